This design comes from an exercise in tuning for small area and a short achievable clock period on the open sky130 flow, not from production work.
Only simulation tests tie the RTL to the original design; equivalence was not proved.
Runs are listed by start time; runs that overlapped did not see each other's results, and the first one shown may already differ from the original design.
Some runs may be left out. An edit can pass the tests and still lose a function that they never use.
Power figures rest on the tool's default switching activity, not on a simulated workload.

===== design/flow/design.v =====
package cap_pkg;
  localparam int unsigned cap_addr_w = 12;
  localparam logic [31:0] who_am_i_value = 32'h5A7E_0C01;
  localparam logic [31:0] dead_value     = 32'hDEAD_DEAD;
  localparam logic [3:0] reg_who_am_i   = 4'd0;
  localparam logic [3:0] reg_capt_depth = 4'd1;
  localparam logic [3:0] reg_data_w     = 4'd2;
  localparam logic [3:0] reg_trig_mode  = 4'd3;
  localparam logic [3:0] reg_trig_count = 4'd4;
  localparam logic [3:0] reg_capt_count = 4'd5;
  localparam logic [3:0] reg_go         = 4'd6;
  localparam logic [3:0] reg_capt_state = 4'd7;
  localparam logic [3:0] reg_trig_mask1 = 4'd8;
  localparam logic [3:0] reg_trig_mask2 = 4'd9;
  localparam logic [3:0] reg_trig_val1  = 4'd10;
  localparam logic [3:0] reg_trig_val2  = 4'd11;
  localparam logic [1:0] trig_none       = 2'd0;
  localparam logic [1:0] trig_single     = 2'd1;
  localparam logic [1:0] trig_continuous = 2'd2;
  localparam logic [1:0] st_idle    = 2'd0;
  localparam logic [1:0] st_armed   = 2'd1;
  localparam logic [1:0] st_capture = 2'd2;
  localparam logic [1:0] st_done    = 2'd3;
endpackage
`timescale 1ns/1ps
module cap_dec #(
  parameter int aw = 7
) (
  input  logic [aw-1:0]      a_i,
  output logic [(1<<aw)-1:0] sel_o
);
  always_comb begin
    for (int i = 0; i < (1 << aw); i++) sel_o[i] = (a_i == aw'(i));
  end
endmodule
module cap_aoi3 (
  input  logic [2:0] d_i,
  input  logic [2:0] s_i,
  output logic       yn_o
);
  assign yn_o = ~|(d_i & s_i);
endmodule
module cap_ortree #(
  parameter int n = 43
) (
  input  logic [n-1:0] yn_i,
  output logic         y_o
);
  assign y_o = ~&yn_i;
endmodule
`timescale 1ns/1ps
module wave_capture #(
  parameter int data_w     = 16,
  parameter int capt_depth = 128
) (
  input  logic              clk,
  input  logic              rst,
  input  logic [data_w-1:0] din_i,
  input  logic [31:0]       paddr_i,
  input  logic              pwrite_i,
  input  logic [31:0]       pwdata_i,
  input  logic              psel_i,
  input  logic              penable_i,
  output logic              pready_o,
  output logic [31:0]       prdata_o,
  output logic              pslverr_o
);
  localparam int aw = $clog2(capt_depth);
  localparam logic [aw-1:0] last_addr = aw'(capt_depth - 1);
  assign pslverr_o = 1'b0;
  logic [11:0] addr;
  logic        mem_sel;
  logic        reg_ok;
  logic [3:0]  reg_idx;
  logic        setup;
  logic        reg_wr;
  assign addr    = paddr_i[13:2];
  assign mem_sel = addr[11];
  assign reg_ok  = (addr[10:4] == 7'd0);
  assign reg_idx = addr[3:0];
  assign setup   = psel_i && !penable_i;
  assign reg_wr  = setup && pwrite_i && !mem_sel && reg_ok;
  logic [1:0]        trig_mode;
  logic              go;
  logic [data_w-1:0] trig_mask1;
  logic [data_w-1:0] trig_mask2;
  logic [data_w-1:0] trig_val1;
  logic [data_w-1:0] trig_val2;
  logic [31:0]       trig_count;
  logic [31:0]       capt_count;
  logic              mem_rd_pend;
  logic              trig_event;
  logic              capt_done;
  logic [1:0]        state;
  always_ff @(posedge clk) begin
    if (rst) begin
      pready_o    <= 1'b0;
      mem_rd_pend <= 1'b0;
      trig_mode   <= cap_pkg::trig_none;
      go          <= 1'b0;
      trig_mask1  <= '0;
      trig_mask2  <= '0;
      trig_val1   <= '0;
      trig_val2   <= '0;
      trig_count  <= '0;
      capt_count  <= '0;
    end else begin
      pready_o    <= (setup && (pwrite_i || !mem_sel)) || mem_rd_pend;
      mem_rd_pend <= setup && !pwrite_i && mem_sel;
      if (reg_wr && reg_idx == cap_pkg::reg_trig_count) trig_count <= pwdata_i;
      else if (trig_event)                                trig_count <= trig_count + 32'd1;
      if (reg_wr && reg_idx == cap_pkg::reg_capt_count) capt_count <= pwdata_i;
      else if (capt_done)                                 capt_count <= capt_count + 32'd1;
      if (reg_wr) begin
        case (reg_idx)
          cap_pkg::reg_trig_mode:  trig_mode  <= pwdata_i[1:0];
          cap_pkg::reg_go:         go         <= pwdata_i[0];
          cap_pkg::reg_trig_mask1: trig_mask1 <= pwdata_i[data_w-1:0];
          cap_pkg::reg_trig_mask2: trig_mask2 <= pwdata_i[data_w-1:0];
          cap_pkg::reg_trig_val1:  trig_val1  <= pwdata_i[data_w-1:0];
          cap_pkg::reg_trig_val2:  trig_val2  <= pwdata_i[data_w-1:0];
          default: ;
        endcase
      end
    end
  end
  logic [31:0] reg_rdata;
  always_comb begin
    reg_rdata = cap_pkg::dead_value;
    if (reg_ok) begin
      case (reg_idx)
        cap_pkg::reg_who_am_i:   reg_rdata = cap_pkg::who_am_i_value;
        cap_pkg::reg_capt_depth: reg_rdata = 32'(capt_depth);
        cap_pkg::reg_data_w:     reg_rdata = 32'(data_w);
        cap_pkg::reg_trig_mode:  reg_rdata = {30'd0, trig_mode};
        cap_pkg::reg_trig_count: reg_rdata = trig_count;
        cap_pkg::reg_capt_count: reg_rdata = capt_count;
        cap_pkg::reg_go:         reg_rdata = {31'd0, go};
        cap_pkg::reg_capt_state: reg_rdata = {30'd0, state};
        cap_pkg::reg_trig_mask1: reg_rdata = 32'(trig_mask1);
        cap_pkg::reg_trig_mask2: reg_rdata = 32'(trig_mask2);
        cap_pkg::reg_trig_val1:  reg_rdata = 32'(trig_val1);
        cap_pkg::reg_trig_val2:  reg_rdata = 32'(trig_val2);
        default:                 reg_rdata = cap_pkg::dead_value;
      endcase
    end
  end
  logic [data_w-1:0] din_d;
  logic [data_w-1:0] din_dd;
  logic              hit;
  always_ff @(posedge clk) begin
    din_d  <= din_i;
    din_dd <= din_d;
  end
  always_ff @(posedge clk) begin
    if (rst) hit <= 1'b0;
    else     hit <= (((din_dd ^ trig_val1) & trig_mask1) == '0) &&
                    (((din_d  ^ trig_val2) & trig_mask2) == '0);
  end
  logic [aw-1:0] wr_addr;
  logic [aw-1:0] wr_addr_n;
  logic [1:0]    state_n;
  logic          restart;
  logic          in_cap;
  logic          armed_hit;
  assign restart   = (trig_mode == cap_pkg::trig_continuous) && hit;
  assign in_cap    = (state == cap_pkg::st_capture);
  assign armed_hit = (state == cap_pkg::st_armed) && hit;
  always_comb begin
    state_n   = state;
    wr_addr_n = wr_addr;
    capt_done = 1'b0;
    case (state)
      cap_pkg::st_idle: begin
        wr_addr_n = '0;
        if (go) state_n = (trig_mode == cap_pkg::trig_none) ? cap_pkg::st_capture : cap_pkg::st_armed;
      end
      cap_pkg::st_armed: begin
        if (hit) begin
          wr_addr_n = aw'(1);
          state_n   = cap_pkg::st_capture;
        end
      end
      cap_pkg::st_capture: begin
        if (restart) begin
          wr_addr_n = aw'(1);
        end else if (wr_addr == last_addr) begin
          capt_done = 1'b1;
          wr_addr_n = '0;
          state_n   = (trig_mode == cap_pkg::trig_continuous) ? cap_pkg::st_armed : cap_pkg::st_done;
        end else begin
          wr_addr_n = wr_addr + aw'(1);
        end
      end
      default: ;
    endcase
    if (!go) state_n = cap_pkg::st_idle;
  end
  always_ff @(posedge clk) begin
    if (rst) begin
      state   <= cap_pkg::st_idle;
      wr_addr <= '0;
    end else begin
      state   <= state_n;
      wr_addr <= wr_addr_n;
    end
  end
  assign trig_event = hit && go && (trig_mode != cap_pkg::trig_none);
  logic [capt_depth-1:0]        we;
  logic [capt_depth*data_w-1:0] mem;
  logic [capt_depth-1:0] wdec;
  cap_dec #(.aw(aw)) u_wdec (.a_i(wr_addr), .sel_o(wdec));
  always_comb begin
    we    = wdec & {capt_depth{in_cap && !restart}};
    we[0] = we[0] || armed_hit || (in_cap && restart);
  end
  for (genvar i = 0; i < capt_depth; i++) begin : g_word
    always_ff @(posedge clk) begin
      if (we[i]) mem[i*data_w +: data_w] <= din_dd;
    end
  end
  localparam int n_grp = (capt_depth + 2) / 3;
  logic                      mem_rd;
  logic [capt_depth-1:0]     rsel;
  logic [3*n_grp-1:0]        rsel_x;
  logic [3*n_grp*data_w-1:0] mem_x;
  logic [data_w-1:0]         grp_n [n_grp];
  logic [data_w-1:0]         rd_data;
  assign mem_rd = setup && !pwrite_i && mem_sel;
  always_ff @(posedge clk) begin
    for (int i = 0; i < capt_depth; i++) rsel[i] <= mem_rd && (addr[aw-1:0] == aw'(i));
  end
  assign rsel_x = (3*n_grp)'(rsel);
  assign mem_x  = (3*n_grp*data_w)'(mem);
  for (genvar k = 0; k < n_grp; k++) begin : g_grp
    for (genvar b = 0; b < data_w; b++) begin : g_bit
      cap_aoi3 u_aoi (
        .d_i  ({mem_x[(k*3+2)*data_w+b], mem_x[(k*3+1)*data_w+b], mem_x[(k*3)*data_w+b]}),
        .s_i  (rsel_x[k*3 +: 3]),
        .yn_o (grp_n[k][b])
      );
    end
  end
  for (genvar b = 0; b < data_w; b++) begin : g_or
    logic [n_grp-1:0] col;
    for (genvar k = 0; k < n_grp; k++) begin : g_col
      assign col[k] = grp_n[k][b];
    end
    cap_ortree #(.n(n_grp)) u_or (.yn_i(col), .y_o(rd_data[b]));
  end
  always_ff @(posedge clk) begin
    prdata_o <= 32'(rd_data) | (reg_rdata & {32{!mem_sel}});
  end
endmodule

===== design/flow/run.sh =====
#!/bin/bash
# synth_recipe.tcl (not shown) runs the flow's synth.tcl, then flattens the netlist and writes it again
# the make line also repeats each setting of config.mk as NAME=value (left out here)
make -C /OpenROAD-flow-scripts/flow DESIGN_CONFIG=/design/flow/config.mk WORK_HOME=/design/flow/orfs CLKGATE_MAP_FILE= SYNTH_SCRIPT=/design/flow/synth_recipe.tcl finish

===== design/flow/config.mk =====
export PLATFORM = sky130hd
export DESIGN_NAME = wave_capture
export DESIGN_NICKNAME = wave_capture
export VERILOG_FILES = /design/flow/design.v
export SDC_FILE = /design/flow/constraint.sdc
export NUM_CORES = 4
export LEC_CHECK = 0
export CAP_MARGIN = 20
export CORE_MARGIN = 2
export CORE_UTILIZATION = 50
export CTS_CLUSTER_DIAMETER = 60
export CTS_CLUSTER_SIZE = 30
export GPL_TIMING_DRIVEN = 0
export SETUP_SLACK_MARGIN = 1.2
export SLEW_MARGIN = 20
export SYNTH_HIERARCHICAL = 1
export SYNTH_MINIMUM_KEEP_SIZE = 0

===== design/flow/constraint.sdc =====
create_clock -name core_clock -period 3.5 [get_ports {clk}]
set_input_delay 0.7000 -clock core_clock [delete_from_list [all_inputs] [get_ports {clk}]]
set_output_delay 0.7000 -clock core_clock [all_outputs]
set_load 0.01 [all_outputs]

==> impl_metrics.env, run 1 <==
export IMPL_status="complete, no violations"
export IMPL_avgSynthCellArea_um2=17.9
export IMPL_p_clk_share_pct=37.4
export IMPL_synth_comb_area_leader="compound AO/OA/AOI/OAI gates"
export IMPL_grt_max_degree=66
export IMPL_drc=0
export IMPL_p_seq_share_pct=60.7
export IMPL_fin_crit_sh_pct=84.0
export IMPL_tightest_slew_ps=971
export IMPL_synth_xor_area_share_pct=0.975
export IMPL_grt_pass1_vias=47300
export IMPL_finalSetupViolCount=0
export IMPL_final_hold_viol_count=0
export IMPL_multi_input_area_mm2=0.0182
export IMPL_syn_area_mm2=0.0845
export IMPL_rsz0062_at_grt="true"
export IMPL_peakVddDrop_v=0.000542
export IMPL_max_clock_path_buffers=3
export IMPL_maxCapViolations=0
export IMPL_grtUsageTotal_pct=28.2
export IMPL_drtPass1Iterations=12
export IMPL_synth_edf_count=2048
export IMPL_power_density_mw_per_mm2=518
export IMPL_stdcell_area_mm2=0.0983
export IMPL_die_area_mm2=0.172
export IMPL_yosys_area_share_simple_pct=6.80
export IMPL_rows=150
export IMPL_yosys_cell_types_count=69
export IMPL_crit_arrival_ps=3640
export IMPL_numCtsBuffers=141
export IMPL_finalMaxSlewViolations=0
export IMPL_io_buffer_count=91
export IMPL_start_kind="register"
export IMPL_final_fill_count=12600
export IMPL_hold_class="in -> reg"
export IMPL_fin_nets=5286
export IMPL_fin_crit_ps=2940
export IMPL_clock_sinks=2383
export IMPL_p_switching_uw=11100
export IMPL_tns_ps=0
export IMPL_gr_max_usage_layer="met2"
export IMPL_die_h_um=415
export IMPL_overflow=0
export IMPL_crit_type="reg -> reg"
export IMPL_cp_end_kind="register"
export IMPL_cts_htree_levels=4
export IMPL_yosysWarnings=9
export IMPL_ys_seq_elements=2383
export IMPL_dp_hpwl_mm=158
export IMPL_fmax_mhz=340
export IMPL_area_growth_pct=16.4
export IMPL_insertion_delay_ps=820
export IMPL_grtUsageMet1_pct=40.0
export IMPL_ys_seq_area_share_pct=80.8
export IMPL_wl_per_cell_um=34.5
export IMPL_design_core_area_mm2=0.167
export IMPL_start_util_pct=50.5
export IMPL_root_buffer="clkbuf_16"
export IMPL_cts_hold_buf=0
export IMPL_ant_nets=0
export IMPL_cts_reportedPaths_clkPinSlew_ps=90
export IMPL_internal_power_uw=39900
export IMPL_power_combinational_fraction_pct=1.9
export IMPL_vias=51500
export IMPL_ff_latch_area_mm2=0.0684
export IMPL_cts_tree="done"
export IMPL_synth_cells=4714
export IMPL_ys_async_sr_fraction_pct=0
export IMPL_cp_max_fo=16
export IMPL_total_leakage_power_uw=0.0312
export IMPL_use_met3_pct=4.91
export IMPL_layout_drive_gt1_share_pct=18.3
export IMPL_muxShareOfSynthArea_pct=0.172
export IMPL_die_x_um=415
export IMPL_use_met2_pct=43.6
export IMPL_synth_fa_ha_area_share_pct=0.0889
export IMPL_io_pin_count=119
export IMPL_drt_iter0_drc=10500
export IMPL_slew_headroom_pct=35.3
export IMPL_routed_wl_mm=259
export IMPL_synth_ff_type="edfxtp_1"
export IMPL_grt_pass1_wl_mm=348
export IMPL_place_area_mm2=0.0893
export IMPL_fin_skew_ps=43.4
export IMPL_viasPerCell=6.85
export IMPL_synth_compound_area_share_pct=10.3
export IMPL_cp_data_required_time_ps=4200
export IMPL_antenna_found_initial=0
export IMPL_gp_congestion=0.936
export IMPL_p_sw_share_pct=21.7
[worst max-delay path, cell delays in order, from the launching register on]
cell and delay, ps:
dfxtp_1 560, a222oi_1 520, nand3_1 340, nor3_1 810, nand3_2 260, or2_1 300
[repair_timing]
| action | in CTS | in global routing |
|---|---|---|
| hold endpoints to repair | 0 | 0 |
| setup endpoints to repair | 2376 | 2313 |
| pin swaps | 93 | 143 |
| gates resized for setup | 348 | 434 |
| setup buffers | 48 | 45 |
| gates cloned | 11 | 71 |
[area by class of cell]
cell class	count	share of cell area, %
flip-flops and latches	2383	69.6
well taps	2204	2.80
multi-input cells	2281	18.5
diodes	2	0.00509
inverters	11	0.0420
clock buffers	151	3.69
repair buffers	225	2.97
plain buffers	152	0.973
clock inverters	111	1.45
[per-module statistics from Yosys, one instance, submodules excluded, excerpt]
module,area [um^2],times used
cap_aoi3,10.0,688
wave_capture,75200,1
[path summary, 6_finish.rpt]
check / from / to / slack, ps / cells after the start
setup / recovery: rsel[75] / prdata_o[10] / 560 / 5
hold / removal: din_i[14] / din_d[14] / 320 / 1
setup reg to reg: rsel[75] / prdata_o[10] / 560 / 5
hold reg to reg: din_d[8] / din_dd[8] / 360 / 0
[stage by stage]
step	cells	total power, uW	utilization, %	hold WS [ps]	setup WS (ps)
2_1_floorplan	4746	31800	-	342	1200
3_3_place_gp	7041	32400	52.7	352	-943
3_5_place_dp	7081	32500	53.4	351	-626
4_1_cts	7402	51100	57.4	278	596
5_1_grt	7518	52200	58.7	297	593
6_report	7520	50900	58.7	324	561
[registers in the layout, summed over array words and instances, names as in the netlist, 2 cells and up]
register / cells
trig_val2: 16
state: 2
trig_count: 32
rsel: 128
capt_count: 32
din_d: 16
wr_addr: 7
trig_mode: 2
prdata_o: 32
din_dd: 16
trig_mask1: 16
trig_val1: 16
mem: 2048
trig_mask2: 16
[routing by layer]
| layer | routed length (um) | up-vias |
|---|---|---|
| met5 | 0 | - |
| met1 | 102000 | 26400 |
| met2 | 120000 | 3148 |
| li1 | - | 21500 |
| met3 | 26700 | 423 |
| met4 | 10900 | 0 |
[power by group through the flow]
| stage | clock [uW] | sequential (uW) | combinational [uW] |
|---|---|---|---|
| final | 19000 | 30900 | 988 |
| after global routing | 20300 | 30900 | 1020 |
| after CTS | 19300 | 30900 | 959 |
| after detailed placement | 0 | 31600 | 931 |
| after global placement | 0 | 31900 | 496 |
| after floorplan | 0 | 31700 | 163 |
[placed cells by master, fill, tap and decap left out, types with 58 or more instances in the layout]
master           Yosys  final
buf_4                4     67
nand4_1            186    186
and3_4               0    187
dfxtp_1            335    254
nor2_1             332    297
a21oi_1             85     85
edfxtp_1          2048   2048
nand2_1            176    164
clkdlybuf4s50_1      0     58
a222oi_1           689    689
clkbuf_16            0    145
[kinds of logic after synthesis]
| kind of cell | count (synthesis) |
|---|---|
| AOI/OAI and AO/OA | 948 |
| xor gates and xnor gates | 94 |
| adders and majority gates | 6 |
| buffers and inverters | 163 |
| DFF | 2383 |
| muxes | 13 |
| other | 1 |
| and+or+nand+nor | 1106 |
[synthesized netlist by cell type (7+ instances only)]
cell type,instances,area share (%)
and4_1,10,0.10
a21o_1,8,0.071
xor2_1,57,0.59
mux2i_1,10,0.12
a211oi_1,44,0.39
a221oi_1,16,0.17
a31oi_1,17,0.13
or2_1,8,0.059
nand4_1,186,1.4
nand2_1,176,0.78
nand4bb_1,7,0.093
clkbuf_1,100,0.44
a22oi_1,43,0.38
a21oi_1,85,0.50
nor2_1,332,1.5
buf_6,8,0.11
buf_2,35,0.21
and3_1,139,1.0
o21ai_0,7,0.041
nand3_1,72,0.43
nand3b_1,8,0.071
a222oi_1,689,8.2
a211oi_2,15,0.22
nor3_1,44,0.26
xnor2_1,37,0.38
nor4_1,43,0.32
inv_1,11,0.049
nand4b_1,7,0.073
dfxtp_1,335,7.9
edfxtp_1,2048,73
a22o_1,12,0.12
nor2_2,16,0.12
and2_1,9,0.067
==> inputs of run 2 (changes only) <==
--- a/design/flow/design.v
+++ b/design/flow/design.v
@@ -25,26 +25,20 @@
 `timescale 1ns/1ps
-module cap_dec #(
-  parameter int aw = 7
-) (
-  input  logic [aw-1:0]      a_i,
-  output logic [(1<<aw)-1:0] sel_o
-);
-  always_comb begin
-    for (int i = 0; i < (1 << aw); i++) sel_o[i] = (a_i == aw'(i));
-  end
-endmodule
-module cap_aoi3 (
-  input  logic [2:0] d_i,
-  input  logic [2:0] s_i,
-  output logic       yn_o
-);
-  assign yn_o = ~|(d_i & s_i);
-endmodule
-module cap_ortree #(
-  parameter int n = 43
-) (
-  input  logic [n-1:0] yn_i,
-  output logic         y_o
-);
-  assign y_o = ~&yn_i;
+module cap_oai2 (
+  input  logic [1:0] qn_i,
+  input  logic [1:0] sn_i,
+  output logic       y_o
+);
+  assign y_o = ~((sn_i[0] | qn_i[0]) & (sn_i[1] | qn_i[1]));
+endmodule
+module cap_nor2 (
+  input  logic [1:0] a_i,
+  output logic       y_o
+);
+  assign y_o = ~|a_i;
+endmodule
+module cap_nand4 (
+  input  logic [3:0] a_i,
+  output logic       y_o
+);
+  assign y_o = ~&a_i;
 endmodule
@@ -150,2 +144,5 @@
   logic              hit;
+  logic              match;
+  assign match = (((din_dd ^ trig_val1) & trig_mask1) == '0) &&
+                 (((din_d  ^ trig_val2) & trig_mask2) == '0);
   always_ff @(posedge clk) begin
@@ -156,4 +153,3 @@
     if (rst) hit <= 1'b0;
-    else     hit <= (((din_dd ^ trig_val1) & trig_mask1) == '0) &&
-                    (((din_d  ^ trig_val2) & trig_mask2) == '0);
+    else     hit <= match;
   end
@@ -163,7 +159,8 @@
   logic          restart;
-  logic          in_cap;
-  logic          armed_hit;
   assign restart   = (trig_mode == cap_pkg::trig_continuous) && hit;
-  assign in_cap    = (state == cap_pkg::st_capture);
-  assign armed_hit = (state == cap_pkg::st_armed) && hit;
+  logic [1:0] trig_mode_n;
+  assign trig_mode_n = (reg_wr && reg_idx == cap_pkg::reg_trig_mode) ? pwdata_i[1:0] : trig_mode;
+  logic cap_seq_n;
+  assign cap_seq_n = (state_n == cap_pkg::st_capture) &&
+                     !(match && trig_mode_n == cap_pkg::trig_continuous);
   always_comb begin
@@ -171,3 +168,2 @@
     wr_addr_n = wr_addr;
-    capt_done = 1'b0;
     case (state)
@@ -187,3 +183,2 @@
         end else if (wr_addr == last_addr) begin
-          capt_done = 1'b1;
           wr_addr_n = '0;
@@ -207,10 +202,27 @@
   end
+  always_ff @(posedge clk) begin
+    if (rst) capt_done <= 1'b0;
+    else     capt_done <= cap_seq_n && (wr_addr_n == last_addr);
+  end
   assign trig_event = hit && go && (trig_mode != cap_pkg::trig_none);
   logic [capt_depth-1:0]        we;
-  logic [capt_depth*data_w-1:0] mem;
-  logic [capt_depth-1:0] wdec;
-  cap_dec #(.aw(aw)) u_wdec (.a_i(wr_addr), .sel_o(wdec));
+  logic [capt_depth*data_w-1:0] mem;    
+  logic [15:0] wr_hi;
+  logic [7:0]  wr_lo;
+  logic        w0_force;
+  always_ff @(posedge clk) begin
+    if (rst) begin
+      wr_hi    <= '0;
+      wr_lo    <= '0;
+      w0_force <= 1'b0;
+    end else begin
+      for (int i = 0; i < 16; i++) wr_hi[i] <= (wr_addr_n[6:3] == 4'(i));
+      for (int j = 0; j < 8; j++)  wr_lo[j] <= cap_seq_n && (wr_addr_n[2:0] == 3'(j));
+      w0_force <= match && ((state_n == cap_pkg::st_armed) ||
+                            (state_n == cap_pkg::st_capture && trig_mode_n == cap_pkg::trig_continuous));
+    end
+  end
   always_comb begin
-    we    = wdec & {capt_depth{in_cap && !restart}};
-    we[0] = we[0] || armed_hit || (in_cap && restart);
+    for (int i = 0; i < capt_depth; i++) we[i] = wr_hi[i/8] && wr_lo[i%8];
+    we[0] = we[0] || w0_force;
   end
@@ -218,33 +230,35 @@
     always_ff @(posedge clk) begin
-      if (we[i]) mem[i*data_w +: data_w] <= din_dd;
-    end
-  end
-  localparam int n_grp = (capt_depth + 2) / 3;
-  logic                      mem_rd;
-  logic [capt_depth-1:0]     rsel;
-  logic [3*n_grp-1:0]        rsel_x;
-  logic [3*n_grp*data_w-1:0] mem_x;
-  logic [data_w-1:0]         grp_n [n_grp];
-  logic [data_w-1:0]         rd_data;
+      if (we[i]) mem[i*data_w +: data_w] <= ~din_dd;
+    end
+  end
+  localparam int n_grp = capt_depth / 2;
+  logic                    mem_rd;
+  logic [capt_depth-1:0]   rsel_n;
+  logic [n_grp-1:0]        grp [data_w];
+  logic [data_w-1:0]       rd_data;
   assign mem_rd = setup && !pwrite_i && mem_sel;
   always_ff @(posedge clk) begin
-    for (int i = 0; i < capt_depth; i++) rsel[i] <= mem_rd && (addr[aw-1:0] == aw'(i));
-  end
-  assign rsel_x = (3*n_grp)'(rsel);
-  assign mem_x  = (3*n_grp*data_w)'(mem);
-  for (genvar k = 0; k < n_grp; k++) begin : g_grp
-    for (genvar b = 0; b < data_w; b++) begin : g_bit
-      cap_aoi3 u_aoi (
-        .d_i  ({mem_x[(k*3+2)*data_w+b], mem_x[(k*3+1)*data_w+b], mem_x[(k*3)*data_w+b]}),
-        .s_i  (rsel_x[k*3 +: 3]),
-        .yn_o (grp_n[k][b])
+    for (int i = 0; i < capt_depth; i++) rsel_n[i] <= !(mem_rd && (addr[aw-1:0] == aw'(i)));
+  end
+  for (genvar b = 0; b < data_w; b++) begin : g_bit
+    for (genvar k = 0; k < n_grp; k++) begin : g_grp
+      cap_oai2 u_oai (
+        .qn_i ({mem[(k*2+1)*data_w+b], mem[(k*2)*data_w+b]}),
+        .sn_i (rsel_n[k*2 +: 2]),
+        .y_o  (grp[b][k])
       );
     end
-  end
-  for (genvar b = 0; b < data_w; b++) begin : g_or
-    logic [n_grp-1:0] col;
-    for (genvar k = 0; k < n_grp; k++) begin : g_col
-      assign col[k] = grp_n[k][b];
-    end
-    cap_ortree #(.n(n_grp)) u_or (.yn_i(col), .y_o(rd_data[b]));
+    logic [31:0] l1_n;
+    logic [7:0]  l2;
+    logic [3:0]  l3_n;
+    for (genvar k = 0; k < 32; k++) begin : g_l1
+      cap_nor2 u_nor (.a_i(grp[b][k*2 +: 2]), .y_o(l1_n[k]));
+    end
+    for (genvar k = 0; k < 8; k++) begin : g_l2
+      cap_nand4 u_nand (.a_i(l1_n[k*4 +: 4]), .y_o(l2[k]));
+    end
+    for (genvar k = 0; k < 4; k++) begin : g_l3
+      cap_nor2 u_nor (.a_i(l2[k*2 +: 2]), .y_o(l3_n[k]));
+    end
+    cap_nand4 u_l4 (.a_i(l3_n), .y_o(rd_data[b]));
   end
--- a/design/flow/config.mk
+++ b/design/flow/config.mk
@@ -13,3 +13,3 @@
 export GPL_TIMING_DRIVEN = 0
-export SETUP_SLACK_MARGIN = 1.2
+export SETUP_SLACK_MARGIN = 1.8
 export SLEW_MARGIN = 20
==> run 2 against run 1 <==
Routed wire length down 0.29%. Cell count is 11% higher. Combinational power increased by 19%. Synthesized cell count is 14% higher. Sequential power is essentially flat. Global-route usage increased by 1.0 points. Clock power is 2% higher.
==> impl_metrics.env, run 2 <==
export IMPL_status="complete, no violations"
export IMPL_power_density_mw_per_mm2=504
export IMPL_start_kind="register"
export IMPL_grt_pass1_wl_mm=361
export IMPL_total_leakage_power_uw=0.0326
export IMPL_whs_path_depth=3
export IMPL_crit_type="reg -> reg"
export IMPL_start_util_pct=50.3
export IMPL_drc=0
export IMPL_cts_htree_levels=4
export IMPL_fin_crit_sh_pct=65.6
export IMPL_cts_reportedPaths_clkPinSlew_ps=100
export IMPL_syn_area_mm2=0.0852
export IMPL_synthTopCellsByArea="edfxtp_1 72%, dfxtp_1 8.5%, o22ai_1 7.5%"
export IMPL_drt_iter0_drc=7234
export IMPL_peakVddDrop_v=0.000547
export IMPL_io_buffer_count=91
export IMPL_numCtsBuffers=140
export IMPL_cp_data_required_time_ps=4170
export IMPL_synth_top_cell_area_share_pct=72.2
export IMPL_cts_hold_buf=0
export IMPL_routed_wl_mm=258
export IMPL_cpPeakStageDelay_ps=470
export IMPL_viasPerCell=6.29
export IMPL_gp_congestion=0.897
export IMPL_finalSetupViolCount=0
export IMPL_clock_sinks=2409
export IMPL_path_cells="o22ai_1 -> nor2_2 -> nand4_1 -> nor2_2 -> nand4_1 -> o21bai_4"
export IMPL_max_clock_path_buffers=3
export IMPL_cp_max_fo=11
export IMPL_pre_cts_slack_ps=-546
export IMPL_insertion_delay_ps=820
export IMPL_dp_hpwl_mm=164
export IMPL_placed_cells=7782
export IMPL_tns_ps=0
export IMPL_io_pin_count=119
export IMPL_design_core_area_mm2=0.169
export IMPL_overflow=0
export IMPL_yosysMostFrequentCell="edfxtp_1"
export IMPL_yosys_cell_types_count=68
export IMPL_final_hold_viol_count=0
export IMPL_top_register="mem"
export IMPL_die_area_mm2=0.174
export IMPL_synth_cells=5391
export IMPL_internal_power_uw=40500
export IMPL_rr_worst_depth=6
export IMPL_avgSynthCellArea_um2=15.8
export IMPL_drtPass1Iterations=7
export IMPL_p_sw_share_pct=21.7
export IMPL_grtUsageTotal_pct=29.2
export IMPL_fin_nets=6127
export IMPL_fmax_mhz=435
export IMPL_grt_max_degree=41
export IMPL_power_combinational_fraction_pct=2.3
export IMPL_layout_common_cells="2048 x edfxtp_1, 998 x o22ai_1, 528 x nor2_1"
export IMPL_synth_commonest_cells="2048 x edfxtp_1, 1025 x o22ai_1, 687 x nor2_1"
export IMPL_ys_seq_area_share_pct=80.7
export IMPL_synth_area_leader_cell="edfxtp_1"
export IMPL_rsz0062_at_grt="true"
export IMPL_fin_skew_ps=40.4
export IMPL_antenna_found_initial=14
export IMPL_final_common_cell="edfxtp_1"
export IMPL_slew_headroom_pct=34.3
export IMPL_cts_tree="done"
export IMPL_wl_per_cell_um=30.8
export IMPL_tightest_slew_ps=985
export IMPL_r2r_start="rsel_n[122]"
export IMPL_synth_edf_count=2048
export IMPL_fin_crit_ps=2300
export IMPL_instances_no_fill=8384
export IMPL_area_growth_pct=20.4
export IMPL_synth_ff_type="edfxtp_1"
export IMPL_rr_endpoint="prdata_o[6]"
export IMPL_p_seq_share_pct=60.1
export IMPL_p_clk_share_pct=37.6
export IMPL_maxCapViolations=0
export IMPL_min_from="paddr_i[6]"
export IMPL_largest_reg_flops=2048
export IMPL_ys_async_sr_fraction_pct=0
export IMPL_root_buffer="clkbuf_16"
export IMPL_finalMaxSlewViolations=0
export IMPL_min_to="rsel_n[74]"
export IMPL_reg_top3="mem (2048), rsel_n (128)"
export IMPL_total_power_uw=51700
export IMPL_rows=151
export IMPL_grt_pass1_vias=49400
export IMPL_p_switching_uw=11200
export IMPL_layout_drive_gt1_share_pct=24.7
export IMPL_yosysWarnings=8
export IMPL_hold_class="in -> reg"
export IMPL_ant_nets=0
export IMPL_fin_ws_ps=1200
export IMPL_crit_slowest_cell="dfxtp_4"
export IMPL_die_x_um=417
export IMPL_place_area_mm2=0.0914
export IMPL_vias=52800
export IMPL_r2r_slack_ps=1200
export IMPL_crit_arrival_ps=2970
export IMPL_stdcell_area_mm2=0.103
export IMPL_die_h_um=417
export IMPL_cp_end_kind="register"
export IMPL_ys_seq_elements=2409
==> run 2: changes by cell type in the layout (fill, tap and decap cells not counted), moves of 47 or more <==
cell and change:
a222oi_1 -686, and2_4 +70, and3_4 -181, buf_4 +170, buf_6 +81, dfxtp_1 -128, dfxtp_2 +69, dfxtp_4 +85
nand2_1 +122, nor2_1 +231, nor2_2 +63, nor2_4 +47, o22ai_1 +998
==> run 2: worst max-delay path, delay by kind of cell, from the launching register on <==
kind | cells | cell delay, ps
compound gates | 2 | 420
flops | 1 | 470
simple gates | 4 | 1240
==> run 2: kinds of logic (layout without fill, tap and decap cells) <==
| kind of cell | Yosys count | in the layout | synth area share, % |
|---|---|---|---|
| other cells | 1 | 9 | 0.00440 |
| simple gates | 1455 | 1457 | 7.94 |
| flops | 2409 | 2409 | 80.7 |
| fa+ha+maj | 3 | 3 | 0.0441 |
| compound gates | 1301 | 1301 | 9.71 |
| mux | 6 | 6 | 0.0720 |
| xor+xnor | 90 | 90 | 0.925 |
| buf+inv | 126 | 891 | 0.618 |
==> run 2: power by group through the flow <==
stage                     registers (uW)  logic (uW)  clock network, uW
after CTS                          31100        1160              19700
after global routing               31000        1230              20700
final                              31000        1180              19400
after floorplan                    31800         355                  0
after global placement             31900         910                  0
after detailed placement           31800        1110                  0
==> run 2: final cells by class <==
cell class | instances | area (um^2)
repair inverters | 7 | 40.0
multi-input cells | 2858 | 18300
flip-flops and latches | 2409 | 69300
inverters | 27 | 164
diodes | 8 | 20.0
repair buffers | 497 | 5700
plain buffers | 99 | 992
clock buffers | 156 | 3760
well taps | 2218 | 2780
fillers | 12500 | 66800
clock inverters | 105 | 1430
==> run 2: how the worst max path moves through the flow <==
stage | from | to
after global placement | psel_i | rsel_n[2]
final | rsel_n[122] | prdata_o[6]
after CTS | rsel_n[12] | prdata_o[1]
after detailed placement | paddr_i[2] | prdata_o[6]
after floorplan | paddr_i[6] | capt_done
after global routing | rsel_n[15] | prdata_o[1]
==> run 2: Yosys stat by module, one instance, submodules excluded <==
module        times used  flip-flops and latches  cells inside
wave_capture           1                    2409          3647
cap_nand4            144                       0             1
cap_nor2             576                       0             1
cap_oai2            1024                       0             1
==> run 2: metrics by stage <==
step | utilization, % | hold slack [ps]
after floorplan | - | 342
after detailed placement | 54.0 | 349
after global routing | 60.5 | 194
after CTS | 59.5 | 164
final | 60.6 | 211
after global placement | 53.0 | 345
==> run 2: what timing repair did <==
action | 4_1_cts | 5_1_grt
endpoints found under the setup margin | 2950 | 441
setup buffers | 237 | 81
gates resized for setup | 988 | 256
cloned | 9 | 6
pin swaps | 184 | 170
==> run 2: routing by layer <==
layer | track usage, % | vias to the layer above | share of wire, %
met1 | 41.7 | 26800 | 40
li1 | - | 22800 | -
met4 | 11.1 | 6 | 4.6
met3 | 5.24 | 468 | 9.9
met2 | 45.2 | 2754 | 46
met5 | 0 | - | 0.014
==> inputs of run 3 (changes only) <==
--- a/design/flow/design.v
+++ b/design/flow/design.v
@@ -38,2 +38,8 @@
 endmodule
+module cap_nor3 (
+  input  logic [2:0] a_i,
+  output logic       y_o
+);
+  assign y_o = ~|a_i;
+endmodule
 module cap_nand4 (
@@ -206,3 +212,8 @@
   end
-  assign trig_event = hit && go && (trig_mode != cap_pkg::trig_none);
+  logic go_n;
+  assign go_n = (reg_wr && reg_idx == cap_pkg::reg_go) ? pwdata_i[0] : go;
+  always_ff @(posedge clk) begin
+    if (rst) trig_event <= 1'b0;
+    else     trig_event <= match && go_n && (trig_mode_n != cap_pkg::trig_none);
+  end
   logic [capt_depth-1:0]        we;
@@ -238,2 +249,4 @@
   logic [data_w-1:0]       rd_data;
+  logic [31:0]             reg_part;
+  assign reg_part = reg_rdata & {32{!mem_sel}};
   assign mem_rd = setup && !pwrite_i && mem_sel;
@@ -259,3 +272,4 @@
     end
-    for (genvar k = 0; k < 4; k++) begin : g_l3
+    cap_nor3 u_l3r (.a_i({reg_part[b], l2[1:0]}), .y_o(l3_n[0]));
+    for (genvar k = 1; k < 4; k++) begin : g_l3
       cap_nor2 u_nor (.a_i(l2[k*2 +: 2]), .y_o(l3_n[k]));
@@ -265,4 +279,4 @@
   always_ff @(posedge clk) begin
-    prdata_o <= 32'(rd_data) | (reg_rdata & {32{!mem_sel}});
-  end
-endmodule
+    prdata_o <= {reg_part[31:data_w], rd_data};
+  end
+endmodule
==> design/flow/flow/run.sh (new file) <==
#!/bin/bash
# Layout flow: the standard flow, unchanged, except that the port buffers that global
# placement inserts are plain sky130_fd_sc_hd__buf_4 cells instead of the delay-cell buffers
# buffer_ports picks by itself. Every input and output port still gets its buffer.
set -o pipefail
cp standard.sh standard_sh.log
export BUFFER_PORTS_ARGS="-buffer_cell sky130_fd_sc_hd__buf_4"
bash standard.sh > standard.log 2>&1
==> design/flow/standard.sh (new file) <==
#!/bin/bash
# synth_recipe.tcl (not shown) runs the flow's synth.tcl, then flattens the netlist and writes it again
# the make line also repeats each setting of config.mk as NAME=value (left out here)
make -C /OpenROAD-flow-scripts/flow DESIGN_CONFIG=/design/flow/config.mk WORK_HOME=/design/flow/orfs CLKGATE_MAP_FILE= SYNTH_SCRIPT=/design/flow/synth_recipe.tcl "${@:-finish}"
removed: design/flow/run.sh
==> run 3 against run 2 <==
Flip-flop and latch count is 1 higher. Hold slack got worse by 42 ps. First-iteration DRC count fell by 1.9%. Synthesized cell count about the same. Core utilization shrank 0.59 points. Total power grew 0.17%. Routed wire length down 3.5%. Register-to-register slack got worse by 120 ps. Clock skew is 5.1 ps higher. Via count down 1.2%. Sequential share of layout area up 0.64 points. Largest cell class unchanged. Largest power group unchanged. Highest routed layer unchanged.
==> impl_metrics.env, run 3 <==
export IMPL_die_area_mm2=0.173
export IMPL_cts_tree="done"
export IMPL_io_pin_count=119
export IMPL_viasPerCell=6.28
export IMPL_synth_xor_area_share_pct=0.917
export IMPL_reg_top3="mem (2048), rsel_n (128)"
export IMPL_synth_compound_area_share_pct=9.66
export IMPL_yosysMostFrequentCell="edfxtp_1"
export IMPL_routed_wl_mm=249
export IMPL_rsz0062_at_grt="true"
export IMPL_cp_data_required_time_ps=4070
export IMPL_largest_reg_flops=2048
export IMPL_drt_iter0_drc=7097
export IMPL_yosys_area_share_simple_pct=7.85
export IMPL_utilization_pct=60.0
export IMPL_wl_per_cell_um=30.1
export IMPL_ant_nets=0
export IMPL_p_seq_share_pct=60.1
export IMPL_power_density_mw_per_mm2=510
export IMPL_slew_headroom_pct=30.2
export IMPL_fin_crit_ps=2420
export IMPL_startpoint="rsel_n[14]"
export IMPL_start_kind="register"
export IMPL_layout_drive_gt1_share_pct=23.1
export IMPL_vias=52100
export IMPL_cts_htree_levels=4
export IMPL_critical_path_buf_inv_count=1
export IMPL_root_buffer="clkbuf_16"
export IMPL_ys_seq_elements=2410
export IMPL_crit_arrival_ps=2990
export IMPL_min_from="pwdata_i[12]"
export IMPL_grtUsageTotal_pct=27.9
export IMPL_ys_seq_area_share_pct=80.8
export IMPL_synth_fa_ha_area_share_pct=0.0441
export IMPL_cp_end_kind="register"
export IMPL_drc=0
export IMPL_fin_nets=6043
export IMPL_place_area_mm2=0.0904
export IMPL_crit_slowest_cell="nor3_4"
export IMPL_cp_max_fo=5
export IMPL_fin_ws_ps=1080
export IMPL_yosys_cell_types_count=57
export IMPL_p_switching_uw=11200
export IMPL_maxCapViolations=0
export IMPL_path_cells="buf_12 -> o22ai_1 -> nor2_2 -> nand4_1 -> nor3_4 -> nand4_1"
export IMPL_fmax_mhz=414
export IMPL_avgSynthCellArea_um2=15.8
export IMPL_total_power_uw=51800
export IMPL_start_util_pct=50.3
export IMPL_peakVddDrop_v=0.000590
export IMPL_p_sw_share_pct=21.7
export IMPL_rows=151
export IMPL_crit_type="reg -> reg"
export IMPL_crit_family="simple AND/OR/NAND/NOR gates"
export IMPL_final_common_cell="edfxtp_1"
export IMPL_die_h_um=416
export IMPL_numCtsBuffers=145
export IMPL_synth_ff_type="edfxtp_1"
export IMPL_fin_skew_ps=45.4
export IMPL_synth_top_cell_area_share_pct=72.3
export IMPL_synth_edf_count=2048
export IMPL_stdcell_area_mm2=0.101
export IMPL_synthTopCellsByArea="edfxtp_1 72%, dfxtp_1 8.5%, o22ai_1 7.5%"
export IMPL_final_hold_viol_count=0
export IMPL_synth_comb_area_leader="compound AO/OA/AOI/OAI gates"
export IMPL_grt_pass1_wl_mm=346
export IMPL_clock_sinks=2410
export IMPL_synth_commonest_cells="2048 x edfxtp_1, 1024 x o22ai_1, 689 x nor2_1"
export IMPL_max_clock_path_buffers=3
export IMPL_antenna_found_initial=12
export IMPL_worst_hold_slack_ps=169
export IMPL_dp_hpwl_mm=156
export IMPL_ys_async_sr_fraction_pct=0
export IMPL_pre_cts_slack_ps=-767
export IMPL_finalSetupViolCount=0
export IMPL_r2r_start="rsel_n[14]"
export IMPL_r2r_slack_ps=1080
export IMPL_crit_top_cell="nand4_1"
export IMPL_top_register="mem"
export IMPL_layout_common_cells="2048 x edfxtp_1, 996 x o22ai_1, 594 x nor2_1"
export IMPL_muxShareOfSynthArea_pct=0.127
export IMPL_io_buffer_count=91
export IMPL_total_leakage_power_uw=0.0320
export IMPL_synth_area_leader_cell="edfxtp_1"
export IMPL_area_growth_pct=19.2
export IMPL_grt_max_degree=45
export IMPL_synth_cells=5389
export IMPL_tightest_slew_ps=1040
export IMPL_hold_class="in -> reg"
export IMPL_drtPass1Iterations=6
export IMPL_syn_area_mm2=0.0850
export IMPL_yosysWarnings=8
export IMPL_overflow=0
export IMPL_status="complete, no violations"
export IMPL_power_combinational_fraction_pct=2.3
export IMPL_fin_crit_sh_pct=69.1
export IMPL_cpPeakStageDelay_ps=460
export IMPL_design_core_area_mm2=0.169
export IMPL_die_x_um=416
export IMPL_insertion_delay_ps=840
export IMPL_cts_reportedPaths_clkPinSlew_ps=100
export IMPL_internal_power_uw=40500
export IMPL_gp_congestion=0.906
export IMPL_grt_pass1_vias=47900
export IMPL_finalMaxSlewViolations=0
export IMPL_p_clk_share_pct=37.7
[run 3: cell count changes after synthesis, sizes merged, moves of 9 or more]
cell | previous run | this run
xor2 | 73 | 64
or2 | 13 | 3
nor3 | 16 | 43
and3 | 23 | 12
clkbuf | 64 | 92
nor2b | 8 | 19
buf | 35 | 6
[run 3: what timing repair did]
action,CTS,global route
gates resized for setup,813,254
setup endpoints to repair,3026,511
gates cloned,15,8
pin swaps,149,149
setup buffers,156,77
endpoints found under the hold margin,16,0
hold buffers,16,0
[run 3: worst min-delay path: stages]
cell,delay [ps]
buf_4,150
nand2_1,60
a21oi_1,50
[run 3: per-module statistics from Yosys (local to each module, per instance)]
module | cell area [um^2] | copies in the design
cap_nor3 | 10.0 | 16
wave_capture | 75500 | 1
cap_nor2 | 3.75 | 560
cap_oai2 | 6.26 | 1024
cap_nand4 | 6.26 | 144
[run 3: power groups by stage]
stage	combinational (uW)	sequential [uW]	clock (uW)
floorplan	332	31800	0
global placement	839	31900	0
detailed placement	1020	31800	0
CTS	1150	31100	19700
global route	1220	31100	20700
finish	1180	31100	19500
[run 3: path summary, 6_finish.rpt]
kind | to | cells past startpoint
max reg2reg | prdata_o[6] | 6
min reg2reg | din_dd[6] | 0
min | trig_val2[12] | 3
max | prdata_o[6] | 6
[run 3: cell families (layout without fill, tap and decap cells)]
kind of cell,after synthesis,after routing
adder cells (fa/ha/maj),3,3
flip-flops,2410,2410
buffers and inverters,122,807
AND/OR/NAND/NOR,1460,1462
XOR/XNOR,89,89
other,1,8
AO/OA/AOI/OAI,1294,1294
multiplexers,10,10
[run 3: per-stage QoR]
stage	setup TNS [ps]	std cells
CTS	0	8209
global route	0	8295
finish	0	8301
global placement	-30770	7698
detailed placement	-7270	7754
floorplan	0	5389
[run 3: final cells by class]
type	instances	area, um^2
tap	2218	2780
multi-input combinational	2859	18300
inverter	24	150
clock inverter	106	1300
sequential	2410	69200
fill	12500	67700
buffer	98	1040
timing repair buffer	404	4610
antenna	7	17.5
clock buffer	162	3910
timing repair inverter	13	72.6
[run 3: layer usage]
metal  GRT usage (%)  wire length [um]  up-vias
li1                -                 -    22600
met1            40.3            102000    26600
met2            43.2            116000     2563
met3            5.09             22800      361
met4            9.05              8570       10
met5               0                58        -
==> inputs of run 4 (changes only) <==
--- a/design/flow/design.v
+++ b/design/flow/design.v
@@ -38,8 +38,2 @@
 endmodule
-module cap_nor3 (
-  input  logic [2:0] a_i,
-  output logic       y_o
-);
-  assign y_o = ~|a_i;
-endmodule
 module cap_nand4 (
@@ -248,2 +242,3 @@
   logic [n_grp-1:0]        grp [data_w];
+  logic [3:0]              part_n [data_w];
   logic [data_w-1:0]       rd_data;
@@ -252,4 +247,4 @@
   assign mem_rd = setup && !pwrite_i && mem_sel;
-  always_ff @(posedge clk) begin
-    for (int i = 0; i < capt_depth; i++) rsel_n[i] <= !(mem_rd && (addr[aw-1:0] == aw'(i)));
+  always_comb begin
+    for (int i = 0; i < capt_depth; i++) rsel_n[i] = !(mem_rd && (addr[aw-1:0] == aw'(i)));
   end
@@ -272,11 +267,13 @@
     end
-    cap_nor3 u_l3r (.a_i({reg_part[b], l2[1:0]}), .y_o(l3_n[0]));
-    for (genvar k = 1; k < 4; k++) begin : g_l3
+    for (genvar k = 0; k < 4; k++) begin : g_l3
       cap_nor2 u_nor (.a_i(l2[k*2 +: 2]), .y_o(l3_n[k]));
     end
-    cap_nand4 u_l4 (.a_i(l3_n), .y_o(rd_data[b]));
-  end
-  always_ff @(posedge clk) begin
-    prdata_o <= {reg_part[31:data_w], rd_data};
-  end
-endmodule
+    always_ff @(posedge clk) begin
+      part_n[b] <= l3_n;
+    end
+    assign rd_data[b] = ~&part_n[b];
+  end
+  always_ff @(posedge clk) begin
+    prdata_o <= {reg_part[31:data_w], rd_data | reg_part[data_w-1:0]};
+  end
+endmodule
==> design/flow/run.sh (new file) <==
#!/bin/bash
# synth_recipe.tcl (not shown) runs the flow's synth.tcl, then flattens the netlist and writes it again
# the make line also repeats each setting of config.mk as NAME=value (left out here)
make -C /OpenROAD-flow-scripts/flow DESIGN_CONFIG=/design/flow/config.mk WORK_HOME=/design/flow/orfs CLKGATE_MAP_FILE= SYNTH_SCRIPT=/design/flow/synth_recipe.tcl finish
removed: design/flow/flow/run.sh
removed: design/flow/standard.sh
==> run 4 against run 3 <==
Sequential power shrank 2%. Synthesized cell count shrank 0.50%. Cell count shrank 0.61%. Highest routed layer unchanged.
==> impl_metrics.env, run 4 <==
export IMPL_startpoint="paddr_i[2]"
export IMPL_maxCapViolations=0
export IMPL_cp_data_required_time_ps=4180
export IMPL_power_density_mw_per_mm2=492
export IMPL_finalMaxSlewViolations=0
export IMPL_instances_no_fill=8250
export IMPL_dp_hpwl_mm=158
export IMPL_synth_top_cell_area_share_pct=73.2
export IMPL_ys_seq_elements=2346
export IMPL_drtPass1Iterations=6
export IMPL_fmax_mhz=456
export IMPL_viasPerCell=6.39
export IMPL_synth_commonest_cells="2048 x edfxtp_1, 1025 x o22ai_1, 728 x nor2_1"
export IMPL_drc=0
export IMPL_root_buffer="clkbuf_16"
export IMPL_die_area_mm2=0.171
export IMPL_clock_sinks=2346
export IMPL_fin_nets=6013
export IMPL_total_leakage_power_uw=0.0332
export IMPL_p_sw_share_pct=21.9
export IMPL_cts_reportedPaths_clkPinSlew_ps=90
export IMPL_drt_iter0_drc=7570
export IMPL_reg_top3="mem (2048), part_n (64)"
export IMPL_largest_reg_flops=2048
export IMPL_grt_pass1_vias=47600
export IMPL_slew_headroom_pct=35.4
export IMPL_yosysWarnings=10
export IMPL_rsz0062_at_grt="true"
export IMPL_placed_cells=7726
export IMPL_r2r_start="trig_mode[1]"
export IMPL_die_h_um=414
export IMPL_rows=150
export IMPL_overflow=0
export IMPL_avgSynthCellArea_um2=15.7
export IMPL_hold_class="in -> reg"
export IMPL_start_util_pct=50.3
export IMPL_critical_path_buf_inv_count=4
export IMPL_syn_area_mm2=0.0840
export IMPL_status="complete, no violations"
export IMPL_cts_tree="done"
export IMPL_cts_htree_levels=4
export IMPL_antenna_found_initial=10
export IMPL_final_hold_viol_count=0
export IMPL_crit_slowest_cell="or3_4"
export IMPL_min_from="penable_i"
export IMPL_synthTopCellsByArea="edfxtp_1 73%, o22ai_1 7.6%, dfxtp_1 7.1%"
export IMPL_fin_crit_sh_pct=62.7
export IMPL_crit_arrival_ps=2880
export IMPL_max_clock_path_buffers=3
export IMPL_peakVddDrop_v=0.000530
export IMPL_synth_area_leader_cell="edfxtp_1"
export IMPL_p_switching_uw=11100
export IMPL_top_register="mem"
export IMPL_yosysMostFrequentCell="edfxtp_1"
export IMPL_synth_cells=5362
export IMPL_vias=52700
export IMPL_utilization_pct=61.8
export IMPL_io_pin_count=119
export IMPL_cp_end_kind="register"
export IMPL_finalSetupViolCount=0
export IMPL_p_seq_share_pct=59.9
export IMPL_fin_skew_ps=44.7
export IMPL_synth_ff_type="edfxtp_1"
export IMPL_design_core_area_mm2=0.167
export IMPL_layout_common_cells="2048 x edfxtp_1, 862 x o22ai_1, 528 x nor2_1"
export IMPL_cp_max_fo=8
export IMPL_die_x_um=414
export IMPL_area_growth_pct=22.9
export IMPL_ant_nets=0
export IMPL_fin_crit_ps=2190
export IMPL_insertion_delay_ps=820
export IMPL_routed_wl_mm=255
export IMPL_start_kind="input port"
export IMPL_ys_async_sr_fraction_pct=0
export IMPL_numCtsBuffers=141
export IMPL_path_cells="buf_6 -> or2_4 -> clkbuf_16 -> or3_4 -> nor2_4 -> buf_12 -> buf_6 -> nand2_8 -> o22ai_4 -> nor2_2 -> nand4_1 -> nor2_4"
export IMPL_final_common_cell="edfxtp_1"
export IMPL_io_buffer_count=89
export IMPL_wl_per_cell_um=31.0
export IMPL_tightest_slew_ps=963
export IMPL_grtUsageTotal_pct=28.3
export IMPL_synth_edf_count=2048
export IMPL_cts_hold_buf=0
export IMPL_gp_congestion=0.885
export IMPL_final_fill_count=12100
export IMPL_grt_pass1_wl_mm=346
export IMPL_grt_max_degree=41
export IMPL_p_clk_share_pct=37.6
export IMPL_cpPeakStageDelay_ps=360
export IMPL_crit_family="simple AND/OR/NAND/NOR gates"
export IMPL_internal_power_uw=39600
export IMPL_crit_type="in -> reg"
export IMPL_layout_drive_gt1_share_pct=27.2
export IMPL_ys_seq_area_share_pct=80.3
export IMPL_power_combinational_fraction_pct=2.6
export IMPL_yosys_cell_types_count=63
==> run 4: changes by cell type in the layout (fill, tap and decap cells not counted), sizes merged, moves of 12 or more <==
cell / change
nand2: +15
clkdlybuf4s50: +46
nor3: -17
nor2: +39
buf: -40
a22oi: -25
clkbuf: -20
dlygate4sd3: -16
nand3: +13
and4: +12
dfxtp: -64
==> run 4: per-stage QoR <==
| step | power, uW | area [um^2] | setup TNS [ps] | hold slack, ps | setup slack, ps |
|---|---|---|---|---|---|
| final | 50800 | 103000 | 0 | 249 | 1310 |
| after global routing | 52000 | 103000 | 0 | 250 | 1310 |
| after CTS | 50900 | 98600 | 0 | 181 | 1390 |
| after detailed placement | 32100 | 89800 | -79500 | 349 | -1480 |
| after global placement | 32000 | 88300 | -238180 | 351 | -3630 |
| after floorplan | 31400 | 84700 | 0 | 342 | 897 |
==> run 4: worst paths after layout <==
| path | to | slack, ps | depth (start not counted) |
|---|---|---|---|
| setup reg to reg | capt_done | 1380 | 8 |
| hold / removal | pready_o | 250 | 4 |
| hold reg to reg | din_dd[7] | 360 | 0 |
| setup / recovery | part_n[13][3] | 1310 | 12 |
==> run 4: worst reg2reg max path, stage by stage (launching register included) <==
cell and delay, ps:
dfxtp_1 380, and3b_1 230, buf_6 140, or4_4 500, a31oi_4 240, o211ai_1 150, buf_4 180, nor2_4 90
and3_4 170
==> run 4: layout make-up <==
cell class                      instances  area [um^2]  area share (%)
Inverter                               25          159           0.154
Antenna cell                            6         15.0          0.0145
Timing Repair inverter                  9         45.0          0.0436
Clock inverter                        104         1320            1.28
Multi-Input combinational cell       2921        21700            21.0
Clock buffer                          154         3770            3.65
Tap cell                             2204         2760            2.67
Sequential cell                      2346        67700            65.5
Timing Repair Buffer                  387         4770            4.62
Buffer                                 94         1060            1.02
==> run 4: per-layer routing <==
| metal | GRT usage (%) | share of wire, % | up-vias |
|---|---|---|---|
| met4 | 8.26 | 3.7 | 12 |
| met2 | 44.7 | 47 | 2752 |
| met5 | 0 | 0.028 | - |
| met3 | 5.39 | 9.7 | 463 |
| li1 | - | - | 22600 |
| met1 | 40.4 | 40 | 26900 |
==> run 4: kinds of logic after synthesis <==
| kind of cell | synth area share (%) |
|---|---|
| adder cells (fa/ha/maj) | 0.0447 |
| AO/OA/AOI/OAI | 9.68 |
| XOR/XNOR | 0.980 |
| AND/OR/NAND/NOR | 8.17 |
| multiplexers | 0.246 |
| buffers and inverters | 0.550 |
| flip-flops | 80.3 |
| other | 0.00447 |
==> run 4: repair_timing <==
item | 4_1_cts | 5_1_grt
endpoints found under the setup margin | 2848 | 2942
pin swaps | 153 | 230
gates resized for setup | 796 | 933
gates cloned | 17 | 30
setup buffers | 78 | 135
==> run 4: modules after synthesis, one instance, submodules excluded <==
module | copies in the design | cell area (um^2) | cells
cap_nand4 | 128 | 6.26 | 1
cap_nor2 | 576 | 3.75 | 1
cap_oai2 | 1024 | 6.26 | 1
wave_capture | 1 | 74600 | 3634
==> run 4: power by group through the flow <==
stage	Sequential [uW]	Clock (uW)	Combinational, uW
6_report	30400	19100	1310
5_1_grt	30400	20300	1350
4_1_cts	30400	19300	1180
3_5_place_dp	31000	0	1070
3_3_place_gp	31100	0	890
2_1_floorplan	31100	0	349
==> inputs of run 5 (changes only) <==
--- a/design/flow/design.v
+++ b/design/flow/design.v
@@ -162,33 +162,30 @@
   assign trig_mode_n = (reg_wr && reg_idx == cap_pkg::reg_trig_mode) ? pwdata_i[1:0] : trig_mode;
+  logic st_idle, st_armed, st_cap, st_done;
+  logic at_last;
+  logic nx_cap, nx_armed;
   logic cap_seq_n;
-  assign cap_seq_n = (state_n == cap_pkg::st_capture) &&
-                     !(match && trig_mode_n == cap_pkg::trig_continuous);
-  always_comb begin
-    state_n   = state;
-    wr_addr_n = wr_addr;
-    case (state)
-      cap_pkg::st_idle: begin
-        wr_addr_n = '0;
-        if (go) state_n = (trig_mode == cap_pkg::trig_none) ? cap_pkg::st_capture : cap_pkg::st_armed;
-      end
-      cap_pkg::st_armed: begin
-        if (hit) begin
-          wr_addr_n = aw'(1);
-          state_n   = cap_pkg::st_capture;
-        end
-      end
-      cap_pkg::st_capture: begin
-        if (restart) begin
-          wr_addr_n = aw'(1);
-        end else if (wr_addr == last_addr) begin
-          wr_addr_n = '0;
-          state_n   = (trig_mode == cap_pkg::trig_continuous) ? cap_pkg::st_armed : cap_pkg::st_done;
-        end else begin
-          wr_addr_n = wr_addr + aw'(1);
-        end
-      end
-      default: ;
-    endcase
-    if (!go) state_n = cap_pkg::st_idle;
-  end
+  assign st_idle  = (state == cap_pkg::st_idle);
+  assign st_armed = (state == cap_pkg::st_armed);
+  assign st_cap   = (state == cap_pkg::st_capture);
+  assign st_done  = (state == cap_pkg::st_done);
+  assign at_last  = (wr_addr == last_addr);
+  assign nx_cap   = go && ((st_idle && trig_mode == cap_pkg::trig_none) ||
+                           (st_armed && hit) ||
+                           (st_cap && (restart || !at_last)));
+  assign nx_armed = go && ((st_idle && trig_mode != cap_pkg::trig_none) ||
+                           (st_armed && !hit) ||
+                           (st_cap && !restart && at_last && trig_mode == cap_pkg::trig_continuous));
+  always_comb begin
+    if (nx_cap)                    state_n = cap_pkg::st_capture;
+    else if (nx_armed)             state_n = cap_pkg::st_armed;
+    else if (go && (st_done || (st_cap && !restart && at_last)))
+                                   state_n = cap_pkg::st_done;
+    else                           state_n = cap_pkg::st_idle;
+    if (st_idle)                   wr_addr_n = '0;
+    else if (st_armed && hit)      wr_addr_n = aw'(1);
+    else if (st_cap && restart)    wr_addr_n = aw'(1);
+    else if (st_cap)               wr_addr_n = wr_addr + aw'(1);
+    else                           wr_addr_n = wr_addr;
+  end
+  assign cap_seq_n = nx_cap && !(match && trig_mode_n == cap_pkg::trig_continuous);
   always_ff @(posedge clk) begin
@@ -204,3 +201,4 @@
     if (rst) capt_done <= 1'b0;
-    else     capt_done <= cap_seq_n && (wr_addr_n == last_addr);
+    else     capt_done <= go && st_cap && !restart && (wr_addr == last_addr - aw'(1)) &&
+                          !(match && trig_mode_n == cap_pkg::trig_continuous);
   end
@@ -225,4 +223,3 @@
       for (int j = 0; j < 8; j++)  wr_lo[j] <= cap_seq_n && (wr_addr_n[2:0] == 3'(j));
-      w0_force <= match && ((state_n == cap_pkg::st_armed) ||
-                            (state_n == cap_pkg::st_capture && trig_mode_n == cap_pkg::trig_continuous));
+      w0_force <= match && (nx_armed || (nx_cap && trig_mode_n == cap_pkg::trig_continuous));
     end
@@ -242,3 +239,3 @@
   logic [n_grp-1:0]        grp [data_w];
-  logic [3:0]              part_n [data_w];
+  logic [7:0]              part [data_w];
   logic [data_w-1:0]       rd_data;
@@ -260,3 +257,2 @@
     logic [7:0]  l2;
-    logic [3:0]  l3_n;
     for (genvar k = 0; k < 32; k++) begin : g_l1
@@ -267,9 +263,6 @@
     end
-    for (genvar k = 0; k < 4; k++) begin : g_l3
-      cap_nor2 u_nor (.a_i(l2[k*2 +: 2]), .y_o(l3_n[k]));
-    end
     always_ff @(posedge clk) begin
-      part_n[b] <= l3_n;
-    end
-    assign rd_data[b] = ~&part_n[b];
+      part[b] <= l2;
+    end
+    assign rd_data[b] = |part[b];
   end
--- a/design/flow/config.mk
+++ b/design/flow/config.mk
@@ -13,3 +13,3 @@
 export GPL_TIMING_DRIVEN = 0
-export SETUP_SLACK_MARGIN = 1.8
+export SETUP_SLACK_MARGIN = 1.6
 export SLEW_MARGIN = 20
==> run 5 against run 4 <==
Clock power about the same. Hold slack better by 58 ps. Total power rose by 1.3%. Sequential share of layout area rose by 1.3 points. Synthesized area up 1.4%. Synthesized cell count about the same. Fmax grew 1.4%. Die area increased by 1.4%. Routed wire length increased by 0.58%. Highest routed layer unchanged.
==> impl_metrics.env, run 5 <==
export IMPL_status="complete, no violations"
export IMPL_place_area_mm2=0.0910
export IMPL_cts_htree_levels=4
export IMPL_start_kind="input port"
export IMPL_crit_type="in -> reg"
export IMPL_rr_worst_depth=9
export IMPL_final_common_cell="edfxtp_1"
export IMPL_start_util_pct=50.3
export IMPL_top_register="mem"
export IMPL_overflow=0
export IMPL_cp_max_fo=16
export IMPL_slew_headroom_pct=7.99
export IMPL_final_fill_count=12400
export IMPL_max_clock_path_buffers=3
export IMPL_drtPass1Iterations=8
export IMPL_synth_top_cell_area_share_pct=72.2
export IMPL_power_density_mw_per_mm2=500
export IMPL_dp_hpwl_mm=164
export IMPL_whs_path_depth=3
export IMPL_grt_max_degree=43
export IMPL_crit_arrival_ps=2850
export IMPL_layout_common_cells="2048 x edfxtp_1, 855 x o22ai_1, 494 x nor2_1"
export IMPL_peakVddDrop_v=0.000469
export IMPL_cp_end_kind="register"
export IMPL_rsz0062_at_grt="true"
export IMPL_fmax_mhz=462
export IMPL_total_power_uw=51400
export IMPL_insertion_delay_ps=810
export IMPL_routed_wl_mm=257
export IMPL_placed_cells=7750
export IMPL_die_area_mm2=0.174
export IMPL_instances_no_fill=8261
export IMPL_ys_seq_elements=2410
export IMPL_synth_area_leader_cell="edfxtp_1"
export IMPL_clock_sinks=2410
export IMPL_numCtsBuffers=142
export IMPL_fin_crit_ps=2160
export IMPL_yosys_cell_types_count=63
export IMPL_vias=52900
export IMPL_largest_reg_flops=2048
export IMPL_io_pin_count=119
export IMPL_drc=0
export IMPL_synth_edf_count=2048
export IMPL_fin_crit_sh_pct=61.8
export IMPL_tightest_slew_ps=1370
export IMPL_fin_skew_ps=41.4
export IMPL_avgSynthCellArea_um2=15.9
export IMPL_cts_tree="done"
export IMPL_reg_top3="mem (2048), part (128)"
export IMPL_grt_pass1_vias=48900
export IMPL_r2r_slack_ps=1400
export IMPL_grt_pass1_wl_mm=354
export IMPL_grtUsageTotal_pct=28.4
export IMPL_wl_per_cell_um=31.1
export IMPL_fin_nets=5997
export IMPL_finalMaxSlewViolations=0
export IMPL_cp_data_required_time_ps=4190
export IMPL_die_h_um=417
export IMPL_drt_iter0_drc=7633
export IMPL_gp_congestion=0.939
export IMPL_total_leakage_power_uw=0.0331
export IMPL_yosysWarnings=10
export IMPL_finalSetupViolCount=0
export IMPL_stdcell_area_mm2=0.103
export IMPL_maxCapViolations=0
export IMPL_synth_cells=5360
export IMPL_synth_ff_type="edfxtp_1"
export IMPL_io_buffer_count=91
export IMPL_antenna_found_initial=14
export IMPL_ys_async_sr_fraction_pct=0
export IMPL_design_core_area_mm2=0.169
export IMPL_cts_hold_buf=0
export IMPL_final_hold_viol_count=0
export IMPL_synth_commonest_cells="2048 x edfxtp_1, 1026 x o22ai_1, 624 x nor2_1"
export IMPL_rows=151
export IMPL_tns_ps=0
export IMPL_syn_area_mm2=0.0851
export IMPL_synthTopCellsByArea="edfxtp_1 72%, dfxtp_1 8.5%, o22ai_1 7.5%"
export IMPL_die_x_um=417
export IMPL_root_buffer="clkbuf_16"
export IMPL_ant_nets=0
export IMPL_cts_reportedPaths_clkPinSlew_ps=90
export IMPL_hold_class="in -> reg"
export IMPL_utilization_pct=60.8
export IMPL_viasPerCell=6.40
export IMPL_layout_drive_gt1_share_pct=23.2
export IMPL_yosysMostFrequentCell="edfxtp_1"
export IMPL_area_growth_pct=20.9
export IMPL_ys_seq_area_share_pct=80.7
run 5: power breakdown:
part           internal, uW  switching [uW]
clock network          8720           10300
registers             31100            48.9
logic                   349             902
run 5: area by class of cell:
class                      instances  area, um^2  share of cell area (%)
antenna                           17        42.5                  0.0413
buffer                           107         835                   0.811
timing repair inverter             4        20.0                  0.0195
timing repair buffer             381        4630                    4.49
tap                             2218        2780                    2.70
sequential                      2410       68800                    66.9
multi-input combinational       2832       20600                    20.0
clock buffer                     155        3770                    3.66
clock inverter                   107        1280                    1.25
inverter                          30         173                   0.168
run 5: worst max-delay path, stage by stage:
cell      delay (ps)
buf_12            90
nor2b_4          140
nand3b_1          90
buf_6            150
buf_6            120
nor4_4           300
buf_4            240
buf_6            210
nand2_4          170
o22ai_1          250
nor2_2            90
nand4_1          270
run 5: logic make-up (layout without fill, tap and decap cells):
family	after synthesis	count (layout)	share of synthesized area [%]
muxes	5	5	0.0735
adders and majority gates	4	4	0.0588
DFF	2410	2410	80.7
AOI/OAI and AO/OA	1307	1307	9.81
buffers and inverters	137	784	0.629
other	1	18	0.00440
xor gates and xnor gates	97	97	0.998
and+or+nand+nor	1399	1418	7.69
run 5: per-module statistics from Yosys (local to each module, per instance):
module,flops+latches,cells
wave_capture,2410,3696
cap_nand4,0,1
cap_oai2,0,1
cap_nor2,0,1
run 5: path summary, 6_finish.rpt:
check	startpoint	endpoint
min	paddr_i[13]	prdata_o[3]
min reg2reg	din_d[10]	din_dd[10]
max reg2reg	state[0]	wr_hi[7]
max	psel_i	part[5][1]
run 5: repair_timing:
item                                    4_1_cts  5_1_grt
gates resized for setup                     666      731
cloned                                       10       17
endpoints found under the setup margin     2577     1896
pin swaps                                    99      151
setup buffers                               108       97
run 5: metrics by stage:
step	hold WS, ps	setup WS [ps]
6_report	307	1340
5_1_grt	277	1360
4_1_cts	246	1300
3_5_place_dp	353	-1390
3_3_place_gp	362	-3350
2_1_floorplan	349	1030
run 5: metal layers:
metal | track usage [%] | vias to the layer above | wire [um]
li1 | - | 22600 | -
met5 | 0 | - | 28
met3 | 5.55 | 482 | 25300
met2 | 43.0 | 2786 | 116000
met4 | 11.1 | 4 | 12200
met1 | 41.0 | 26900 | 104000
==> inputs of run 6 (changes only) <==
--- a/design/flow/config.mk
+++ b/design/flow/config.mk
@@ -12,3 +12,3 @@
 export CTS_CLUSTER_SIZE = 30
-export GPL_TIMING_DRIVEN = 0
+export GPL_TIMING_DRIVEN = 1
 export SETUP_SLACK_MARGIN = 1.6
==> run 6 against run 5 <==
Cell count down 0.18%. Die area unchanged. Highest routed layer unchanged. Sequential power hardly changed.
==> impl_metrics.env, run 6 <==
export IMPL_syn_area_mm2=0.0851
export IMPL_clock_sinks=2410
export IMPL_yosysWarnings=10
export IMPL_largest_reg_flops=2048
export IMPL_hold_class="in -> reg"
export IMPL_r2r_slack_ps=1280
export IMPL_routed_wl_mm=249
export IMPL_cts_reportedPaths_clkPinSlew_ps=80
export IMPL_status="complete, no violations"
export IMPL_min_from="din_i[0]"
export IMPL_fmax_mhz=451
export IMPL_startpoint="din_dd[12]"
export IMPL_vias=52200
export IMPL_peakVddDrop_v=0.000389
export IMPL_grt_max_degree=129
export IMPL_grtUsageTotal_pct=27.7
export IMPL_synth_commonest_cells="2048 x edfxtp_1, 1026 x o22ai_1, 624 x nor2_1"
export IMPL_drc=0
export IMPL_place_area_mm2=0.0917
export IMPL_yosysMostFrequentCell="edfxtp_1"
export IMPL_synth_cells=5360
export IMPL_crit_type="reg -> reg"
export IMPL_wl_per_cell_um=30.2
export IMPL_cts_tree="done"
export IMPL_tightest_slew_ps=1230
export IMPL_min_to="din_d[0]"
export IMPL_fin_crit_sh_pct=63.3
export IMPL_die_area_mm2=0.174
export IMPL_die_h_um=417
export IMPL_root_buffer="clkbuf_16"
export IMPL_drt_iter0_drc=7658
export IMPL_ant_nets=0
export IMPL_drtPass1Iterations=5
export IMPL_gp_congestion=0.888
export IMPL_final_common_cell="edfxtp_1"
export IMPL_synth_ff_type="edfxtp_1"
export IMPL_final_hold_viol_count=0
export IMPL_cp_end_kind="register"
export IMPL_final_fill_count=12400
export IMPL_numCtsBuffers=146
export IMPL_design_core_area_mm2=0.169
export IMPL_total_leakage_power_uw=0.0327
export IMPL_start_util_pct=50.3
export IMPL_synthTopCellsByArea="edfxtp_1 72%, dfxtp_1 8.5%, o22ai_1 7.5%"
export IMPL_layout_drive_gt1_share_pct=23.9
export IMPL_die_x_um=417
export IMPL_ys_seq_elements=2410
export IMPL_insertion_delay_ps=830
export IMPL_cp_max_fo=46
export IMPL_multi_input_area_mm2=0.0203
export IMPL_ys_seq_area_share_pct=80.7
export IMPL_cp_data_required_time_ps=4020
export IMPL_ff_latch_area_mm2=0.0688
export IMPL_synth_edf_count=2048
export IMPL_cts_hold_buf=0
export IMPL_maxCapViolations=0
export IMPL_instances_no_fill=8246
export IMPL_stdcell_area_mm2=0.103
export IMPL_rsz0062_at_grt="true"
export IMPL_whs_path_depth=1
export IMPL_io_pin_count=119
export IMPL_r2r_start="din_dd[12]"
export IMPL_placed_cells=7837
export IMPL_overflow=0
export IMPL_antenna_found_initial=10
export IMPL_fin_crit_ps=2220
export IMPL_io_buffer_count=97
export IMPL_fin_skew_ps=48.1
export IMPL_fin_ws_ps=1280
export IMPL_finalMaxSlewViolations=0
export IMPL_worst_hold_slack_ps=324
export IMPL_avgSynthCellArea_um2=15.9
export IMPL_utilization_pct=60.8
export IMPL_finalSetupViolCount=0
export IMPL_yosys_cell_types_count=63
export IMPL_synth_area_leader_cell="edfxtp_1"
export IMPL_slew_headroom_pct=17.3
export IMPL_power_density_mw_per_mm2=504
export IMPL_cts_htree_levels=4
export IMPL_fin_nets=5988
export IMPL_pre_cts_slack_ps=-128
export IMPL_grt_pass1_wl_mm=346
export IMPL_layout_common_cells="2048 x edfxtp_1, 756 x o22ai_1, 492 x nor2_1"
export IMPL_ys_async_sr_fraction_pct=0
export IMPL_max_clock_path_buffers=3
export IMPL_rows=151
export IMPL_viasPerCell=6.33
export IMPL_rr_endpoint="mem[956]"
export IMPL_grt_pass1_vias=48200
export IMPL_area_growth_pct=20.8
export IMPL_crit_arrival_ps=2730
export IMPL_reg_top3="mem (2048), part (128)"
export IMPL_dp_hpwl_mm=151
export IMPL_rr_worst_depth=2
export IMPL_synth_top_cell_area_share_pct=72.2
export IMPL_start_kind="register"
export IMPL_top_register="mem"
[run 6: cell count changes in the layout (fill, tap and decap cells not counted), sizes merged, moves of 3 or more]
cell | previous run | this run
clkinvlp | 28 | 25
diode | 17 | 8
buf | 359 | 419
bufinv | 4 | 8
clkdlybuf4s15 | 1 | 4
clkbuf | 236 | 181
nand2 | 256 | 241
clkinv | 41 | 37
[run 6: area by class of cell]
type / instances / share of cell area, %
Timing Repair inverter: 4 / 0.0219
Clock inverter: 103 / 1.25
Sequential cell: 2410 / 66.9
Antenna cell: 8 / 0.0195
Inverter: 30 / 0.168
Timing Repair Buffer: 488 / 5.31
Clock buffer: 166 / 3.87
Multi-Input combinational cell: 2819 / 19.7
Tap cell: 2218 / 2.70
[run 6: modules after synthesis (local to each module, per instance)]
module,cells,flops+latches
cap_nor2,1,0
cap_oai2,1,0
wave_capture,3696,2410
cap_nand4,1,0
[run 6: cell families (layout without fill, tap and decap cells)]
family / count (synthesis) / after routing / share of synthesized area [%]
DFF: 2410 / 2410 / 80.7
and+or+nand+nor: 1399 / 1403 / 7.69
AOI/OAI and AO/OA: 1307 / 1308 / 9.81
buffers and inverters: 137 / 791 / 0.629
xor gates and xnor gates: 97 / 97 / 0.998
muxes: 5 / 6 / 0.0735
adders and majority gates: 4 / 4 / 0.0588
other: 1 / 9 / 0.00440
[run 6: where the power goes]
part	total (uW)	leakage, uW	switching (uW)	internal (uW)
Sequential	31200	0.0214	66.0	31100
Clock	19600	0.00257	10200	9350
Combinational	1080	0.00875	808	272
[run 6: per-stage QoR]
stage               power, uW  TNS, ps
floorplan               32200        0
global placement        32800    -2930
detailed placement      32800    -2130
CTS                     52000        0
global route            53100        0
finish                  51800        0
[run 6: routing by layer]
| layer | wire (um) | track usage [%] | up-vias |
|---|---|---|---|
| met5 | 13 | 0 | - |
| met4 | 7730 | 8.44 | 2 |
| met3 | 23600 | 4.91 | 361 |
| met2 | 114000 | 42.1 | 2557 |
| met1 | 103000 | 41.1 | 26700 |
| li1 | - | - | 22600 |
[run 6: worst max-delay path, cell delays in order (launching register included)]
cell and delay (ps):
dfxtp_1 400, clkinvlp_4 870, buf_4 580
[run 6: worst max-delay path by stage]
stage                     cells past startpoint         end
after detailed placement                     12  part[8][2]
final                                         2    mem[956]
after CTS                                     2    mem[447]
after floorplan                               8  part[0][5]
after global placement                        8  part[9][1]
after global routing                          2    mem[956]
[run 6: what timing repair did]
action                                  in CTS  in global routing
resized for setup                          628                540
cloned                                      11                 12
pin swaps                                   49                 85
endpoints found under the hold margin        0                  0
endpoints found under the setup margin    2145                634
setup buffers                               74                 34
==> inputs of run 7 (changes only) <==
--- a/design/flow/design.v
+++ b/design/flow/design.v
@@ -143,2 +143,3 @@
   logic [data_w-1:0] din_dd;
+  logic [data_w-1:0] din_ddn;    
   logic              hit;
@@ -150,2 +151,3 @@
     din_dd <= din_d;
+    din_ddn <= ~din_d;
   end
@@ -213,2 +215,6 @@
   logic [15:0] wr_hi;
+  logic        hi_clr;
+  logic        hi_adv;
+  assign hi_clr = st_idle || (st_armed && hit) || (st_cap && restart);
+  assign hi_adv = st_cap && !restart && (wr_addr[2:0] == 3'd7);
   logic [7:0]  wr_lo;
@@ -221,3 +227,4 @@
     end else begin
-      for (int i = 0; i < 16; i++) wr_hi[i] <= (wr_addr_n[6:3] == 4'(i));
+      if (hi_clr)      wr_hi <= 16'd1;
+      else if (hi_adv) wr_hi <= {wr_hi[14:0], wr_hi[15]};
       for (int j = 0; j < 8; j++)  wr_lo[j] <= cap_seq_n && (wr_addr_n[2:0] == 3'(j));
@@ -232,3 +239,3 @@
     always_ff @(posedge clk) begin
-      if (we[i]) mem[i*data_w +: data_w] <= ~din_dd;
+      if (we[i]) mem[i*data_w +: data_w] <= (i < capt_depth / 2) ? din_ddn : ~din_dd;
     end
@@ -236,3 +243,2 @@
   localparam int n_grp = capt_depth / 2;
-  logic                    mem_rd;
   logic [capt_depth-1:0]   rsel_n;
@@ -243,5 +249,4 @@
   assign reg_part = reg_rdata & {32{!mem_sel}};
-  assign mem_rd = setup && !pwrite_i && mem_sel;
-  always_comb begin
-    for (int i = 0; i < capt_depth; i++) rsel_n[i] = !(mem_rd && (addr[aw-1:0] == aw'(i)));
+  always_comb begin
+    for (int i = 0; i < capt_depth; i++) rsel_n[i] = (addr[aw-1:0] != aw'(i));
   end
@@ -266,3 +271,3 @@
     end
-    assign rd_data[b] = |part[b];
+    assign rd_data[b] = mem_rd_pend && |part[b];
   end
--- a/design/flow/config.mk
+++ b/design/flow/config.mk
@@ -12,3 +12,3 @@
 export CTS_CLUSTER_SIZE = 30
-export GPL_TIMING_DRIVEN = 1
+export GPL_TIMING_DRIVEN = 0
 export SETUP_SLACK_MARGIN = 1.6
==> run 7 against run 6 <==
Setup slack improved by 190 ps. Flip-flop and latch count rose by 16. Combinational power rose by 42%. Non-clock buffer count fell by 99. Die area rose by 0.48%. Cell count fell by 0.85%. Fmax rose by 9.6%. Sequential power barely moved.
==> impl_metrics.env, run 7 <==
export IMPL_p_seq_share_pct=60.6
export IMPL_cp_data_required_time_ps=4210
export IMPL_rows=151
export IMPL_power_density_mw_per_mm2=520
export IMPL_grt_pass1_vias=47700
export IMPL_power_combinational_fraction_pct=2.9
export IMPL_yosysMostFrequentCell="edfxtp_1"
export IMPL_dp_hpwl_mm=157
export IMPL_finalSetupViolCount=0
export IMPL_yosys_cell_types_count=64
export IMPL_top_register="mem"
export IMPL_drtPass1Iterations=6
export IMPL_synth_edf_count=2048
export IMPL_synth_area_leader_cell="edfxtp_1"
export IMPL_synthTopCellsByArea="edfxtp_1 72%, dfxtp_1 8.8%, o22ai_1 7.5%"
export IMPL_p_switching_uw=11600
export IMPL_fmax_mhz=495
export IMPL_clock_sinks=2426
export IMPL_yosysWarnings=10
export IMPL_cts_reportedPaths_clkPinSlew_ps=90
export IMPL_maxCapViolations=0
export IMPL_finalMaxSlewViolations=0
export IMPL_internal_power_uw=40400
export IMPL_syn_area_mm2=0.0856
export IMPL_synth_commonest_cells="2048 x edfxtp_1, 1024 x o22ai_1, 607 x nor2_1"
export IMPL_start_kind="register"
export IMPL_fin_skew_ps=52.6
export IMPL_synth_top_cell_area_share_pct=71.9
export IMPL_viasPerCell=6.26
export IMPL_grtUsageTotal_pct=27.6
export IMPL_layout_drive_gt1_share_pct=18.0
export IMPL_tightest_slew_ps=1070
export IMPL_fin_crit_sh_pct=57.8
export IMPL_avgSynthCellArea_um2=15.8
export IMPL_reg_top3="mem (2048), part (128)"
export IMPL_final_common_cell="edfxtp_1"
export IMPL_cts_tree="done"
export IMPL_die_x_um=418
export IMPL_stdcell_area_mm2=0.0999
export IMPL_ant_nets=0
export IMPL_cts_hold_buf=0
export IMPL_crit_type="reg -> reg"
export IMPL_cp_max_fo=10
export IMPL_routed_wl_mm=247
export IMPL_ys_seq_elements=2426
export IMPL_io_buffer_count=91
export IMPL_rsz0062_at_grt="true"
export IMPL_ys_async_sr_fraction_pct=0
export IMPL_drc=0
export IMPL_utilization_pct=58.9
export IMPL_design_core_area_mm2=0.170
export IMPL_io_pin_count=119
export IMPL_antenna_found_initial=10
export IMPL_start_util_pct=50.4
export IMPL_area_growth_pct=16.8
export IMPL_fin_nets=5925
export IMPL_grt_pass1_wl_mm=344
export IMPL_die_h_um=418
export IMPL_slew_headroom_pct=27.8
export IMPL_drt_iter0_drc=6617
export IMPL_final_hold_viol_count=0
export IMPL_tns_ps=0
export IMPL_wl_per_cell_um=30.2
export IMPL_overflow=0
export IMPL_layout_common_cells="2048 x edfxtp_1, 997 x o22ai_1, 584 x nor2_1"
export IMPL_gp_congestion=0.928
export IMPL_max_clock_path_buffers=3
export IMPL_worst_hold_slack_ps=89.7
export IMPL_hold_class="in -> reg"
export IMPL_cts_htree_levels=4
export IMPL_crit_arrival_ps=2730
export IMPL_status="complete, no violations"
export IMPL_root_buffer="clkbuf_16"
export IMPL_fin_crit_ps=2020
export IMPL_place_area_mm2=0.0919
export IMPL_ys_seq_area_share_pct=80.7
export IMPL_largest_reg_flops=2048
export IMPL_total_leakage_power_uw=0.0320
export IMPL_cp_end_kind="register"
export IMPL_peakVddDrop_v=0.000568
export IMPL_synth_cells=5419
export IMPL_grt_max_degree=65
export IMPL_synth_ff_type="edfxtp_1"
export IMPL_numCtsBuffers=142
export IMPL_total_power_uw=52000
export IMPL_die_area_mm2=0.174
export IMPL_insertion_delay_ps=840
export IMPL_p_sw_share_pct=22.3
export IMPL_p_clk_share_pct=36.5
export IMPL_vias=51200
## run 7: modules after synthesis, one instance, submodules excluded
module / cells inside / cell area [um^2]
cap_nor2: 1 / 3.75
cap_oai2: 1 / 6.26
wave_capture: 3755 / 76400
cap_nand4: 1 / 6.26
## run 7: through the flow
stage,instances,setup WS [ps]
finish,8176,1480
detailed placement,7774,-1300
global route,8172,1350
CTS,8096,1370
floorplan,5419,1010
global placement,7728,-2170
## run 7: power groups by stage
stage / sequential (uW) / combinational [uW] / clock (uW)
after CTS: 31500 / 1460 / 19200
after global routing: 31500 / 1560 / 20200
after detailed placement: 32200 / 1390 / 0
after global placement: 32400 / 1110 / 0
final: 31500 / 1530 / 19000
after floorplan: 32100 / 446 / 0
## run 7: path summary, 6_finish.rpt
kind                                    end  startpoint  cells past startpoint  slack, ps
worst min register to register    din_dd[7]    din_d[7]                      0        380
worst max-delay path               wr_lo[5]    state[1]                      6       1480
worst max register to register     wr_lo[5]    state[1]                      6       1480
worst min-delay path            mem_rd_pend   penable_i                      2         90
## run 7: area by class of cell
type / count / area [um^2]
Antenna cell: 5 / 12.5
Buffer: 117 / 1320
Clock buffer: 160 / 3790
Clock inverter: 102 / 1200
Fill cell: 12900 / 69800
Inverter: 46 / 213
Multi-Input combinational cell: 2830 / 18200
Sequential cell: 2426 / 69300
Tap cell: 2218 / 2780
Timing Repair Buffer: 272 / 3080
## run 7: repair_timing
item,in CTS,in global routing
pin swaps,43,50
hold endpoints to repair,0,0
setup buffers,60,72
gates cloned,0,3
gates resized for setup,476,344
setup endpoints to repair,2372,860
## run 7: worst max-delay path: stages (launching register included)
cell       delay (ps)
dfxtp_1           330
buf_2             190
nor2b_1           200
nand2_1           140
a31oi_4           240
or3b_2            480
a2111oi_2         320
## run 7: layer usage
layer	GRT usage, %	wire length [um]
met5	0	24
met4	10.2	9250
met1	39.0	100000
met2	43.9	118000
met3	4.00	19200
## run 7: cells by family (layout without fill, tap and decap cells)
kind of cell / after synthesis / count (layout) / synth area share [%]
mux: 3 / 3 / 0.0497
xor+xnor: 95 / 95 / 0.973
fa+ha+maj: 5 / 5 / 0.0731
compound gates: 1323 / 1323 / 9.86
other cells: 1 / 6 / 0.00438
flops: 2426 / 2426 / 80.7
simple gates: 1403 / 1403 / 7.56
buf+inv: 163 / 697 / 0.744
==> inputs of run 8 (changes only) <==
--- a/design/flow/config.mk
+++ b/design/flow/config.mk
@@ -13,3 +13,3 @@
 export GPL_TIMING_DRIVEN = 0
-export SETUP_SLACK_MARGIN = 1.6
+export SETUP_SLACK_MARGIN = 1.4
 export SLEW_MARGIN = 20
==> run 8 against run 7 <==
Cell area decreased by 2.1%. Clock skew decreased by 8.3 ps. Cell count decreased by 0.86%. Total power increased by 0.83%. Combinational power decreased by 8%. Register-to-register slack got worse by 160 ps. Critical path depth decreased by 3.
==> impl_metrics.env, run 8 <==
export IMPL_finalMaxSlewViolations=0
export IMPL_yosysWarnings=10
export IMPL_cp_end_kind="register"
export IMPL_drtPass1Iterations=6
export IMPL_gp_congestion=0.923
export IMPL_io_pin_count=119
export IMPL_slew_headroom_pct=16.6
export IMPL_synth_cells=5419
export IMPL_critical_path_buf_inv_count=0
export IMPL_cpPeakStageDelay_ps=1050
export IMPL_cts_tree="done"
export IMPL_synth_ff_type="edfxtp_1"
export IMPL_synth_edf_count=2048
export IMPL_pre_cts_slack_ps=-1390
export IMPL_synthTopCellsByArea="edfxtp_1 72%, dfxtp_1 8.8%, o22ai_1 7.5%"
export IMPL_drc=0
export IMPL_fin_crit_sh_pct=62.4
export IMPL_ys_async_sr_fraction_pct=0
export IMPL_fin_nets=5852
export IMPL_grt_max_degree=65
export IMPL_final_common_cell="edfxtp_1"
export IMPL_layout_common_cells="2048 x edfxtp_1, 1021 x o22ai_1, 595 x nor2_1"
export IMPL_crit_slowest_cell="nor4_1"
export IMPL_crit_type="reg -> reg"
export IMPL_worst_hold_slack_ps=313
export IMPL_cts_htree_levels=4
export IMPL_cp_data_required_time_ps=4200
export IMPL_total_power_uw=52400
export IMPL_cts_hold_buf=0
export IMPL_dp_hpwl_mm=154
export IMPL_overflow=0
export IMPL_fin_skew_ps=44.3
export IMPL_grt_pass1_wl_mm=339
export IMPL_routed_wl_mm=241
export IMPL_fin_ws_ps=1320
export IMPL_maxCapViolations=0
export IMPL_die_x_um=418
export IMPL_ys_seq_area_share_pct=80.7
export IMPL_path_cells="nor4_1 -> nand2_1 -> a21o_1"
export IMPL_placed_cells=7769
export IMPL_wl_per_cell_um=29.8
export IMPL_numCtsBuffers=143
export IMPL_power_density_mw_per_mm2=536
export IMPL_die_area_mm2=0.174
export IMPL_reg_top3="mem (2048), part (128)"
export IMPL_max_clock_path_buffers=3
export IMPL_top_register="mem"
export IMPL_ant_nets=0
export IMPL_layout_drive_gt1_share_pct=14.3
export IMPL_vias=50700
export IMPL_syn_area_mm2=0.0856
export IMPL_r2r_start="part[15][1]"
export IMPL_status="complete, no violations"
export IMPL_rsz0062_at_grt="true"
export IMPL_yosys_cell_types_count=64
export IMPL_hold_class="in -> reg"
export IMPL_cp_max_fo=1
export IMPL_antenna_found_initial=6
export IMPL_clock_sinks=2426
export IMPL_viasPerCell=6.26
export IMPL_io_buffer_count=91
export IMPL_finalSetupViolCount=0
export IMPL_crit_family="simple AND/OR/NAND/NOR gates"
export IMPL_grt_pass1_vias=47300
export IMPL_peakVddDrop_v=0.000520
export IMPL_startpoint="part[15][1]"
export IMPL_synth_top_cell_area_share_pct=71.9
export IMPL_die_h_um=418
export IMPL_design_core_area_mm2=0.170
export IMPL_final_hold_viol_count=0
export IMPL_fin_crit_ps=2180
export IMPL_tns_ps=0
export IMPL_area_growth_pct=14.4
export IMPL_total_leakage_power_uw=0.0312
export IMPL_insertion_delay_ps=830
export IMPL_crit_arrival_ps=2880
export IMPL_rows=151
export IMPL_instances_no_fill=8106
export IMPL_fmax_mhz=458
export IMPL_root_buffer="clkbuf_16"
export IMPL_grtUsageTotal_pct=27.1
export IMPL_start_kind="register"
export IMPL_avgSynthCellArea_um2=15.8
export IMPL_synth_area_leader_cell="edfxtp_1"
export IMPL_min_from="din_i[15]"
export IMPL_tightest_slew_ps=1240
export IMPL_yosysMostFrequentCell="edfxtp_1"
export IMPL_cts_reportedPaths_clkPinSlew_ps=90
export IMPL_final_fill_count=13100
export IMPL_drt_iter0_drc=6354
export IMPL_ys_seq_elements=2426
export IMPL_largest_reg_flops=2048
export IMPL_start_util_pct=50.4
export IMPL_synth_commonest_cells="2048 x edfxtp_1, 1024 x o22ai_1, 607 x nor2_1"
==> run 8: cell counts after synthesis <==
Identical to the previous run, type by type.
==> run 8: what timing repair did <==
action	4_1_cts	5_1_grt
pin swaps	23	22
cloned	0	1
setup buffers	36	29
gates resized for setup	307	205
setup endpoints to repair	1680	294
==> run 8: routing by layer <==
metal,share of wire [%],global-route usage (%)
met5,0,0
met4,3.7,8.92
met3,8.1,3.86
met2,48,43.4
met1,41,38.5
==> run 8: modules after synthesis, one instance, submodules excluded <==
module        flops+latches  cell area (um^2)  times used
cap_nor2                  0              3.75         512
cap_oai2                  0              6.26        1024
cap_nand4                 0              6.26         128
wave_capture           2426             76400           1
==> run 8: kinds of logic (layout without fill, tap and decap cells) <==
logic type	Yosys count	count (layout)	synth area share (%)
buffers and inverters	163	629	0.744
XOR/XNOR	95	95	0.973
adder cells (fa/ha/maj)	5	5	0.0731
multiplexers	3	3	0.0497
AND/OR/NAND/NOR	1403	1403	7.56
AO/OA/AOI/OAI	1323	1323	9.86
flip-flops	2426	2426	80.7
other	1	4	0.00438
==> run 8: path summary, 6_finish.rpt <==
kind	depth (start not counted)	endpoint	slack (ps)
min	1	din_d[15]	310
max reg2reg	3	prdata_o[15]	1320
max	3	prdata_o[15]	1320
min reg2reg	0	din_dd[5]	400
==> run 8: metrics by stage <==
step                      instance area, um^2  util [%]
final                                   97800      57.7
after global routing                    97800      57.7
after CTS                               97300      57.3
after detailed placement                90800      53.5
after global placement                  89800      52.9
after floorplan                         86100         -
==> run 8: final cells by class <==
class | count | area (um^2) | area share [%]
Tap cell | 2218 | 2780 | 2.84
Buffer | 117 | 957 | 0.978
Clock buffer | 153 | 3730 | 3.81
Antenna cell | 3 | 7.51 | 0.00767
Timing Repair Buffer | 198 | 2230 | 2.28
Multi-Input combinational cell | 2830 | 17300 | 17.6
Inverter | 46 | 213 | 0.217
Sequential cell | 2426 | 69200 | 70.7
Clock inverter | 115 | 1510 | 1.55
==> run 8: report_power, final <==
part | internal [uW] | total, uW | switching (uW) | leakage (uW)
registers | 31300 | 31500 | 205 | 0.0215
logic | 362 | 1400 | 1040 | 0.00716
clock network | 8950 | 19500 | 10500 | 0.00251
total | 40600 | 52400 | 11800 | 0.0312
==> inputs of run 9 (changes only) <==
--- a/design/flow/config.mk
+++ b/design/flow/config.mk
@@ -13,3 +13,3 @@
 export GPL_TIMING_DRIVEN = 0
-export SETUP_SLACK_MARGIN = 1.4
+export SETUP_SLACK_MARGIN = 1.8
 export SLEW_MARGIN = 20
==> run 9 against run 8 <==
Now fails the layout checks on antenna rules. Routed wire length increased by 6.2%. Cell area increased by 7.3%. Sequential power about the same. Clock skew increased by 4.0 ps. Hold slack got worse by 200 ps. Die area unchanged. Critical path type is now reg -> out.
==> impl_metrics.env, run 9 <==
export IMPL_drt_iter0_drc=6740
export IMPL_fin_crit_sh_pct=58.7
export IMPL_peakVddDrop_v=0.000554
export IMPL_layout_drive_gt1_share_pct=26.2
export IMPL_synth_compound_area_share_pct=9.86
export IMPL_area_growth_pct=22.7
export IMPL_final_fill_count=12100
export IMPL_placed_cells=7770
export IMPL_grt_pass1_wl_mm=352
export IMPL_muxShareOfSynthArea_pct=0.0497
export IMPL_p_sw_share_pct=22.3
export IMPL_maxCapViolations=0
export IMPL_numCtsBuffers=144
export IMPL_synth_ff_type="edfxtp_1"
export IMPL_fin_crit_ps=2060
export IMPL_cp_data_required_time_ps=2800
export IMPL_cpPeakStageDelay_ps=410
export IMPL_rsz0062_at_grt="true"
export IMPL_finalMaxSlewViolations=0
export IMPL_tns_ps=0
export IMPL_largest_reg_flops=2048
export IMPL_rows=151
export IMPL_clock_sinks=2426
export IMPL_grtUsageTotal_pct=28.3
export IMPL_utilization_pct=61.9
export IMPL_antenna_found_initial=16
export IMPL_overflow=0
export IMPL_syn_area_mm2=0.0856
export IMPL_drc=0
export IMPL_die_x_um=418
export IMPL_design_core_area_mm2=0.170
export IMPL_routed_wl_mm=256
export IMPL_ant_nets=1
export IMPL_avgSynthCellArea_um2=15.8
export IMPL_path_cells="buf_6"
export IMPL_stdcell_area_mm2=0.105
export IMPL_fin_skew_ps=48.4
export IMPL_crit_type="reg -> out"
export IMPL_ys_seq_elements=2426
export IMPL_layout_common_cells="2048 x edfxtp_1, 867 x o22ai_1, 493 x nor2_1"
export IMPL_yosysMostFrequentCell="edfxtp_1"
export IMPL_total_leakage_power_uw=0.0338
export IMPL_cts_tree="done"
export IMPL_die_h_um=418
export IMPL_gp_congestion=0.940
export IMPL_hold_class="in -> reg"
export IMPL_synth_area_leader_cell="edfxtp_1"
export IMPL_final_hold_viol_count=0
export IMPL_crit_arrival_ps=1360
export IMPL_internal_power_uw=40900
export IMPL_crit_family="flip-flops"
export IMPL_synth_xor_area_share_pct=0.973
export IMPL_crit_slowest_cell="dfxtp_4"
export IMPL_place_area_mm2=0.0918
export IMPL_ys_async_sr_fraction_pct=0
export IMPL_instances_no_fill=8350
export IMPL_p_seq_share_pct=59.8
export IMPL_worst_hold_slack_ps=118
export IMPL_power_density_mw_per_mm2=502
export IMPL_vias=52700
export IMPL_synth_edf_count=2048
export IMPL_io_buffer_count=91
export IMPL_max_clock_path_buffers=3
export IMPL_status="complete, but fails checks"
export IMPL_io_pin_count=119
export IMPL_yosysWarnings=10
export IMPL_grt_pass1_vias=48300
export IMPL_cp_end_kind="primary output"
export IMPL_synthTopCellsByArea="edfxtp_1 72%, dfxtp_1 8.8%, o22ai_1 7.5%"
export IMPL_root_buffer="clkbuf_16"
export IMPL_synth_fa_ha_area_share_pct=0.0731
export IMPL_critical_path_buf_inv_count=1
export IMPL_p_clk_share_pct=36.9
export IMPL_final_common_cell="edfxtp_1"
export IMPL_cts_htree_levels=4
export IMPL_slew_headroom_pct=30.7
export IMPL_p_switching_uw=11700
export IMPL_ys_seq_area_share_pct=80.7
export IMPL_tightest_slew_ps=1030
export IMPL_power_combinational_fraction_pct=3.3
export IMPL_start_kind="register"
export IMPL_die_area_mm2=0.174
export IMPL_dp_hpwl_mm=158
export IMPL_violations="antenna rules"
export IMPL_synth_commonest_cells="2048 x edfxtp_1, 1024 x o22ai_1, 607 x nor2_1"
export IMPL_synth_top_cell_area_share_pct=71.9
export IMPL_synth_cells=5419
export IMPL_finalSetupViolCount=0
export IMPL_wl_per_cell_um=30.7
export IMPL_reg_top3="mem (2048), part (128)"
export IMPL_fmax_mhz=486
export IMPL_fin_nets=6095
export IMPL_drtPass1Iterations=7
export IMPL_yosys_area_share_simple_pct=7.56
export IMPL_viasPerCell=6.31
export IMPL_start_util_pct=50.4
export IMPL_grt_max_degree=65
export IMPL_cts_reportedPaths_clkPinSlew_ps=90
export IMPL_yosys_cell_types_count=64
export IMPL_top_register="mem"
export IMPL_cp_max_fo=1
export IMPL_insertion_delay_ps=840
export IMPL_synth_comb_area_leader="compound AO/OA/AOI/OAI gates"
==> run 9: changes by cell type in the layout (fill, tap and decap cells not counted), moves of 82 or more <==
cell / change
o22ai_1: -154
buf_4: +125
nor2_1: -102
o22ai_2: +99
nor2_2: +90
and2_4: +82
==> run 9: cells by family (layout without fill, tap and decap cells) <==
group,Yosys count,in the layout
flops,2426,2426
simple gates,1403,1419
compound gates,1323,1323
buf+inv,163,853
xor+xnor,95,95
fa+ha+maj,5,5
mux,3,3
other cells,1,8
==> run 9: final timing paths <==
kind	start	endpoint	slack, ps	cells past startpoint
setup / recovery	prdata_o[9]	prdata_o[9]	1440	1
hold / removal	penable_i	mem_rd_pend	120	2
setup reg to reg	trig_val2[9]	wr_lo[5]	1470	8
hold reg to reg	din_d[5]	din_dd[5]	380	0
==> run 9: modules after synthesis, one instance, submodules excluded <==
module        cells  copies in the design  flops+latches  area, um^2
cap_nor2          1                   512              0        3.75
wave_capture   3755                     1           2426       76400
cap_oai2          1                  1024              0        6.26
cap_nand4         1                   128              0        6.26
==> run 9: area by class of cell <==
cell class                 instances  area, um^2  share of cell area (%)
antenna                            7        17.5                  0.0167
buffer                           117        1490                    1.42
clock buffer                     157        3770                    3.59
clock inverter                   109        1390                    1.32
inverter                          46         213                   0.203
multi-input combinational       2846       21100                    20.1
sequential                      2426       69300                    66.1
tap                             2218        2780                    2.64
timing repair buffer             424        4840                    4.61
==> run 9: power by group through the flow <==
stage / clock network (uW) / logic (uW) / registers, uW
2_1_floorplan: 0 / 449 / 32100
3_3_place_gp: 0 / 1120 / 32400
3_5_place_dp: 0 / 1380 / 32200
4_1_cts: 19600 / 1580 / 31500
5_1_grt: 20600 / 1760 / 31500
6_report: 19400 / 1720 / 31500
==> run 9: layer usage <==
metal,routed length (um),global-route usage [%],vias up
met4,11700,11.0,12
met3,20600,4.61,510
met2,122000,45.1,2484
li1,-,-,22800
met5,78,0,-
met1,102000,39.4,26800
==> run 9: stage by stage <==
stage | power, uW | worst slack [ps]
2_1_floorplan | 32600 | 1010
3_3_place_gp | 33500 | -2070
3_5_place_dp | 33600 | -1480
4_1_cts | 52700 | 1400
5_1_grt | 53900 | 1420
6_report | 52600 | 1440
==> run 9: timing repair <==
| action | CTS | global route |
|---|---|---|
| setup buffers | 127 | 144 |
| gates resized for setup | 728 | 787 |
| gates cloned | 22 | 13 |
| pin swaps | 101 | 191 |
| hold buffers | 0 | 0 |
| endpoints found under the setup margin | 2410 | 2348 |
==> inputs of run 10 (changes only) <==
--- a/design/flow/config.mk
+++ b/design/flow/config.mk
@@ -9,3 +9,3 @@
 export CORE_MARGIN = 2
-export CORE_UTILIZATION = 50
+export CORE_UTILIZATION = 58
 export CTS_CLUSTER_DIAMETER = 60
@@ -13,3 +13,3 @@
 export GPL_TIMING_DRIVEN = 0
-export SETUP_SLACK_MARGIN = 1.8
+export SETUP_SLACK_MARGIN = 1.7
 export SLEW_MARGIN = 20
==> run 10 against run 9 <==
The run now finishes clean. Flip-flop and latch count unchanged. First-iteration DRC count shrank 0.53%. Hold slack better by 28 ps. Synthesized cell count unchanged. Sequential power about the same. Combinational power is essentially flat. Setup slack improved by 3.5 ps. Largest cell class unchanged. Sequential share of layout area grew 2.0 points. Cell count shrank 4.9%.
==> impl_metrics.env, run 10 <==
export IMPL_status="complete, no violations"
export IMPL_fin_skew_ps=43.5
export IMPL_yosysMostFrequentCell="edfxtp_1"
export IMPL_synth_cells=5419
export IMPL_routed_wl_mm=250
export IMPL_start_kind="input port"
export IMPL_start_util_pct=58.6
export IMPL_layout_drive_gt1_share_pct=22.2
export IMPL_drt_iter0_drc=6704
export IMPL_dp_hpwl_mm=155
export IMPL_total_leakage_power_uw=0.0328
export IMPL_largest_reg_flops=2048
export IMPL_synthTopCellsByArea="edfxtp_1 72%, dfxtp_1 8.8%, o22ai_1 7.5%"
export IMPL_design_core_area_mm2=0.146
export IMPL_crit_type="in -> reg"
export IMPL_die_area_mm2=0.151
export IMPL_ys_async_sr_fraction_pct=0
export IMPL_antenna_found_initial=6
export IMPL_gp_congestion=0.921
export IMPL_synth_ff_type="edfxtp_1"
export IMPL_syn_area_mm2=0.0856
export IMPL_numCtsBuffers=144
export IMPL_fin_crit_sh_pct=58.6
export IMPL_rows=140
export IMPL_vias=52000
export IMPL_maxCapViolations=0
export IMPL_reg_top3="mem (2048), part (128)"
export IMPL_fin_nets=5983
export IMPL_area_growth_pct=19.1
export IMPL_fin_ws_ps=1450
export IMPL_tightest_slew_ps=931
export IMPL_avgSynthCellArea_um2=15.8
export IMPL_tns_ps=0
export IMPL_synth_edf_count=2048
export IMPL_pre_cts_slack_ps=-991
export IMPL_final_hold_viol_count=0
export IMPL_power_density_mw_per_mm2=514
export IMPL_ys_seq_elements=2426
export IMPL_final_common_cell="edfxtp_1"
export IMPL_hold_class="in -> reg"
export IMPL_cp_data_required_time_ps=4160
export IMPL_overflow=0
export IMPL_io_pin_count=119
export IMPL_drtPass1Iterations=7
export IMPL_finalSetupViolCount=0
export IMPL_layout_common_cells="2048 x edfxtp_1, 945 x o22ai_1, 526 x nor2_1"
export IMPL_cp_max_fo=6
export IMPL_top_register="mem"
export IMPL_fmax_mhz=487
export IMPL_grt_max_degree=65
export IMPL_die_h_um=388
export IMPL_grt_pass1_wl_mm=347
export IMPL_peakVddDrop_v=0.000514
export IMPL_cts_tree="done"
export IMPL_cts_hold_buf=0
export IMPL_synth_top_cell_area_share_pct=71.9
export IMPL_grt_pass1_vias=48000
export IMPL_synth_commonest_cells="2048 x edfxtp_1, 1024 x o22ai_1, 607 x nor2_1"
export IMPL_viasPerCell=6.55
export IMPL_cts_reportedPaths_clkPinSlew_ps=80
export IMPL_r2r_slack_ps=1500
export IMPL_rsz0062_at_grt="true"
export IMPL_grtUsageTotal_pct=32.3
export IMPL_die_x_um=388
export IMPL_cp_end_kind="register"
export IMPL_fin_crit_ps=2050
export IMPL_yosys_cell_types_count=64
export IMPL_finalMaxSlewViolations=0
export IMPL_synth_area_leader_cell="edfxtp_1"
export IMPL_max_clock_path_buffers=3
export IMPL_path_cells="buf_8 -> or4_4 -> or4b_4 -> buf_6 -> mux2i_4 -> a2111oi_4"
export IMPL_yosysWarnings=10
export IMPL_wl_per_cell_um=31.5
export IMPL_crit_slowest_cell="or4_4"
export IMPL_ant_nets=0
export IMPL_insertion_delay_ps=820
export IMPL_slew_headroom_pct=37.9
export IMPL_io_buffer_count=91
export IMPL_clock_sinks=2426
export IMPL_drc=0
export IMPL_cpPeakStageDelay_ps=580
export IMPL_crit_arrival_ps=2720
export IMPL_final_fill_count=9626
export IMPL_ys_seq_area_share_pct=80.7
export IMPL_root_buffer="clkbuf_16"
export IMPL_cts_htree_levels=4
-- run 10: per-stage QoR --
step	std cells	total power [uW]	hold WS [ps]	cell area, um^2	utilization (%)
finish	7938	52400	146	102000	69.7
global route	7934	53600	123	102000	69.7
CTS	7856	52400	274	99400	68.0
detailed placement	7469	33600	389	91500	62.6
global placement	7427	33500	394	90400	61.9
floorplan	5419	32600	362	87100	-
-- run 10: final cells by class --
class / instances / area, um^2 / area share [%]
repair buffers: 319 / 3810 / 3.74
clock buffers: 157 / 3700 / 3.64
diodes: 5 / 12.5 / 0.0123
plain buffers: 117 / 1410 / 1.39
inverters: 46 / 210 / 0.206
flip-flops and latches: 2426 / 69300 / 68.0
well taps: 1917 / 2400 / 2.35
multi-input cells: 2839 / 19700 / 19.3
clock inverters: 112 / 1400 / 1.38
-- run 10: cell families after synthesis --
kind of cell / synth area share (%)
flops: 80.7
simple gates: 7.56
compound gates: 9.86
buf+inv: 0.744
xor+xnor: 0.973
fa+ha+maj: 0.0731
mux: 0.0497
other cells: 0.00438
-- run 10: where the power goes --
group | internal, uW | total (uW) | switching (uW)
sequential | 31300 | 31500 | 161
combinational | 483 | 1690 | 1210
clock | 8950 | 19200 | 10300
total | 40700 | 52400 | 11700
-- run 10: critical path: cells and delay by family --
kind	cells	cell delay [ps]
multiplexers	1	220
buffers and inverters	2	240
AO/OA/AOI/OAI	1	420
AND/OR/NAND/NOR	2	1120
-- run 10: routing by layer --
layer  part of all wire (%)  track usage [%]
met3                    9.2             5.91
met1                     39             45.2
met4                    4.0             11.5
met5                  0.011                0
met2                     48             51.4
-- run 10: final timing paths --
kind | start | to | cells after the start
setup / recovery | paddr_i[11] | capt_done | 6
hold / removal | penable_i | mem_rd_pend | 2
setup reg to reg | wr_addr[1] | wr_lo[5] | 6
hold reg to reg | din_d[8] | din_dd[8] | 0
-- run 10: per-module statistics from Yosys (local to each module, per instance) --
module | cells | times used | cell area [um^2]
cap_nand4 | 1 | 128 | 6.26
cap_nor2 | 1 | 512 | 3.75
cap_oai2 | 1 | 1024 | 6.26
wave_capture | 3755 | 1 | 76400
-- run 10: what timing repair did --
action / CTS / global route
gates resized for setup: 649 / 492
setup buffers: 108 / 68
endpoints found under the hold margin: 0 / 0
gates cloned: 10 / 9
pin swaps: 71 / 112
setup endpoints to repair: 2410 / 1524
==> inputs of run 11 (changes only) <==
--- a/design/flow/design.v
+++ b/design/flow/design.v
@@ -88,2 +88,40 @@
   logic [1:0]        state;
+  logic [31:0] trig_inc;
+  logic [31:0] capt_inc;
+  logic [2:0]  trig_ones;
+  logic [2:0]  capt_ones;
+  function automatic logic [31:0] cnt_inc(input logic [31:0] c, input logic [2:0] ones);
+    logic [31:0] r;
+    logic        carry;
+    for (int k = 0; k < 32; k++) begin
+      carry = 1'b1;
+      if (k >= 8) carry = ones[k/8 - 1];
+      for (int j = (k / 8) * 8; j < k; j++) carry = carry & c[j];
+      r[k] = c[k] ^ carry;
+    end
+    cnt_inc = r;
+  endfunction
+  function automatic logic [2:0] ones_next(input logic [31:0] v);
+    ones_next = {&v[23:0], &v[15:0], &v[7:0]};
+  endfunction
+  function automatic logic [2:0] ones_after_inc(input logic [31:0] c);
+    logic [2:0] r;
+    r[0] = (c[7:0] == 8'hfe);
+    r[1] = (c[15:0] == 16'hfffe);
+    r[2] = (c[23:0] == 24'hfffffe);
+    ones_after_inc = r;
+  endfunction
+  assign trig_inc = cnt_inc(trig_count, trig_ones);
+  assign capt_inc = cnt_inc(capt_count, capt_ones);
+  always_ff @(posedge clk) begin
+    if (rst) begin
+      trig_ones <= '0;
+      capt_ones <= '0;
+    end else begin
+      if (reg_wr && reg_idx == cap_pkg::reg_trig_count) trig_ones <= ones_next(pwdata_i);
+      else if (trig_event)                                trig_ones <= ones_after_inc(trig_count);
+      if (reg_wr && reg_idx == cap_pkg::reg_capt_count) capt_ones <= ones_next(pwdata_i);
+      else if (capt_done)                                 capt_ones <= ones_after_inc(capt_count);
+    end
+  end
   always_ff @(posedge clk) begin
@@ -104,5 +142,5 @@
       if (reg_wr && reg_idx == cap_pkg::reg_trig_count) trig_count <= pwdata_i;
-      else if (trig_event)                                trig_count <= trig_count + 32'd1;
+      else if (trig_event)                                trig_count <= trig_inc;
       if (reg_wr && reg_idx == cap_pkg::reg_capt_count) capt_count <= pwdata_i;
-      else if (capt_done)                                 capt_count <= capt_count + 32'd1;
+      else if (capt_done)                                 capt_count <= capt_inc;
       if (reg_wr) begin
--- a/design/flow/config.mk
+++ b/design/flow/config.mk
@@ -9,3 +9,3 @@
 export CORE_MARGIN = 2
-export CORE_UTILIZATION = 58
+export CORE_UTILIZATION = 50
 export CTS_CLUSTER_DIAMETER = 60
@@ -13,3 +13,3 @@
 export GPL_TIMING_DRIVEN = 0
-export SETUP_SLACK_MARGIN = 1.7
+export SETUP_SLACK_MARGIN = 1.6
 export SLEW_MARGIN = 20
==> run 11 against run 10 <==
Critical path depth is 5 lower. Die area up 17%. Critical path type is now reg -> out. Core utilization is 11 points lower. Critical endpoint is now prdata_o[10]. Largest power group unchanged.
==> impl_metrics.env, run 11 <==
export IMPL_fin_crit_sh_pct=59.9
export IMPL_total_power_uw=53100
export IMPL_ys_seq_elements=2432
export IMPL_cts_reportedPaths_clkPinSlew_ps=90
export IMPL_grt_pass1_wl_mm=352
export IMPL_synth_ff_type="edfxtp_1"
export IMPL_wl_per_cell_um=30.7
export IMPL_gp_congestion=0.926
export IMPL_yosys_cell_types_count=56
export IMPL_io_pin_count=119
export IMPL_finalSetupViolCount=0
export IMPL_ant_nets=0
export IMPL_dp_hpwl_mm=162
export IMPL_start_kind="register"
export IMPL_yosysMostFrequentCell="edfxtp_1"
export IMPL_grt_max_degree=65
export IMPL_fin_skew_ps=37.8
export IMPL_synth_cells=5420
export IMPL_area_growth_pct=16.6
export IMPL_finalMaxSlewViolations=0
export IMPL_ys_seq_area_share_pct=80.3
export IMPL_cts_tree="done"
export IMPL_cts_htree_levels=4
export IMPL_design_core_area_mm2=0.171
export IMPL_grt_pass1_vias=48500
export IMPL_power_density_mw_per_mm2=529
export IMPL_avgSynthCellArea_um2=15.9
export IMPL_drtPass1Iterations=6
export IMPL_path_cells="buf_6"
export IMPL_fin_nets=5928
export IMPL_antenna_found_initial=11
export IMPL_tns_ps=0
export IMPL_grtUsageTotal_pct=28.2
export IMPL_crit_slowest_cell="dfxtp_4"
export IMPL_cp_max_fo=1
export IMPL_insertion_delay_ps=830
export IMPL_drc=0
export IMPL_cts_hold_buf=0
export IMPL_slew_headroom_pct=14.6
export IMPL_clock_sinks=2432
export IMPL_vias=51500
export IMPL_viasPerCell=6.27
export IMPL_cp_end_kind="primary output"
export IMPL_die_x_um=419
export IMPL_critical_path_buf_inv_count=1
export IMPL_synth_commonest_cells="2048 x edfxtp_1, 1025 x o22ai_1, 614 x nor2_1"
export IMPL_peakVddDrop_v=0.000548
export IMPL_hold_class="in -> reg"
export IMPL_largest_reg_flops=2048
export IMPL_tightest_slew_ps=1270
export IMPL_yosysWarnings=10
export IMPL_layout_drive_gt1_share_pct=18.0
export IMPL_final_common_cell="edfxtp_1"
export IMPL_overflow=0
export IMPL_drt_iter0_drc=6794
export IMPL_crit_family="flip-flops"
export IMPL_total_leakage_power_uw=0.0321
export IMPL_numCtsBuffers=147
export IMPL_synthTopCellsByArea="edfxtp_1 71%, dfxtp_1 8.9%, o22ai_1 7.4%"
export IMPL_synth_area_leader_cell="edfxtp_1"
export IMPL_layout_common_cells="2048 x edfxtp_1, 1002 x o22ai_1, 589 x nor2_1"
export IMPL_crit_arrival_ps=1400
export IMPL_die_h_um=419
export IMPL_status="complete, no violations"
export IMPL_final_hold_viol_count=0
export IMPL_cp_data_required_time_ps=2800
export IMPL_rsz0062_at_grt="true"
export IMPL_ys_async_sr_fraction_pct=0
export IMPL_root_buffer="clkbuf_16"
export IMPL_top_register="mem"
export IMPL_max_clock_path_buffers=3
export IMPL_reg_top3="mem (2048), part (128)"
export IMPL_maxCapViolations=0
export IMPL_synth_top_cell_area_share_pct=71.4
export IMPL_die_area_mm2=0.176
export IMPL_io_buffer_count=89
export IMPL_cpPeakStageDelay_ps=450
export IMPL_start_util_pct=50.3
export IMPL_syn_area_mm2=0.0861
export IMPL_fmax_mhz=477
export IMPL_crit_type="reg -> out"
export IMPL_rows=152
export IMPL_fin_crit_ps=2100
export IMPL_synth_edf_count=2048
export IMPL_routed_wl_mm=252
==> run 11: cell count changes in the layout (fill, tap and decap cells not counted), sizes merged, moves of 9 or more <==
cell	before	now
and3	15	6
buf	297	209
dlymetal6s2s	0	9
ha	5	59
inv	107	97
mux2i	3	53
nand2	353	278
nand3	31	73
nor3	17	8
nor4	43	28
xnor2	32	2
xor2	63	43
==> run 11: cell families (layout without fill, tap and decap cells) <==
family | Yosys count | after routing | share of synthesized area, %
mux | 54 | 54 | 0.629
fa+ha+maj | 59 | 59 | 0.857
other cells | 1 | 2 | 0.00435
xor+xnor | 45 | 45 | 0.457
compound gates | 1325 | 1325 | 9.75
simple gates | 1341 | 1342 | 7.14
buf+inv | 163 | 645 | 0.845
flops | 2432 | 2432 | 80.3
==> run 11: repair_timing <==
action / 4_1_cts / 5_1_grt
pin swaps: 26 / 51
resized for setup: 347 / 386
setup buffers: 39 / 44
cloned: 0 / 3
setup endpoints to repair: 2219 / 786
==> run 11: metrics by stage <==
| step | hold WS [ps] | cells | utilization [%] | instance area, um^2 | setup WS (ps) |
|---|---|---|---|---|---|
| final | 214 | 8214 | 58.6 | 100000 | 1400 |
| after global routing | 189 | 8213 | 58.6 | 100000 | 1380 |
| after CTS | 249 | 8166 | 57.8 | 99000 | 1350 |
| after detailed placement | 388 | 7859 | 54.0 | 92500 | -1170 |
| after global placement | 384 | 7819 | 53.4 | 91500 | -1980 |
| after floorplan | 362 | 5420 | - | 87700 | 1340 |
==> run 11: final timing paths <==
| kind | from | endpoint | slack [ps] | cells past startpoint |
|---|---|---|---|---|
| setup / recovery | prdata_o[10] | prdata_o[10] | 1400 | 1 |
| setup reg to reg | part[2][1] | prdata_o[2] | 1440 | 3 |
| hold reg to reg | din_d[8] | din_dd[8] | 400 | 0 |
| hold / removal | penable_i | mem_rd_pend | 210 | 2 |
==> run 11: layer usage <==
metal / track usage [%] / up-vias / share of wire (%)
met2: 44.7 / 2265 / 47
met1: 39.8 / 26400 / 41
met3: 4.32 / 395 / 7.7
met4: 10.2 / 6 / 3.9
met5: 0 / - / 0.015
li1: - / 22400 / -
==> run 11: report_power, final <==
part           total, uW  internal [uW]  leakage, uW  switching [uW]
Clock              20000           9520      0.00260           10500
Combinational       1520            391      0.00794            1130
Sequential         31600          31400       0.0216             170
Total              53100          41300       0.0321           11800
==> run 11: final cells by class <==
| class | instances | area, um^2 |
|---|---|---|
| fill | 13000 | 70900 |
| multi-input combinational | 2826 | 18900 |
| antenna | 1 | 2.50 |
| clock buffer | 164 | 3940 |
| tap | 2310 | 2890 |
| inverter | 42 | 198 |
| buffer | 121 | 1230 |
| clock inverter | 104 | 1440 |
| timing repair buffer | 214 | 2490 |
| sequential | 2432 | 69300 |
==> run 11: modules after synthesis (local to each module, per instance) <==
| module | cells inside | copies in the design | flip-flops and latches |
|---|---|---|---|
| wave_capture | 3756 | 1 | 2432 |
| cap_nand4 | 1 | 128 | 0 |
| cap_oai2 | 1 | 1024 | 0 |
| cap_nor2 | 1 | 512 | 0 |
==> run 11: worst register-to-register path: stages, from the launching register on <==
cell and delay, ps:
dfxtp_1 320, nor4_1 1050, nand2_1 250, a21o_1 290
==> inputs of run 12 (changes only) <==
--- a/design/flow/design.v
+++ b/design/flow/design.v
@@ -88,40 +88,2 @@
   logic [1:0]        state;
-  logic [31:0] trig_inc;
-  logic [31:0] capt_inc;
-  logic [2:0]  trig_ones;
-  logic [2:0]  capt_ones;
-  function automatic logic [31:0] cnt_inc(input logic [31:0] c, input logic [2:0] ones);
-    logic [31:0] r;
-    logic        carry;
-    for (int k = 0; k < 32; k++) begin
-      carry = 1'b1;
-      if (k >= 8) carry = ones[k/8 - 1];
-      for (int j = (k / 8) * 8; j < k; j++) carry = carry & c[j];
-      r[k] = c[k] ^ carry;
-    end
-    cnt_inc = r;
-  endfunction
-  function automatic logic [2:0] ones_next(input logic [31:0] v);
-    ones_next = {&v[23:0], &v[15:0], &v[7:0]};
-  endfunction
-  function automatic logic [2:0] ones_after_inc(input logic [31:0] c);
-    logic [2:0] r;
-    r[0] = (c[7:0] == 8'hfe);
-    r[1] = (c[15:0] == 16'hfffe);
-    r[2] = (c[23:0] == 24'hfffffe);
-    ones_after_inc = r;
-  endfunction
-  assign trig_inc = cnt_inc(trig_count, trig_ones);
-  assign capt_inc = cnt_inc(capt_count, capt_ones);
-  always_ff @(posedge clk) begin
-    if (rst) begin
-      trig_ones <= '0;
-      capt_ones <= '0;
-    end else begin
-      if (reg_wr && reg_idx == cap_pkg::reg_trig_count) trig_ones <= ones_next(pwdata_i);
-      else if (trig_event)                                trig_ones <= ones_after_inc(trig_count);
-      if (reg_wr && reg_idx == cap_pkg::reg_capt_count) capt_ones <= ones_next(pwdata_i);
-      else if (capt_done)                                 capt_ones <= ones_after_inc(capt_count);
-    end
-  end
   always_ff @(posedge clk) begin
@@ -142,5 +104,5 @@
       if (reg_wr && reg_idx == cap_pkg::reg_trig_count) trig_count <= pwdata_i;
-      else if (trig_event)                                trig_count <= trig_inc;
+      else if (trig_event)                                trig_count <= trig_count + 32'd1;
       if (reg_wr && reg_idx == cap_pkg::reg_capt_count) capt_count <= pwdata_i;
-      else if (capt_done)                                 capt_count <= capt_inc;
+      else if (capt_done)                                 capt_count <= capt_count + 32'd1;
       if (reg_wr) begin
--- a/design/flow/config.mk
+++ b/design/flow/config.mk
@@ -12,3 +12,3 @@
 export CTS_CLUSTER_SIZE = 30
-export GPL_TIMING_DRIVEN = 0
+export GPL_TIMING_DRIVEN = 1
 export SETUP_SLACK_MARGIN = 1.6
==> run 12 against run 11 <==
Still clean on timing, DRC and antenna. Cell count grew 0.34%. Routed wire length shrank 0.91%. Critical path depth is the same. Clock power shrank 5%.
==> impl_metrics.env, run 12 <==
export IMPL_status="complete, no violations"
export IMPL_area_growth_pct=17.6
export IMPL_drc=0
export IMPL_insertion_delay_ps=820
export IMPL_total_leakage_power_uw=0.0324
export IMPL_r2r_slack_ps=1550
export IMPL_layout_common_cells="2048 x edfxtp_1, 970 x o22ai_1, 537 x nor2_1"
export IMPL_io_buffer_count=97
export IMPL_finalSetupViolCount=0
export IMPL_layout_drive_gt1_share_pct=20.1
export IMPL_die_h_um=418
export IMPL_synthTopCellsByArea="edfxtp_1 72%, dfxtp_1 8.8%, o22ai_1 7.5%"
export IMPL_overflow=0
export IMPL_power_density_mw_per_mm2=518
export IMPL_antenna_found_initial=6
export IMPL_crit_arrival_ps=1290
export IMPL_synth_area_leader_cell="edfxtp_1"
export IMPL_synth_edf_count=2048
export IMPL_design_core_area_mm2=0.170
export IMPL_ant_nets=0
export IMPL_die_area_mm2=0.174
export IMPL_cts_hold_buf=0
export IMPL_fin_skew_ps=48.5
export IMPL_die_x_um=418
export IMPL_yosysMostFrequentCell="edfxtp_1"
export IMPL_avgSynthCellArea_um2=15.8
export IMPL_grt_pass1_vias=48700
export IMPL_place_area_mm2=0.0915
export IMPL_largest_reg_flops=2048
export IMPL_viasPerCell=6.30
export IMPL_crit_slowest_cell="dfxtp_4"
export IMPL_cp_data_required_time_ps=2800
export IMPL_rsz0062_at_grt="true"
export IMPL_fin_ws_ps=1510
export IMPL_final_hold_viol_count=0
export IMPL_tightest_slew_ps=1130
export IMPL_routed_wl_mm=250
export IMPL_ff_latch_area_mm2=0.0692
export IMPL_gp_congestion=0.910
export IMPL_final_common_cell="edfxtp_1"
export IMPL_cts_reportedPaths_clkPinSlew_ps=90
export IMPL_pre_cts_slack_ps=-60.2
export IMPL_critical_path_buf_inv_count=1
export IMPL_vias=51900
export IMPL_synth_top_cell_area_share_pct=71.9
export IMPL_top_register="mem"
export IMPL_max_clock_path_buffers=3
export IMPL_fin_nets=5995
export IMPL_multi_input_area_mm2=0.0184
export IMPL_fin_crit_ps=1990
export IMPL_cp_end_kind="primary output"
export IMPL_synth_commonest_cells="2048 x edfxtp_1, 1024 x o22ai_1, 607 x nor2_1"
export IMPL_hold_class="in -> reg"
export IMPL_cts_htree_levels=4
export IMPL_stdcell_area_mm2=0.101
export IMPL_drtPass1Iterations=7
export IMPL_final_fill_count=12800
export IMPL_grt_pass1_wl_mm=349
export IMPL_slew_headroom_pct=24.9
export IMPL_ys_seq_area_share_pct=80.7
export IMPL_crit_type="reg -> out"
export IMPL_wl_per_cell_um=30.3
export IMPL_ys_seq_elements=2426
export IMPL_syn_area_mm2=0.0856
export IMPL_rows=151
export IMPL_dp_hpwl_mm=152
export IMPL_cp_max_fo=1
export IMPL_numCtsBuffers=141
export IMPL_ys_async_sr_fraction_pct=0
export IMPL_synth_ff_type="edfxtp_1"
export IMPL_clock_sinks=2426
export IMPL_yosys_cell_types_count=64
export IMPL_reg_top3="mem (2048), part (128)"
export IMPL_start_kind="register"
export IMPL_root_buffer="clkbuf_16"
export IMPL_grt_max_degree=62
export IMPL_yosysWarnings=10
export IMPL_maxCapViolations=0
export IMPL_peakVddDrop_v=0.000526
export IMPL_utilization_pct=59.3
export IMPL_synth_cells=5419
export IMPL_fin_crit_sh_pct=56.7
export IMPL_drt_iter0_drc=6414
export IMPL_start_util_pct=50.4
export IMPL_crit_family="flip-flops"
export IMPL_path_cells="buf_6"
export IMPL_cts_tree="done"
export IMPL_fmax_mhz=503
export IMPL_finalMaxSlewViolations=0
export IMPL_io_pin_count=119
export IMPL_grtUsageTotal_pct=27.9
export IMPL_cpPeakStageDelay_ps=380
export IMPL_total_power_uw=52100
-- run 12: cell count changes in the layout (fill, tap and decap cells not counted), moves of 38 or more --
| cell | before | now |
|---|---|---|
| buf_4 | 79 | 225 |
| nand2_1 | 132 | 221 |
| nor2_1 | 589 | 537 |
| nor2_2 | 11 | 63 |
| mux2i_1 | 52 | 2 |
| and2_2 | 31 | 76 |
| ha_4 | 43 | 2 |
| buf_6 | 27 | 65 |
-- run 12: where the power goes --
group          switching (uW)  internal, uW  leakage, uW
logic                     962           407      0.00849
registers                 278         31300       0.0215
clock network           10300          8860      0.00244
total                   11500         40600       0.0324
-- run 12: modules after synthesis, one instance, submodules excluded --
module | cells inside | area, um^2 | times used
wave_capture | 3755 | 76400 | 1
cap_nand4 | 1 | 6.26 | 128
cap_oai2 | 1 | 6.26 | 1024
cap_nor2 | 1 | 3.75 | 512
-- run 12: path summary, 6_finish.rpt --
check                              endpoint  cells past startpoint        start
worst max-delay path            prdata_o[0]                      1  prdata_o[0]
worst min-delay path            mem_rd_pend                      2    penable_i
worst max register to register     wr_lo[5]                      6   wr_addr[0]
worst min register to register   din_dd[11]                      0    din_d[11]
-- run 12: timing repair --
action                                  in CTS  in global routing
resized for setup                          588                214
pin swaps                                   64                 60
setup buffers                              100                 49
endpoints found under the setup margin    2225                361
cloned                                      18                  6
-- run 12: per-layer routing --
| layer | vias to the layer above | track usage [%] | part of all wire (%) |
|---|---|---|---|
| met5 | - | 0 | 0 |
| met2 | 2239 | 46.1 | 49 |
| met1 | 26700 | 38.0 | 40 |
| li1 | 22600 | - | - |
| met4 | 0 | 10.4 | 4.2 |
| met3 | 409 | 3.90 | 7.2 |
-- run 12: through the flow --
step / setup TNS, ps / std cells / hold WS [ps]
after detailed placement: -407 / 7807 / 385
after global routing: 0 / 8240 / 114
after floorplan: 0 / 5419 / 362
after global placement: -449 / 7807 / 382
final: 0 / 8242 / 134
after CTS: 0 / 8185 / 229
-- run 12: cell families (layout without fill, tap and decap cells) --
kind of cell             count (synthesis)  after routing  synth area share [%]
AO/OA/AOI/OAI                         1323           1323                  9.86
XOR/XNOR                                95             95                 0.973
adder cells (fa/ha/maj)                  5              5                0.0731
buffers and inverters                  163            760                 0.744
flip-flops                            2426           2426                  80.7
multiplexers                             3              3                0.0497
other                                    1              3               0.00438
AND/OR/NAND/NOR                       1403           1409                  7.56
-- run 12: layout make-up --
class,count,area share (%)
sequential,2426,68.8
multi-input combinational,2836,18.3
timing repair buffer,454,4.90
clock buffer,156,3.72
tap,2218,2.76
clock inverter,104,1.31
inverter,46,0.179
antenna,2,0.00498

## what the ideal ports hide
In the flow no input, the clock included, has a driving cell. The finished layouts below were timed again as built, in two steps. Step 1, drivers: a clkbuf_16 drives clk and a buf_2 each remaining input, both assumed. Step 2 moves the port delays by t, midway between the first and last clock arrival at a register: inputs arrive t later, outputs are due t later. That takes back most of the time a late clock gives input paths. Three values: no drivers, after step 1, after step 2; two values: the first two.
| run | t (ns) | setup slack, ns | worst setup path after step 2 | clock arrival spread, ns | cell pins on the clock port's net |
|---|---|---|---|---|---|
| run 1 | 0.899 | 0.561 / 0.561 / 0.116 | input to register | 0.058 / 0.059 | 1 |
| run 2 | 0.887 | 1.203 / 1.203 / 0.684 | input to register | 0.059 / 0.059 | 1 |
| run 3 | 0.911 | 1.082 / 1.082 / 0.223 | input to register | 0.054 / 0.054 | 1 |
| run 4 | 0.894 | 1.306 / 1.346 / 0.452 | input to register | 0.049 / 0.050 | 1 |
| run 5 | 0.879 | 1.337 / 1.353 / 0.474 | input to register | 0.048 / 0.048 | 1 |
| run 6 | 0.890 | 1.284 / 1.284 / 0.595 | input to register | 0.056 / 0.056 | 1 |
| run 7 | 0.903 | 1.478 / 1.422 / 0.667 | input to register | 0.060 / 0.059 | 1 |
| run 8 | 0.889 | 1.317 / 1.317 / 0.515 | input to register | 0.056 / 0.055 | 1 |
| run 9 | 0.909 | 1.444 / 1.354 / 0.622 | input to register | 0.052 / 0.053 | 1 |
| run 10 | 0.883 | 1.448 / 1.464 / 0.596 | input to register | 0.044 / 0.044 | 1 |
| run 11 | 0.895 | 1.403 / 1.319 / 0.682 | input to register | 0.042 / 0.042 | 1 |
| run 12 | 0.889 | 1.514 / 1.424 / 0.698 | input to register | 0.050 / 0.050 | 1 |
For run 5, which loses most, drivers alone change the setup slack by +0.016 ns; drivers and shift together by -0.863 ns.
